Source: an optimization exercise on an open RTL-to-GDS flow (aim: small area, a short achievable clock period and few clock cycles). Production flows keep margins and buffers that such runs may drop.
At most, simulation tests tie the RTL to the original design; equivalence was not proved.
Runs are listed by start time; runs that overlapped did not see each other's results, and the first one shown may already differ from the original design.
Some runs may be left out. An edit can pass the tests and still lose a function that they never use.
Only the layout flow was run in runs 1 and 2; the RTL was not checked for function there.
No driver is modelled on the clock port, so clocking that relies on it looks cheaper here than on a real chip.
Power and IR drop assume default switching activity.

File: design.v
`default_nettype none
package mips_isa_pkg;
	typedef logic [31:0] instr_t;
	typedef logic [5:0]  opcode_t;
	typedef logic [5:0]  funct_t;
	typedef logic [4:0]  shamt_t;
	typedef logic [15:0] imm_t;
	localparam int OPC_LSB   = 26;
	localparam int RS_LSB    = 21;
	localparam int RT_LSB    = 16;
	localparam int RD_LSB    = 11;
	localparam int SHAMT_LSB = 6;
	localparam int FUNCT_LSB = 0;
	localparam int IMM_LSB   = 0;
	localparam opcode_t OPC_SPECIAL = 6'h00;  
	localparam opcode_t OPC_ADDI    = 6'h08;
	localparam funct_t FN_SLL  = 6'h00;
	localparam funct_t FN_SRL  = 6'h02;
	localparam funct_t FN_SRA  = 6'h03;
	localparam funct_t FN_ADD  = 6'h20;
	localparam funct_t FN_ADDU = 6'h21;
	localparam funct_t FN_SUB  = 6'h22;
	localparam funct_t FN_SUBU = 6'h23;
	localparam funct_t FN_AND  = 6'h24;
	localparam funct_t FN_OR   = 6'h25;
	localparam funct_t FN_XOR  = 6'h26;
	localparam funct_t FN_NOR  = 6'h27;
	localparam funct_t FN_SLT  = 6'h2A;
	typedef enum logic [3:0] {
		OP_SLL,
		OP_SRL,
		OP_SRA,
		OP_ADD,
		OP_SUB,
		OP_AND,
		OP_OR,
		OP_XOR,
		OP_NOR,
		OP_SLT,
		OP_NONE
	} alu_op_t;
endpackage
`default_nettype wire
`default_nettype none
package mips_exec_pkg;
	typedef logic [31:0] word_t;
	typedef logic [4:0]  reg_idx_t;
	localparam reg_idx_t REG_ZERO = 5'd0;  
	localparam int       NUM_REGS = 32;
	typedef enum logic [1:0] {
		EX_IDLE,
		EX_FETCH,  
		EX_EXEC,   
		EX_WRITE   
	} exec_state_t;
endpackage
`default_nettype wire
`timescale 1ns/1ns
`default_nettype none
module mips_regfile
(
	input  wire      clk,
	input  wire      reset,
	input  mips_exec_pkg::reg_idx_t rd_addr_a,
	input  mips_exec_pkg::reg_idx_t rd_addr_b,
	output mips_exec_pkg::word_t    rd_data_a,
	output mips_exec_pkg::word_t    rd_data_b,
	input  wire      wr_en,
	input  mips_exec_pkg::reg_idx_t wr_addr,
	input  mips_exec_pkg::word_t    wr_data
);
	mips_exec_pkg::word_t regs [1:mips_exec_pkg::NUM_REGS-1];
	always_ff @(posedge clk)
	begin
		if (reset)
		begin
			for (int i = 1; i < mips_exec_pkg::NUM_REGS; i++)
				regs[i] <= '0;
		end
		else if (wr_en && wr_addr != mips_exec_pkg::REG_ZERO)
		begin
			regs[wr_addr] <= wr_data;
		end
	end
	always_comb
	begin
		if (rd_addr_a == mips_exec_pkg::REG_ZERO)
			rd_data_a = '0;
		else
			rd_data_a = regs[rd_addr_a];
	end
	always_comb
	begin
		if (rd_addr_b == mips_exec_pkg::REG_ZERO)
			rd_data_b = '0;
		else
			rd_data_b = regs[rd_addr_b];
	end
endmodule
`default_nettype wire
`timescale 1ns/1ns
`default_nettype none
module mips_alu
(
	input  mips_isa_pkg::alu_op_t op,
	input  mips_exec_pkg::word_t   a,
	input  mips_exec_pkg::word_t   b,
	input  mips_isa_pkg::shamt_t  shamt,
	output mips_exec_pkg::word_t   y
);
	logic signed [32-1:0] a_s;
	logic signed [32-1:0] b_s;
	assign a_s = a;
	assign b_s = b;
	always_comb
	begin
		case (op)
			mips_isa_pkg::OP_SLL: y = b << shamt;
			mips_isa_pkg::OP_SRL: y = b >> shamt;
			mips_isa_pkg::OP_SRA: y = b_s >>> shamt;  
			mips_isa_pkg::OP_ADD: y = a + b;
			mips_isa_pkg::OP_SUB: y = a - b;
			mips_isa_pkg::OP_AND: y = a & b;
			mips_isa_pkg::OP_OR:  y = a | b;
			mips_isa_pkg::OP_XOR: y = a ^ b;
			mips_isa_pkg::OP_NOR: y = ~(a | b);
			mips_isa_pkg::OP_SLT:
			begin
				if (a_s < b_s)
					y = 32'd1;
				else
					y = '0;
			end
			default: y = '0;  
		endcase
	end
endmodule
`default_nettype wire
`timescale 1ns/1ns
`default_nettype none
module instr_accept
(
	input  wire     clk,
	input  wire     reset,
	input  wire     dir,
	input  mips_isa_pkg::instr_t  data_in,
	input  wire     result_taken,
	output logic    ack_prev,
	output logic    instr_valid,
	output mips_isa_pkg::alu_op_t op,
	output mips_exec_pkg::reg_idx_t rs,
	output mips_exec_pkg::reg_idx_t rt,
	output mips_exec_pkg::reg_idx_t rd_sel,
	output mips_isa_pkg::imm_t    imm,
	output mips_isa_pkg::shamt_t  shamt,
	output logic    use_imm,
	output logic    write_en
);
	logic     busy;
	mips_isa_pkg::opcode_t  opcode;
	mips_isa_pkg::funct_t   funct;
	mips_isa_pkg::alu_op_t  dec_op;
	logic     dec_use_imm;
	logic     dec_write_en;
	assign opcode = data_in[mips_isa_pkg::OPC_LSB +: 6];
	assign funct  = data_in[mips_isa_pkg::FUNCT_LSB +: 6];
	assign instr_valid = dir && !busy;
	always_comb
	begin
		dec_op       = mips_isa_pkg::OP_NONE;
		dec_use_imm  = 1'b0;
		dec_write_en = 1'b0;
		if (opcode == mips_isa_pkg::OPC_SPECIAL)
		begin
			dec_write_en = 1'b1;
			case (funct)
				mips_isa_pkg::FN_SLL:  dec_op = mips_isa_pkg::OP_SLL;
				mips_isa_pkg::FN_SRL:  dec_op = mips_isa_pkg::OP_SRL;
				mips_isa_pkg::FN_SRA:  dec_op = mips_isa_pkg::OP_SRA;
				mips_isa_pkg::FN_ADD, mips_isa_pkg::FN_ADDU: dec_op = mips_isa_pkg::OP_ADD;
				mips_isa_pkg::FN_SUB, mips_isa_pkg::FN_SUBU: dec_op = mips_isa_pkg::OP_SUB;
				mips_isa_pkg::FN_AND:  dec_op = mips_isa_pkg::OP_AND;
				mips_isa_pkg::FN_OR:   dec_op = mips_isa_pkg::OP_OR;
				mips_isa_pkg::FN_XOR:  dec_op = mips_isa_pkg::OP_XOR;
				mips_isa_pkg::FN_NOR:  dec_op = mips_isa_pkg::OP_NOR;
				mips_isa_pkg::FN_SLT:  dec_op = mips_isa_pkg::OP_SLT;
				default:
				begin
					dec_op       = mips_isa_pkg::OP_NONE;
					dec_write_en = 1'b0;  
				end
			endcase
		end
		else if (opcode == mips_isa_pkg::OPC_ADDI)
		begin
			dec_op       = mips_isa_pkg::OP_ADD;
			dec_use_imm  = 1'b1;
			dec_write_en = 1'b1;
		end
	end
	always_ff @(posedge clk)
	begin
		if (reset)
		begin
			busy     <= 1'b0;
			ack_prev <= 1'b0;
		end
		else
		begin
			ack_prev <= instr_valid;  
			if (instr_valid)
				busy <= 1'b1;
			else if (result_taken)
				busy <= 1'b0;
		end
	end
	always_ff @(posedge clk)
	begin
		if (instr_valid)
		begin
			op       <= dec_op;
			rs       <= data_in[mips_isa_pkg::RS_LSB +: 5];
			rt       <= data_in[mips_isa_pkg::RT_LSB +: 5];
			rd_sel   <= dec_use_imm ? data_in[mips_isa_pkg::RT_LSB +: 5]
			                        : data_in[mips_isa_pkg::RD_LSB +: 5];
			imm      <= data_in[mips_isa_pkg::IMM_LSB +: 16];
			shamt    <= data_in[mips_isa_pkg::SHAMT_LSB +: 5];
			use_imm  <= dec_use_imm;
			write_en <= dec_write_en;
		end
	end
endmodule
`default_nettype wire
`timescale 1ns/1ns
`default_nettype none
module exec_core
(
	input  wire      clk,
	input  wire      reset,
	input  wire      instr_valid,
	input  mips_isa_pkg::alu_op_t  op,
	input  mips_exec_pkg::reg_idx_t rs,
	input  mips_exec_pkg::reg_idx_t rt,
	input  mips_exec_pkg::reg_idx_t rd_sel,
	input  mips_isa_pkg::imm_t     imm,
	input  mips_isa_pkg::shamt_t   shamt,
	input  wire      use_imm,
	input  wire      write_en,
	output logic     result_valid,
	output mips_exec_pkg::word_t    result
);
	mips_exec_pkg::exec_state_t state;
	mips_exec_pkg::word_t       s;
	mips_exec_pkg::word_t       t;
	mips_exec_pkg::word_t       d;
	mips_exec_pkg::word_t       rd_data_a;
	mips_exec_pkg::word_t       rd_data_b;
	mips_exec_pkg::word_t       imm_ext;
	mips_exec_pkg::word_t       alu_y;
	assign imm_ext = {{(32-16){imm[16-1]}}, imm};
	mips_regfile u_regfile (
		.clk       (clk),
		.reset     (reset),
		.rd_addr_a (rs),
		.rd_addr_b (rt),
		.rd_data_a (rd_data_a),
		.rd_data_b (rd_data_b),
		.wr_en     (state == mips_exec_pkg::EX_WRITE && write_en),
		.wr_addr   (rd_sel),
		.wr_data   (d)
	);
	mips_alu u_alu (
		.op    (op),
		.a     (s),
		.b     (t),
		.shamt (shamt),
		.y     (alu_y)
	);
	always_ff @(posedge clk)
	begin
		if (reset)
			state <= mips_exec_pkg::EX_IDLE;
		else
		begin
			case (state)
				mips_exec_pkg::EX_IDLE:  if (instr_valid) state <= mips_exec_pkg::EX_FETCH;
				mips_exec_pkg::EX_FETCH: state <= mips_exec_pkg::EX_EXEC;
				mips_exec_pkg::EX_EXEC:  state <= mips_exec_pkg::EX_WRITE;
				mips_exec_pkg::EX_WRITE: state <= mips_exec_pkg::EX_IDLE;
				default:  state <= mips_exec_pkg::EX_IDLE;
			endcase
		end
	end
	always_ff @(posedge clk)
	begin
		if (state == mips_exec_pkg::EX_FETCH)
		begin
			s <= rd_data_a;
			t <= use_imm ? imm_ext : rd_data_b;
		end
		if (state == mips_exec_pkg::EX_EXEC)
			d <= alu_y;
	end
	assign result_valid = (state == mips_exec_pkg::EX_WRITE);
	assign result       = d;
endmodule
`default_nettype wire
`timescale 1ns/1ns
`default_nettype none
module result_port
(
	input  wire   clk,
	input  wire   reset,
	input  wire   result_valid,
	input  mips_exec_pkg::word_t result,
	input  wire   ack_from_next,
	output logic  dor,
	output mips_exec_pkg::word_t data_out,
	output logic  result_taken
);
	assign result_taken = dor && ack_from_next;
	always_ff @(posedge clk)
	begin
		if (reset)
		begin
			dor      <= 1'b0;
			data_out <= '0;
		end
		else if (result_valid)
		begin
			dor      <= 1'b1;
			data_out <= result;
		end
		else if (result_taken)
		begin
			dor <= 1'b0;  
		end
	end
endmodule
`default_nettype wire
`timescale 1ns/1ns
`default_nettype none
module mips_decoder_top
(
	input  wire    clk,
	input  wire    reset,
	input  wire    dir,
	input  mips_isa_pkg::instr_t data_in,
	input  wire    ack_from_next,
	output logic   ack_prev,
	output logic   dor,
	output mips_exec_pkg::word_t  data_out
);
	logic     instr_valid;
	mips_isa_pkg::alu_op_t  op;
	mips_exec_pkg::reg_idx_t rs;
	mips_exec_pkg::reg_idx_t rt;
	mips_exec_pkg::reg_idx_t rd_sel;
	mips_isa_pkg::imm_t     imm;
	mips_isa_pkg::shamt_t   shamt;
	logic     use_imm;
	logic     write_en;
	logic     result_valid;
	mips_exec_pkg::word_t    result;
	logic     result_taken;
	instr_accept u_accept (
		.clk          (clk),
		.reset        (reset),
		.dir          (dir),
		.data_in      (data_in),
		.result_taken (result_taken),
		.ack_prev     (ack_prev),
		.instr_valid  (instr_valid),
		.op           (op),
		.rs           (rs),
		.rt           (rt),
		.rd_sel       (rd_sel),
		.imm          (imm),
		.shamt        (shamt),
		.use_imm      (use_imm),
		.write_en     (write_en)
	);
	exec_core u_core (
		.clk          (clk),
		.reset        (reset),
		.instr_valid  (instr_valid),
		.op           (op),
		.rs           (rs),
		.rt           (rt),
		.rd_sel       (rd_sel),
		.imm          (imm),
		.shamt        (shamt),
		.use_imm      (use_imm),
		.write_en     (write_en),
		.result_valid (result_valid),
		.result       (result)
	);
	result_port u_result (
		.clk           (clk),
		.reset         (reset),
		.result_valid  (result_valid),
		.result        (result),
		.ack_from_next (ack_from_next),
		.dor           (dor),
		.data_out      (data_out),
		.result_taken  (result_taken)
	);
endmodule
`default_nettype wire
File: run.sh
#!/bin/bash
# synth_recipe.tcl (not shown) runs the flow's synth.tcl, then flattens the netlist and writes it again
# the make line also repeats each setting of config.mk as NAME=value (left out here)
make -C /OpenROAD-flow-scripts/flow DESIGN_CONFIG=/design/flow/config.mk WORK_HOME=/design/flow/orfs CLKGATE_MAP_FILE= SYNTH_SCRIPT=/design/flow/synth_recipe.tcl finish
File: config.mk
export PLATFORM = sky130hd
export DESIGN_NAME = mips_decoder_top
export DESIGN_NICKNAME = mips_decoder_top
export VERILOG_FILES = /design/flow/design.v
export SDC_FILE = /design/flow/constraint.sdc
export NUM_CORES = 4
export LEC_CHECK = 0
export CAP_MARGIN = 20
export CORE_MARGIN = 2
export CORE_UTILIZATION = 40
export SLEW_MARGIN = 20
File: constraint.sdc
create_clock -name core_clock -period 7.0 [get_ports {clk}]
set_input_delay 1.4000 -clock core_clock [delete_from_list [all_inputs] [get_ports {clk}]]
set_output_delay 1.4000 -clock core_clock [all_outputs]
set_load 0.01 [all_outputs]
==> results.rst, run 1 <==
.. list-table::
   :header-rows: 1

   * - Metric
     - Value
   * - Sort of element at the start of the critical path
     - flop
   * - Net count, final
     - 5158
   * - Hold Buf Count CTS
     - 0
   * - Number of cells on the worst hold path
     - 2
   * - Initial antenna violation count
     - 27
   * - Routed wirelength normalized by instance count
     - 34.57 microns
   * - Worst flop-to-flop path startpoint
     - u_accept.shamt[1]
   * - Layout overhead on the synthesized area
     - 10.92%
   * - Worst vdd rail ir drop
     - 259.2 uV
   * - Number of buffers inserted by post-CTS setup repair
     - 0
   * - Highest net fanout along the worst path
     - 38
   * - Initial core utilization
     - 40.16%
   * - RSZ-0062 raised after global routing
     - false
   * - Summed negative setup slack over all endpoints
     - 0 ns
   * - Die boundary width
     - 421.1 microns
   * - Clock Skews
     - 0.05070 ns
   * - MaxCap Viol Count
     - 0
   * - Final Cycle Share
     - 62.15%
   * - Worst Reg-to-Reg Cells
     - 8
   * - Half-perimeter wire length after detailed placement
     - 174.4 mm
   * - Number of cells produced by synthesis
     - 5132
   * - Total number of yosys warnings
     - 5
   * - Peak-usage layer in the global routing report
     - met2
   * - Relative max-transition margin
     - 22.66%
   * - CP endpoint kind
     - flop
   * - Met1 routing resource usage after global routing
     - 39.34%
   * - Remaining global-route overflow
     - 0
   * - Leak
     - 27.52 nW
   * - Sink Count
     - 1199
   * - Most common cell in the netlist
     - sky130_fd_sc_hd__edfxtp_1
   * - Type of the worst setup path
     - reg -> reg
   * - Via count of the routed design
     - 47570
   * - Worst EP arrival
     - 4.82 ns
   * - Final Hold Viols
     - 0
   * - Detailed Routing Iterations Pass 1
     - 8
   * - Final setup violation count
     - 0
   * - Count of buffers inserted at the top-level ports
     - 69
   * - Hold Worst Slack
     - 0.4710 ns
   * - Outcome
     - timing/DRC/antenna clean
   * - Total number of placement rows
     - 153
   * - Std-Cell Core Area
     - 173200 sq um
   * - Worst-path clk slew
     - 0.06 ns
   * - Clock period minus final worst setup slack
     - 4.350 ns
   * - Critical path data required time
     - 7.47 ns
   * - Post-synth ARST share
     - 0%
   * - Cells resized by post-CTS repair
     - 0
   * - First DRT Iteration DRCs
     - 7492
   * - Power density cells
     - 290.3 nW/um^2
   * - Clock tree from TritonCTS
     - built
   * - Startpoint of the tightest hold check path
     - u_accept.rt[2]
   * - Largest buffer count on any clock path
     - 3
   * - Worst slew pin tran
     - 1.151 ns
   * - Final Max Slew Viols
     - 0
   * - Number of CTS-inserted buffers
     - 140
   * - Global router's overall resource usage
     - 28.49%
   * - Unique cell type count in the Yosys netlist
     - 93
   * - Average cell area after synthesis
     - 13.56 sq um
   * - Die Footprint
     - 177300 sq um
   * - Hold/Removal Path Class
     - reg -> reg
   * - Global-route wire length before repair
     - 359.3 mm
   * - Share of layout cells above drive strength 1
     - 20.61%
   * - Clock latency on the worst-skew pair
     - 0.82 ns
   * - Count of pins on the block boundary
     - 70
   * - Global-route met3 utilization
     - 7.031%
   * - Via count of the first global-routing pass
     - 45280
   * - Worst r2r dst
     - u_core.d[24]
   * - Flop and latch count out of synthesis
     - 1199
   * - Final WL
     - 257.2 mm
   * - Maximum achievable frequency
     - 229.9 MHz
   * - R2r setup slk
     - 2.65 ns
   * - Antenna violation net count after detailed routing
     - 0
   * - Die extent in y
     - 421.1 microns
   * - Top cell types by occurrence after synthesis
     - 1157 x sky130_fd_sc_hd__edfxtp_1, 1000 x sky130_fd_sc_hd__and2_1, 562 x sky130_fd_sc_hd__mux4_2
   * - RD Place Congestion
     - 0.9721
   * - Ys flop type
     - sky130_fd_sc_hd__edfxtp_1
   * - Post-synth EDFFs
     - 1157
   * - Synth top area share
     - 49.94%
   * - Average via count per standard cell
     - 6.393
   * - Post-synth design cell area
     - 69570 sq um
   * - Leading post-synthesis cells by cell area
     - sky130_fd_sc_hd__edfxtp_1 50%, sky130_fd_sc_hd__mux4_2 18%, sky130_fd_sc_hd__and2_1 9.0%
   * - Post-route DRC violation count
     - 0
   * - Met2 capacity usage during global routing
     - 42.76%
   * - Number of filler instances in the final layout
     - 15450
   * - Root buffer cell
     - sky130_fd_sc_hd__clkbuf_16
   * - Library cell occupying the most area in the post-synthesis netlist
     - sky130_fd_sc_hd__edfxtp_1
   * - Pin count of the biggest net entering global routing
     - 98
   * - Proportion of synthesized chip area in sequential cells
     - 51.15%
   * - Maximum level of the CTS H-tree
     - 4
[registers in the layout, indices dropped and copies added (netlist names), 2 cells and up, named ones only]
name / count
u_core.d: 32
u_accept.rs: 5
u_core.u_regfile.regs: 1024
u_accept.op: 4
u_accept.rd_sel: 5
u_core.s: 32
u_accept.rt: 5
u_core.state: 2
u_accept.imm: 12
u_result.data_out: 32
u_core.t: 32
u_accept.shamt: 4
[metrics by stage]
stage,cells,setup slack [ns],power (W),cell area [sq um],util (%)
after floorplan,5163,3.843,0.01253,69690,-
after global placement,7182,2.707,0.01506,72600,41.90
after detailed placement,7184,2.649,0.01508,72650,41.94
after CTS,7432,2.816,0.02227,77120,44.51
after global routing,7435,2.529,0.02301,77160,44.54
final,7441,2.650,0.02240,77170,44.54
[cell type report]
type,count,area (sq um),share of cell area [%]
Clock buffer,181,3800,4.924
Inverter,108,405.4,0.5253
Sequential cell,1199,35600,46.13
Antenna cell,8,20.02,0.02594
Timing Repair Buffer,194,1802,2.335
Tap cell,2325,2909,3.770
Multi-Input combinational cell,3359,31970,41.42
Clock inverter,67,668.1,0.8658
[placed cells by master, fill, tap and decap left out, types with 26 or more instances in the layout]
master / synthesis / layout
sky130_fd_sc_hd__inv_1: 106 / 105
sky130_fd_sc_hd__nor3_1: 52 / 50
sky130_fd_sc_hd__nand2b_1: 33 / 33
sky130_fd_sc_hd__clkbuf_1: 374 / 29
sky130_fd_sc_hd__o22ai_1: 46 / 46
sky130_fd_sc_hd__buf_4: 4 / 112
sky130_fd_sc_hd__mux2_2: 62 / 62
sky130_fd_sc_hd__edfxtp_1: 1157 / 1157
sky130_fd_sc_hd__o211ai_1: 38 / 38
sky130_fd_sc_hd__o221ai_1: 44 / 44
sky130_fd_sc_hd__o21ai_0: 138 / 138
sky130_fd_sc_hd__conb_1: 1 / 32
sky130_fd_sc_hd__and2_1: 1000 / 999
sky130_fd_sc_hd__nand3_1: 26 / 26
sky130_fd_sc_hd__a221oi_1: 62 / 62
sky130_fd_sc_hd__nor2_4: 0 / 31
sky130_fd_sc_hd__a21oi_1: 126 / 126
sky130_fd_sc_hd__or2_2: 34 / 32
sky130_fd_sc_hd__a211oi_1: 50 / 49
sky130_fd_sc_hd__nand2_1: 163 / 162
sky130_fd_sc_hd__mux4_2: 562 / 562
sky130_fd_sc_hd__ha_1: 118 / 115
sky130_fd_sc_hd__clkdlybuf4s50_1: 0 / 68
sky130_fd_sc_hd__nor2_1: 235 / 204
sky130_fd_sc_hd__mux2i_1: 239 / 239
sky130_fd_sc_hd__clkbuf_16: 0 / 142
sky130_fd_sc_hd__dfxtp_1: 42 / 37
[power breakdown]
group | switching, W | internal (W) | total, W | leakage (nW)
Combinational | 0.00412 | 0.00204 | 0.00616 | 13.2
Sequential | 0.000551 | 0.00842 | 0.00898 | 12.1
Clock | 0.00312 | 0.00414 | 0.00727 | 2.17
[worst max-delay path, cell delays in order, from the launching register on]
cell and delay (ns):
sky130_fd_sc_hd__edfxtp_1 0.99, sky130_fd_sc_hd__buf_4 0.63, sky130_fd_sc_hd__mux2i_1 0.61, sky130_fd_sc_hd__mux2i_1 0.24, sky130_fd_sc_hd__mux4_2 0.56, sky130_fd_sc_hd__a211oi_1 0.53, sky130_fd_sc_hd__o211a_1 0.23, sky130_fd_sc_hd__o21a_1 0.12
sky130_fd_sc_hd__a31oi_1 0.08
[worst max path at each step]
stage          slack, ns                             to         startpoint  cells past startpoint
3_5_place_dp        2.65    u_core.u_regfile.regs[9][5]              reset                      6
4_1_cts             2.82                   u_core.d[24]  u_accept.shamt[1]                      8
5_1_grt             2.53                   u_core.d[26]  u_accept.shamt[1]                      9
6_report            2.65                   u_core.d[24]  u_accept.shamt[1]                      8
2_1_floorplan       3.84   u_core.u_regfile.regs[12][0]              reset                      5
3_3_place_gp        2.71  u_core.u_regfile.regs[20][13]              reset                      6
[kinds of logic (layout without fill, tap and decap cells)]
kind of cell             after synthesis  after routing  synth area share (%)
AND/OR/NAND/NOR                     1620           1620                 13.12
flip-flops                          1199           1199                 51.15
multiplexers                         865            865                 22.69
AO/OA/AOI/OAI                        719            719                 7.296
buffers and inverters                605            550                 3.519
adder cells (fa/ha/maj)              120            120                 2.180
XOR/XNOR                               3              3               0.03777
other                                  1             40              0.005390
[routing by layer]
metal / vias to the layer above / share of wire (%)
li1: 19460 / -
met1: 24690 / 39
met2: 2950 / 45
met3: 462 / 11
met4: 12 / 5.1
met5: - / 0.040
==> inputs of run 2 (changes only) <==
==> design.v (replaced) <==
`default_nettype none
package mips_isa_pkg;
	typedef logic [31:0] instr_t;
	typedef logic [5:0]  opcode_t;
	typedef logic [5:0]  funct_t;
	typedef logic [4:0]  shamt_t;
	typedef logic [15:0] imm_t;
	localparam int OPC_LSB   = 26;
	localparam int RS_LSB    = 21;
	localparam int RT_LSB    = 16;
	localparam int RD_LSB    = 11;
	localparam int SHAMT_LSB = 6;
	localparam int FUNCT_LSB = 0;
	localparam int IMM_LSB   = 0;
	localparam opcode_t OPC_SPECIAL = 6'h00;  
	localparam opcode_t OPC_ADDI    = 6'h08;
	localparam funct_t FN_SLL  = 6'h00;
	localparam funct_t FN_SRL  = 6'h02;
	localparam funct_t FN_SRA  = 6'h03;
	localparam funct_t FN_ADD  = 6'h20;
	localparam funct_t FN_ADDU = 6'h21;
	localparam funct_t FN_SUB  = 6'h22;
	localparam funct_t FN_SUBU = 6'h23;
	localparam funct_t FN_AND  = 6'h24;
	localparam funct_t FN_OR   = 6'h25;
	localparam funct_t FN_XOR  = 6'h26;
	localparam funct_t FN_NOR  = 6'h27;
	localparam funct_t FN_SLT  = 6'h2A;
	typedef enum logic [3:0] {
		OP_SLL,
		OP_SRL,
		OP_SRA,
		OP_ADD,
		OP_SUB,
		OP_AND,
		OP_OR,
		OP_XOR,
		OP_NOR,
		OP_SLT,
		OP_NONE
	} alu_op_t;
endpackage
`default_nettype wire
`default_nettype none
package mips_exec_pkg;
	typedef logic [31:0] word_t;
	typedef logic [4:0]  reg_idx_t;
	localparam reg_idx_t REG_ZERO = 5'd0;  
	localparam int       NUM_REGS = 32;
endpackage
`default_nettype wire
`timescale 1ns/1ns
`default_nettype none
module mips_regfile
(
	input  wire        clk,
	input  wire        reset,
	input  wire  [4:0] rd_addr_a,
	input  wire  [4:0] rd_addr_b,
	output logic [31:0] rd_data_a,
	output logic [31:0] rd_data_b,
	input  wire        wr_en,
	input  wire  [4:0] wr_addr,
	input  wire [31:0] wr_data
);
	logic [31:0] regs [0:31];
	wire  [31:0] wd = wr_data & {32{~reset}};
	assign regs[0] = 32'd0;
	genvar i;
	for (i = 1; i < 32; i++) begin : g_reg
		logic [31:0] q;
		always_ff @(posedge clk)
			if (reset | (wr_en & (wr_addr == i)))
				q <= wd;
		assign regs[i] = q;
	end
	assign rd_data_a = regs[rd_addr_a];
	assign rd_data_b = regs[rd_addr_b];
endmodule
`default_nettype wire
`timescale 1ns/1ns
`default_nettype none
module mips_alu
(
	input  wire [31:0] s,
	input  wire [31:0] t,
	input  wire [31:0] fwd,
	input  wire        fwd_s,
	input  wire        fwd_t,
	input  wire  [4:0] shamt,
	input  wire        op_add,    
	input  wire        op_sub,    
	input  wire        op_slt,
	input  wire        op_and,
	input  wire        op_or,
	input  wire        op_xor,
	input  wire        op_nor,
	input  wire        op_sll,
	input  wire        op_srl,
	input  wire        op_sra,
	output logic [31:0] y
);
	wire [31:0] a = fwd_s ? fwd : s;
	wire [31:0] b = fwd_t ? fwd : t;
	wire        inv  = op_sub | op_slt;
	wire [31:0] sum  = a + (b ^ {32{inv}}) + {31'd0, inv};
	wire        lt   = (a[31] ^ b[31]) ? a[31] : sum[31];
	logic [31:0] b_rev, sh_in, sh_out, sh_rev;
	always_comb
		for (int k = 0; k < 32; k++)
			b_rev[k] = b[31-k];
	assign sh_in = op_sll ? b_rev : b;
	wire fill = op_sra & b[31];
	assign sh_out = 32'({{32{fill}}, sh_in} >> shamt);
	always_comb
		for (int k = 0; k < 32; k++)
			sh_rev[k] = sh_out[31-k];
	assign y = ({32{op_add | op_sub}} & sum)
	         | ({32{op_and}} & (a & b))
	         | ({32{op_or}}  & (a | b))
	         | ({32{op_xor}} & (a ^ b))
	         | ({32{op_nor}} & ~(a | b))
	         | ({32{op_slt}} & {31'd0, lt})
	         | ({32{op_srl | op_sra}} & sh_out)
	         | ({32{op_sll}} & sh_rev);
endmodule
`default_nettype wire
`timescale 1ns/1ns
`default_nettype none
module instr_accept
(
	input  wire         clk,
	input  wire         reset,
	input  wire         dir,
	input  wire  [31:0] data_in,
	input  wire         adv,
	output logic        ack_prev,
	output logic        ir_v,
	output logic [31:0] ir
);
	always_ff @(posedge clk)
	begin
		if (reset)
		begin
			ack_prev <= 1'b0;
			ir_v     <= 1'b0;
		end
		else
		begin
			ack_prev <= dir & adv;
			if (adv)
				ir_v <= dir;
		end
	end
	always_ff @(posedge clk)
		if (adv)
			ir <= data_in;
endmodule
`default_nettype wire
`timescale 1ns/1ns
`default_nettype none
module exec_core
(
	input  wire         clk,
	input  wire         reset,
	input  wire         adv,
	input  wire         ir_v,
	input  wire  [31:0] ir,
	input  wire  [31:0] d,        
	input  wire         d_wen,    
	input  wire   [4:0] d_dest,
	output logic        x_v,
	output logic        x_wen,
	output logic  [4:0] x_dest,
	output logic [31:0] y
);
	wire [5:0] opcode = ir[31:26];
	wire [5:0] funct  = ir[5:0];
	wire [4:0] rs     = ir[25:21];
	wire [4:0] rt     = ir[20:16];
	wire [4:0] rd     = ir[15:11];
	wire special = (opcode == mips_isa_pkg::OPC_SPECIAL);
	wire addi    = (opcode == mips_isa_pkg::OPC_ADDI);
	wire f_sll = special & (funct == mips_isa_pkg::FN_SLL);
	wire f_srl = special & (funct == mips_isa_pkg::FN_SRL);
	wire f_sra = special & (funct == mips_isa_pkg::FN_SRA);
	wire f_add = special & ((funct == mips_isa_pkg::FN_ADD) | (funct == mips_isa_pkg::FN_ADDU));
	wire f_sub = special & ((funct == mips_isa_pkg::FN_SUB) | (funct == mips_isa_pkg::FN_SUBU));
	wire f_and = special & (funct == mips_isa_pkg::FN_AND);
	wire f_or  = special & (funct == mips_isa_pkg::FN_OR);
	wire f_xor = special & (funct == mips_isa_pkg::FN_XOR);
	wire f_nor = special & (funct == mips_isa_pkg::FN_NOR);
	wire f_slt = special & (funct == mips_isa_pkg::FN_SLT);
	wire writes = addi | f_sll | f_srl | f_sra | f_add | f_sub | f_and | f_or | f_xor
	            | f_nor | f_slt;
	wire [4:0] dest = addi ? rt : rd;
	wire wen = ir_v & writes & (dest != 5'd0);
	wire [31:0] rf_a, rf_b;
	mips_regfile u_regfile (
		.clk       (clk),
		.reset     (reset),
		.rd_addr_a (rs),
		.rd_addr_b (rt),
		.rd_data_a (rf_a),
		.rd_data_b (rf_b),
		.wr_en     (d_wen),
		.wr_addr   (d_dest),
		.wr_data   (d)
	);
	wire [31:0] rd_a = (d_wen & (d_dest == rs)) ? d : rf_a;
	wire [31:0] rd_b = (d_wen & (d_dest == rt)) ? d : rf_b;
	logic [31:0] s, t;
	logic        fwd_s, fwd_t;
	logic  [4:0] shamt;
	logic        op_add, op_sub, op_slt, op_and, op_or, op_xor, op_nor;
	logic        op_sll, op_srl, op_sra;
	always_ff @(posedge clk)
	begin
		if (reset)
		begin
			x_v   <= 1'b0;
			x_wen <= 1'b0;
		end
		else if (adv)
		begin
			x_v   <= ir_v;
			x_wen <= wen;
		end
	end
	always_ff @(posedge clk)
	begin
		if (adv)
		begin
			s      <= rd_a;
			t      <= addi ? {{16{ir[15]}}, ir[15:0]} : rd_b;
			fwd_s  <= x_wen & (x_dest == rs);
			fwd_t  <= x_wen & (x_dest == rt) & ~addi;
			x_dest <= dest;
			shamt  <= ir[10:6];
			op_add <= addi | f_add;
			op_sub <= f_sub;
			op_slt <= f_slt;
			op_and <= f_and;
			op_or  <= f_or;
			op_xor <= f_xor;
			op_nor <= f_nor;
			op_sll <= f_sll;
			op_srl <= f_srl;
			op_sra <= f_sra;
		end
	end
	mips_alu u_alu (
		.s      (s),
		.t      (t),
		.fwd    (d),
		.fwd_s  (fwd_s),
		.fwd_t  (fwd_t),
		.shamt  (shamt),
		.op_add (op_add),
		.op_sub (op_sub),
		.op_slt (op_slt),
		.op_and (op_and),
		.op_or  (op_or),
		.op_xor (op_xor),
		.op_nor (op_nor),
		.op_sll (op_sll),
		.op_srl (op_srl),
		.op_sra (op_sra),
		.y      (y)
	);
endmodule
`default_nettype wire
`timescale 1ns/1ns
`default_nettype none
module result_port
(
	input  wire         clk,
	input  wire         reset,
	input  wire         x_v,
	input  wire         x_wen,
	input  wire   [4:0] x_dest,
	input  wire  [31:0] y,
	input  wire         ack_from_next,
	output logic        adv,
	output logic        dor,
	output logic [31:0] data_out,
	output logic        d_wen,
	output logic  [4:0] d_dest
);
	assign adv = ~dor | ack_from_next;
	always_ff @(posedge clk)
	begin
		if (reset)
		begin
			dor   <= 1'b0;
			d_wen <= 1'b0;
		end
		else if (adv)
		begin
			dor   <= x_v;
			d_wen <= x_wen;
		end
	end
	always_ff @(posedge clk)
	begin
		if (adv)
		begin
			data_out <= y;
			d_dest   <= x_dest;
		end
	end
endmodule
`default_nettype wire
`timescale 1ns/1ns
`default_nettype none
module mips_decoder_top
(
	input  wire    clk,
	input  wire    reset,
	input  wire    dir,
	input  mips_isa_pkg::instr_t data_in,
	input  wire    ack_from_next,
	output logic   ack_prev,
	output logic   dor,
	output mips_exec_pkg::word_t  data_out
);
	logic        adv;
	logic        ir_v;
	logic [31:0] ir;
	logic        x_v, x_wen;
	logic  [4:0] x_dest;
	logic [31:0] y;
	logic        d_wen;
	logic  [4:0] d_dest;
	instr_accept u_accept (
		.clk      (clk),
		.reset    (reset),
		.dir      (dir),
		.data_in  (data_in),
		.adv      (adv),
		.ack_prev (ack_prev),
		.ir_v     (ir_v),
		.ir       (ir)
	);
	exec_core u_core (
		.clk    (clk),
		.reset  (reset),
		.adv    (adv),
		.ir_v   (ir_v),
		.ir     (ir),
		.d      (data_out),
		.d_wen  (d_wen),
		.d_dest (d_dest),
		.x_v    (x_v),
		.x_wen  (x_wen),
		.x_dest (x_dest),
		.y      (y)
	);
	result_port u_result (
		.clk           (clk),
		.reset         (reset),
		.x_v           (x_v),
		.x_wen         (x_wen),
		.x_dest        (x_dest),
		.y             (y),
		.ack_from_next (ack_from_next),
		.adv           (adv),
		.dor           (dor),
		.data_out      (data_out),
		.d_wen         (d_wen),
		.d_dest        (d_dest)
	);
endmodule
`default_nettype wire
==> results.rst, run 2 <==
.. list-table::
   :header-rows: 1

   * - Metric
     - Value
   * - Total number of yosys warnings
     - 6
   * - Most common cell in the netlist
     - sky130_fd_sc_hd__edfxtp_1
   * - Initial core utilization
     - 40.24%
   * - Average cell area after synthesis
     - 13.61 sq um
   * - Routed wirelength normalized by instance count
     - 43.95 microns
   * - Hold Buf Count CTS
     - 0
   * - Post-synth EDFFs
     - 1147
   * - Share of layout cells above drive strength 1
     - 15.04%
   * - Die extent in y
     - 375.4 microns
   * - Most common library cell in the layout ignoring fill and taps
     - sky130_fd_sc_hd__edfxtp_1
   * - Switching part of the total
     - 30.14%
   * - Largest buffer count on any clock path
     - 3
   * - Biggest register
     - u_core.u_regfile.g.q
   * - RD Place Congestion
     - 0.9822
   * - Number of cells on the worst hold path
     - 0
   * - Outcome
     - timing/DRC/antenna clean
   * - Cell total after placement
     - 5802
   * - Count of buffers inserted at the top-level ports
     - 69
   * - Unique cell type count in the Yosys netlist
     - 81
   * - Average via count per standard cell
     - 7.684
   * - Worst flop-to-flop path startpoint
     - u_core.fwd_s
   * - Combinational power share
     - 16.8%
   * - Highest net fanout along the worst path
     - 32
   * - Final Cycle Share
     - 71.52%
   * - Number of cells produced by synthesis
     - 4056
   * - Flop and latch count out of synthesis
     - 1153
   * - Clock tree from TritonCTS
     - built
   * - Half-perimeter wire length after detailed placement
     - 153.9 mm
   * - Origin of the worst setup path
     - u_core.fwd_s
   * - Slowest stage cell, crit path
     - sky130_fd_sc_hd__edfxtp_1
   * - Antenna violation net count after detailed routing
     - 0
   * - Post-synth design cell area
     - 55190 sq um
   * - Root buffer cell
     - sky130_fd_sc_hd__clkbuf_16
   * - Via count of the first global-routing pass
     - 42820
   * - Maximum achievable frequency
     - 199.7 MHz
   * - Number of CTS-inserted buffers
     - 114
   * - Post-layout total power
     - 0.01900 W
   * - Maximum level of the CTS H-tree
     - 3
   * - Largest stage delay on the critical path
     - 1.09 ns
   * - Register share of total power
     - 48.6%
   * - RSZ-0062 raised after global routing
     - false
   * - Std-Cell Core Area
     - 137200 sq um
   * - Initial antenna violation count
     - 15
   * - Leak
     - 22.23 nW
   * - Number of filler instances in the final layout
     - 12060
   * - CP Capture Point
     - u_result.data_out[0]
   * - Via count of the routed design
     - 46300
   * - Most frequent cells in the layout
     - 1147 x sky130_fd_sc_hd__edfxtp_1, 331 x sky130_fd_sc_hd__a221oi_1, 329 x sky130_fd_sc_hd__a22oi_1
   * - Summed negative setup slack over all endpoints
     - 0 ns
   * - Max FFs per register
     - 992
   * - Final Max Slew Viols
     - 0
   * - Remaining global-route overflow
     - 0
   * - Post-synth ARST share
     - 0%
   * - Type of the worst setup path
     - reg -> reg
   * - Proportion of synthesized chip area in sequential cells
     - 62.63%
   * - Critical path data required time
     - 7.46 ns
   * - Non-filler instance count after layout
     - 6025
   * - Library cell occupying the most area in the post-synthesis netlist
     - sky130_fd_sc_hd__edfxtp_1
   * - Clock Skews
     - 0.1013 ns
   * - Detailed Routing Iterations Pass 1
     - 12
   * - Final WL
     - 264.8 mm
   * - Power density cells
     - 300.3 nW/um^2
   * - Final standard cell utilization of the core
     - 46.14%
   * - Worst vdd rail ir drop
     - 244.0 uV
   * - Leading post-synthesis cells by cell area
     - sky130_fd_sc_hd__edfxtp_1 62%, sky130_fd_sc_hd__a221oi_1 5.3%, sky130_fd_sc_hd__a22o_1 4.8%
   * - Top cell types by occurrence after synthesis
     - 1147 x sky130_fd_sc_hd__edfxtp_1, 331 x sky130_fd_sc_hd__a221oi_1, 329 x sky130_fd_sc_hd__a22oi_1
   * - Die Footprint
     - 141000 sq um
   * - Layout overhead on the synthesized area
     - 14.67%
   * - Final Hold Viols
     - 0
   * - Sink Count
     - 1153
   * - Synth top area share
     - 62.41%
   * - Worst setup timing slack at the placement stage
     - 2.186 ns
   * - Worst r2r dst
     - u_result.data_out[0]
   * - First DRT Iteration DRCs
     - 11730
   * - Clock latency on the worst-skew pair
     - 0.79 ns
   * - Sort of element at the start of the critical path
     - flop
   * - Worst EP arrival
     - 5.46 ns
   * - Final setup violation count
     - 0
   * - Relative max-transition margin
     - 15.90%
   * - Switching power
     - 0.005727 W
   * - Int Power
     - 0.01328 W
   * - Total number of placement rows
     - 136
   * - Cells resized by post-CTS repair
     - 0
   * - MaxCap Viol Count
     - 0
   * - Die boundary width
     - 375.4 microns
   * - Clock period minus final worst setup slack
     - 5.006 ns
   * - R2r setup slk
     - 1.99 ns
   * - Net count, final
     - 4258
   * - Number of buffers inserted by post-CTS setup repair
     - 0
   * - Hold/Removal Path Class
     - reg -> reg
   * - Ys flop type
     - sky130_fd_sc_hd__edfxtp_1
   * - Post-route DRC violation count
     - 0
   * - Startpoint of the tightest hold check path
     - u_accept.ir[9]
   * - Relative contribution of the clock network to total power
     - 34.6%
   * - CP endpoint kind
     - flop
   * - Worst Reg-to-Reg Cells
     - 12
   * - Global-route wire length before repair
     - 353.9 mm
   * - Global router's overall resource usage
     - 36.20%
   * - Post-route setup slack
     - 1.994 ns
   * - Pin count of the biggest net entering global routing
     - 121
   * - Worst-path clk slew
     - 0.06 ns
   * - Count of pins on the block boundary
     - 70
   * - Critical-path cell list
     - buf_4, mux2i_1, inv_1, xnor2_1, nand2b_1, mux2_2, o21ai_1, a221o_1, nor3_4, o31ai_1, xnor2_1, o21ai_1
   * - Worst slew pin tran
     - 1.259 ns
-- run 2: power by group through the flow --
stage,Sequential (W),Combinational [W],Clock (W)
after global placement,0.00931,0.00298,0
after floorplan,0.00899,0.00177,0
final,0.00924,0.00320,0.00657
after global routing,0.00925,0.00330,0.00680
after CTS,0.00918,0.00301,0.00654
after detailed placement,0.00931,0.00300,0
-- run 2: stage by stage --
| step | cell area [sq um] | hold WS [ns] |
|---|---|---|
| 6_report | 63290 | 0.4857 |
| 5_1_grt | 63260 | 0.4912 |
| 4_1_cts | 63160 | 0.4785 |
| 3_5_place_dp | 59220 | 0.4467 |
| 3_3_place_gp | 59180 | 0.4691 |
| 2_1_floorplan | 55190 | 0.4272 |
-- run 2: logic make-up (layout without fill, tap and decap cells) --
| logic type | Yosys count | after routing | share of synthesized area (%) |
|---|---|---|---|
| other | 0 | 10 | 0 |
| AO/OA/AOI/OAI | 1390 | 1390 | 19.74 |
| adder cells (fa/ha/maj) | 95 | 95 | 2.167 |
| AND/OR/NAND/NOR | 721 | 721 | 6.445 |
| flip-flops | 1153 | 1153 | 62.63 |
| XOR/XNOR | 86 | 86 | 1.440 |
| buffers and inverters | 409 | 574 | 2.868 |
| multiplexers | 202 | 202 | 4.718 |
-- run 2: per-layer routing --
metal	routed length (microns)	up-vias	GRT usage, %
met5	393	-	1.304
met4	23000	22	23.37
met3	46000	1533	17.57
met2	107300	5224	51.26
met1	88070	22460	43.66
li1	-	17050	-
-- run 2: critical path: cells and delay by family, from the launching register on --
kind	cells	cell delay, ns
multiplexers	2	0.82
buffers and inverters	2	0.77
AND/OR/NAND/NOR	2	0.28
flip-flops	1	1.09
AO/OA/AOI/OAI	4	1.34
XOR/XNOR	2	0.41
-- run 2: final cells by class --
cell class / count / area [sq um] / share of cell area (%)
diodes: 10 / 25.02 / 0.03954
clock buffers: 132 / 2942 / 4.648
clock inverters: 78 / 996.0 / 1.574
inverters: 98 / 375.4 / 0.5931
multi-input cells: 2494 / 19890 / 31.43
flip-flops and latches: 1153 / 34560 / 54.61
well taps: 1794 / 2245 / 3.547
repair buffers: 266 / 2248 / 3.553
-- run 2: how the worst min path moves through the flow --
stage | endpoint
finish | u_core.shamt[3]
global route | u_core.shamt[3]
CTS | u_core.shamt[3]
detailed placement | u_core.shamt[3]
global placement | u_result.dor
floorplan | u_core.shamt[0]
==> inputs of run 3 (changes only) <==
--- a/design.v
+++ b/design.v
@@ -57,4 +57,4 @@
 	input  wire        reset,
-	input  wire  [4:0] rd_addr_a,
-	input  wire  [4:0] rd_addr_b,
+	input  wire [31:1] rd_sel_a,     
+	input  wire [31:1] rd_sel_b,
 	output logic [31:0] rd_data_a,
@@ -76,4 +76,12 @@
 	end
-	assign rd_data_a = regs[rd_addr_a];
-	assign rd_data_b = regs[rd_addr_b];
+	always_comb
+	begin
+		rd_data_a = '0;
+		rd_data_b = '0;
+		for (int i = 1; i < 32; i++)
+		begin
+			rd_data_a = rd_data_a | (regs[i] & {32{rd_sel_a[i]}});
+			rd_data_b = rd_data_b | (regs[i] & {32{rd_sel_b[i]}});
+		end
+	end
 endmodule
@@ -84,32 +92,22 @@
 (
-	input  wire [31:0] s,
-	input  wire [31:0] t,
-	input  wire [31:0] fwd,
-	input  wire        fwd_s,
-	input  wire        fwd_t,
+	input  wire [31:0] a,
+	input  wire [31:0] b,
 	input  wire  [4:0] shamt,
-	input  wire        op_add,    
-	input  wire        op_sub,    
-	input  wire        op_slt,
-	input  wire        op_and,
-	input  wire        op_or,
-	input  wire        op_xor,
-	input  wire        op_nor,
-	input  wire        op_sll,
-	input  wire        op_srl,
-	input  wire        op_sra,
+	input  wire        inv,       
+	input  wire        sel_sum,   
+	input  wire        sel_slt,
+	input  wire  [3:0] lut,       
+	input  wire        sel_sr,    
+	input  wire        sel_sl,    
+	input  wire        sra,
 	output logic [31:0] y
 );
-	wire [31:0] a = fwd_s ? fwd : s;
-	wire [31:0] b = fwd_t ? fwd : t;
-	wire        inv  = op_sub | op_slt;
-	wire [31:0] sum  = a + (b ^ {32{inv}}) + {31'd0, inv};
-	wire        lt   = (a[31] ^ b[31]) ? a[31] : sum[31];
-	logic [31:0] b_rev, sh_in, sh_out, sh_rev;
-	always_comb
-		for (int k = 0; k < 32; k++)
-			b_rev[k] = b[31-k];
-	assign sh_in = op_sll ? b_rev : b;
-	wire fill = op_sra & b[31];
-	assign sh_out = 32'({{32{fill}}, sh_in} >> shamt);
+	wire [32:0] sum_x = {a, 1'b1} + {b, inv};
+	wire [31:0] sum   = sum_x[32:1];
+	wire        lt    = (a[31] ^ b[31]) ? sum[31] : a[31];
+	wire [31:0] logic_y = (a & b & {32{lut[3]}}) | (a & ~b & {32{lut[2]}})
+	                    | (~a & b & {32{lut[1]}}) | (~a & ~b & {32{lut[0]}});
+	wire        fill   = sra & b[31];
+	wire [31:0] sh_out = 32'({{32{fill}}, b} >> shamt);
+	logic [31:0] sh_rev;
 	always_comb
@@ -117,10 +115,7 @@
 			sh_rev[k] = sh_out[31-k];
-	assign y = ({32{op_add | op_sub}} & sum)
-	         | ({32{op_and}} & (a & b))
-	         | ({32{op_or}}  & (a | b))
-	         | ({32{op_xor}} & (a ^ b))
-	         | ({32{op_nor}} & ~(a | b))
-	         | ({32{op_slt}} & {31'd0, lt})
-	         | ({32{op_srl | op_sra}} & sh_out)
-	         | ({32{op_sll}} & sh_rev);
+	assign y = ({32{sel_sum}} & sum)
+	         | logic_y
+	         | ({32{sel_slt}} & {31'd0, lt})
+	         | ({32{sel_sr}} & sh_out)
+	         | ({32{sel_sl}} & sh_rev);
 endmodule
@@ -136,6 +131,45 @@
 	input  wire         adv,
+	input  wire         x_wen,     
+	input  wire   [4:0] x_dest,
 	output logic        ack_prev,
 	output logic        ir_v,
-	output logic [31:0] ir
+	output logic [31:1] rs_sel,    
+	output logic [31:1] rt_sel,
+	output logic  [4:0] dest,
+	output logic [15:0] imm,       
+	output logic        wen,       
+	output logic        addi,
+	output logic        sll,
+	output logic        sr,        
+	output logic        sra,
+	output logic        inv,       
+	output logic        sum,       
+	output logic        slt,
+	output logic  [3:0] lut,       
+	output logic        fwd_s,     
+	output logic        fwd_t,
+	output logic        byp_s,     
+	output logic        byp_t
 );
+	wire [5:0] opcode = data_in[31:26];
+	wire [5:0] funct  = data_in[5:0];
+	wire special = (opcode == mips_isa_pkg::OPC_SPECIAL);
+	wire i_addi  = (opcode == mips_isa_pkg::OPC_ADDI);
+	wire f_sll = special & (funct == mips_isa_pkg::FN_SLL);
+	wire f_srl = special & (funct == mips_isa_pkg::FN_SRL);
+	wire f_sra = special & (funct == mips_isa_pkg::FN_SRA);
+	wire f_add = special & ((funct == mips_isa_pkg::FN_ADD) | (funct == mips_isa_pkg::FN_ADDU));
+	wire f_sub = special & ((funct == mips_isa_pkg::FN_SUB) | (funct == mips_isa_pkg::FN_SUBU));
+	wire f_and = special & (funct == mips_isa_pkg::FN_AND);
+	wire f_or  = special & (funct == mips_isa_pkg::FN_OR);
+	wire f_xor = special & (funct == mips_isa_pkg::FN_XOR);
+	wire f_nor = special & (funct == mips_isa_pkg::FN_NOR);
+	wire f_slt = special & (funct == mips_isa_pkg::FN_SLT);
+	wire writes = i_addi | f_sll | f_srl | f_sra | f_add | f_sub | f_and | f_or | f_xor
+	            | f_nor | f_slt;
+	wire [4:0] i_dest = i_addi ? data_in[20:16] : data_in[15:11];
+	wire [4:0] i_rs = data_in[25:21];
+	wire [4:0] i_rt = data_in[20:16];
+	logic ir_wen;
+	assign ir_wen = ir_v & wen;
 	always_ff @(posedge clk)
@@ -155,4 +189,27 @@
 	always_ff @(posedge clk)
+	begin
 		if (adv)
-			ir <= data_in;
+		begin
+			for (int i = 1; i < 32; i++)
+			begin
+				rs_sel[i] <= (i_rs == i);
+				rt_sel[i] <= (i_rt == i);
+			end
+			dest <= i_dest;
+			imm  <= data_in[15:0];
+			wen  <= writes & (i_dest != 5'd0);
+			addi <= i_addi;
+			sll  <= f_sll;
+			sr   <= f_srl | f_sra;
+			sra  <= f_sra;
+			inv  <= f_sub | f_slt;
+			sum  <= i_addi | f_add | f_sub;
+			slt  <= f_slt;
+			lut  <= {f_and | f_or, f_or | f_xor, f_or | f_xor, f_nor};
+			fwd_s <= ir_wen & (dest == i_rs);
+			fwd_t <= ir_wen & (dest == i_rt);
+			byp_s <= x_wen & (x_dest == i_rs);
+			byp_t <= x_wen & (x_dest == i_rt);
+		end
+	end
 endmodule
@@ -167,3 +224,19 @@
 	input  wire         ir_v,
-	input  wire  [31:0] ir,
+	input  wire  [31:1] rs_sel,
+	input  wire  [31:1] rt_sel,
+	input  wire   [4:0] dest,
+	input  wire  [15:0] imm,
+	input  wire         wen,
+	input  wire         addi,
+	input  wire         sll,
+	input  wire         sr,
+	input  wire         sra,
+	input  wire         inv,
+	input  wire         sum,
+	input  wire         slt,
+	input  wire   [3:0] lut,
+	input  wire         fwd_s,
+	input  wire         fwd_t,
+	input  wire         byp_s,
+	input  wire         byp_t,
 	input  wire  [31:0] d,        
@@ -176,23 +249,2 @@
 );
-	wire [5:0] opcode = ir[31:26];
-	wire [5:0] funct  = ir[5:0];
-	wire [4:0] rs     = ir[25:21];
-	wire [4:0] rt     = ir[20:16];
-	wire [4:0] rd     = ir[15:11];
-	wire special = (opcode == mips_isa_pkg::OPC_SPECIAL);
-	wire addi    = (opcode == mips_isa_pkg::OPC_ADDI);
-	wire f_sll = special & (funct == mips_isa_pkg::FN_SLL);
-	wire f_srl = special & (funct == mips_isa_pkg::FN_SRL);
-	wire f_sra = special & (funct == mips_isa_pkg::FN_SRA);
-	wire f_add = special & ((funct == mips_isa_pkg::FN_ADD) | (funct == mips_isa_pkg::FN_ADDU));
-	wire f_sub = special & ((funct == mips_isa_pkg::FN_SUB) | (funct == mips_isa_pkg::FN_SUBU));
-	wire f_and = special & (funct == mips_isa_pkg::FN_AND);
-	wire f_or  = special & (funct == mips_isa_pkg::FN_OR);
-	wire f_xor = special & (funct == mips_isa_pkg::FN_XOR);
-	wire f_nor = special & (funct == mips_isa_pkg::FN_NOR);
-	wire f_slt = special & (funct == mips_isa_pkg::FN_SLT);
-	wire writes = addi | f_sll | f_srl | f_sra | f_add | f_sub | f_and | f_or | f_xor
-	            | f_nor | f_slt;
-	wire [4:0] dest = addi ? rt : rd;
-	wire wen = ir_v & writes & (dest != 5'd0);
 	wire [31:0] rf_a, rf_b;
@@ -201,4 +253,4 @@
 		.reset     (reset),
-		.rd_addr_a (rs),
-		.rd_addr_b (rt),
+		.rd_sel_a  (rs_sel),
+		.rd_sel_b  (rt_sel),
 		.rd_data_a (rf_a),
@@ -209,9 +261,13 @@
 	);
-	wire [31:0] rd_a = (d_wen & (d_dest == rs)) ? d : rf_a;
-	wire [31:0] rd_b = (d_wen & (d_dest == rt)) ? d : rf_b;
+	wire [31:0] rd_a = byp_s ? d : rf_a;
+	wire [31:0] rd_b = byp_t ? d : rf_b;
+	wire [31:0] b_val = fwd_t ? y : rd_b;
+	logic [31:0] b_rev;
+	always_comb
+		for (int k = 0; k < 32; k++)
+			b_rev[k] = b_val[31-k];
 	logic [31:0] s, t;
-	logic        fwd_s, fwd_t;
 	logic  [4:0] shamt;
-	logic        op_add, op_sub, op_slt, op_and, op_or, op_xor, op_nor;
-	logic        op_sll, op_srl, op_sra;
+	logic        x_inv, x_sum, x_slt, x_sr, x_sl, x_sra;
+	logic  [3:0] x_lut;
 	always_ff @(posedge clk)
@@ -226,3 +282,3 @@
 			x_v   <= ir_v;
-			x_wen <= wen;
+			x_wen <= ir_v & wen;
 		end
@@ -233,18 +289,18 @@
 		begin
-			s      <= rd_a;
-			t      <= addi ? {{16{ir[15]}}, ir[15:0]} : rd_b;
-			fwd_s  <= x_wen & (x_dest == rs);
-			fwd_t  <= x_wen & (x_dest == rt) & ~addi;
+			s      <= fwd_s ? y : rd_a;
+			if (addi)
+				t <= {{16{imm[15]}}, imm};
+			else if (sll)
+				t <= b_rev;
+			else
+				t <= b_val ^ {32{inv}};
 			x_dest <= dest;
-			shamt  <= ir[10:6];
-			op_add <= addi | f_add;
-			op_sub <= f_sub;
-			op_slt <= f_slt;
-			op_and <= f_and;
-			op_or  <= f_or;
-			op_xor <= f_xor;
-			op_nor <= f_nor;
-			op_sll <= f_sll;
-			op_srl <= f_srl;
-			op_sra <= f_sra;
+			shamt  <= imm[10:6];
+			x_inv  <= inv;
+			x_sum  <= sum;
+			x_slt  <= slt;
+			x_lut  <= lut;
+			x_sr   <= sr;
+			x_sl   <= sll;
+			x_sra  <= sra;
 		end
@@ -252,19 +308,13 @@
 	mips_alu u_alu (
-		.s      (s),
-		.t      (t),
-		.fwd    (d),
-		.fwd_s  (fwd_s),
-		.fwd_t  (fwd_t),
-		.shamt  (shamt),
-		.op_add (op_add),
-		.op_sub (op_sub),
-		.op_slt (op_slt),
-		.op_and (op_and),
-		.op_or  (op_or),
-		.op_xor (op_xor),
-		.op_nor (op_nor),
-		.op_sll (op_sll),
-		.op_srl (op_srl),
-		.op_sra (op_sra),
-		.y      (y)
+		.a       (s),
+		.b       (t),
+		.shamt   (shamt),
+		.inv     (x_inv),
+		.sel_sum (x_sum),
+		.sel_slt (x_slt),
+		.lut     (x_lut),
+		.sel_sr  (x_sr),
+		.sel_sl  (x_sl),
+		.sra     (x_sra),
+		.y       (y)
 	);
@@ -328,3 +378,8 @@
 	logic        ir_v;
-	logic [31:0] ir;
+	logic [31:1] rs_sel, rt_sel;
+	logic  [4:0] dest;
+	logic [15:0] imm;
+	logic        wen, addi, sll, sr, sra, inv, sum, slt;
+	logic  [3:0] lut;
+	logic        fwd_s, fwd_t, byp_s, byp_t;
 	logic        x_v, x_wen;
@@ -340,5 +395,23 @@
 		.adv      (adv),
+		.x_wen    (x_wen),
+		.x_dest   (x_dest),
 		.ack_prev (ack_prev),
 		.ir_v     (ir_v),
-		.ir       (ir)
+		.rs_sel   (rs_sel),
+		.rt_sel   (rt_sel),
+		.dest     (dest),
+		.imm      (imm),
+		.wen      (wen),
+		.addi     (addi),
+		.sll      (sll),
+		.sr       (sr),
+		.sra      (sra),
+		.inv      (inv),
+		.sum      (sum),
+		.slt      (slt),
+		.lut      (lut),
+		.fwd_s    (fwd_s),
+		.fwd_t    (fwd_t),
+		.byp_s    (byp_s),
+		.byp_t    (byp_t)
 	);
@@ -349,3 +422,19 @@
 		.ir_v   (ir_v),
-		.ir     (ir),
+		.rs_sel (rs_sel),
+		.rt_sel (rt_sel),
+		.dest   (dest),
+		.imm    (imm),
+		.wen    (wen),
+		.addi   (addi),
+		.sll    (sll),
+		.sr     (sr),
+		.sra    (sra),
+		.inv    (inv),
+		.sum    (sum),
+		.slt    (slt),
+		.lut    (lut),
+		.fwd_s  (fwd_s),
+		.fwd_t  (fwd_t),
+		.byp_s  (byp_s),
+		.byp_t  (byp_t),
 		.d      (data_out),
--- a/config.mk
+++ b/config.mk
@@ -9,3 +9,6 @@
 export CORE_MARGIN = 2
-export CORE_UTILIZATION = 40
+export CORE_UTILIZATION = 45
+export CTS_CLUSTER_DIAMETER = 100
+export CTS_CLUSTER_SIZE = 30
+export SETUP_SLACK_MARGIN = 3.5
 export SLEW_MARGIN = 20
==> results.rst, run 3 <==
.. list-table::
   :header-rows: 1

   * - Metric
     - Value
   * - Footprint of the multi-input gates
     - 19560 sq um
   * - Final Max Slew Viols
     - 0
   * - Average via count per standard cell
     - 8.102
   * - Number of cells produced by synthesis
     - 4084
   * - Worst-path clk slew
     - 0.11 ns
   * - Kind of cell adding the most delay to the critical path
     - compound AO/OA/AOI/OAI gates
   * - Largest stage delay on the critical path
     - 0.75 ns
   * - Power density cells
     - 304.0 nW/um^2
   * - Post-synth EDFFs
     - 1210
   * - Via count of the routed design
     - 47460
   * - Type of the worst setup path
     - reg -> reg
   * - Maximum achievable frequency
     - 270.7 MHz
   * - Hold Worst Slack
     - 0.4334 ns
   * - Final Cycle Share
     - 52.78%
   * - Most frequent cells in the layout
     - 1210 x sky130_fd_sc_hd__edfxtp_1, 381 x sky130_fd_sc_hd__a22oi_1, 324 x sky130_fd_sc_hd__a221oi_1
   * - Top cell types by occurrence after synthesis
     - 1210 x sky130_fd_sc_hd__edfxtp_1, 382 x sky130_fd_sc_hd__a22oi_1, 331 x sky130_fd_sc_hd__a221oi_1
   * - Die boundary width
     - 359.0 microns
   * - Initial antenna violation count
     - 13
   * - Summed negative setup slack over all endpoints
     - 0 ns
   * - Most common cell in the netlist
     - sky130_fd_sc_hd__edfxtp_1
   * - Critical-path cell list
     - buf_4, a22o_1, a221oi_1, nand4_1, o32a_1, nor2_1, a41oi_2, o22ai_1, nor3_2
   * - Number of filler instances in the final layout
     - 10560
   * - Half-perimeter wire length after detailed placement
     - 150.9 mm
   * - Final setup violation count
     - 0
   * - Average cell area after synthesis
     - 13.89 sq um
   * - Post-synth ARST share
     - 0%
   * - Via count of the first global-routing pass
     - 43040
   * - Total number of placement rows
     - 130
   * - Sink Count
     - 1216
   * - Proportion of synthesized chip area in sequential cells
     - 64.28%
   * - Worst Reg-to-Reg Cells
     - 9
   * - Post-synth design cell area
     - 56710 sq um
   * - RD Place Congestion
     - 1.022
   * - Global router's overall resource usage
     - 40.86%
   * - Worst slew pin tran
     - 1.341 ns
   * - Initial core utilization
     - 45.22%
   * - Post-route DRC violation count
     - 0
   * - Layout overhead on the synthesized area
     - 11.00%
   * - Relative max-transition margin
     - 10.52%
   * - Leak
     - 22.04 nW
   * - Library cell occupying the most area in the post-synthesis netlist
     - sky130_fd_sc_hd__edfxtp_1
   * - Global-route wire length before repair
     - 362.5 mm
   * - Worst EP arrival
     - 4.22 ns
   * - Hold/Removal Path Class
     - reg -> reg
   * - Root buffer cell
     - sky130_fd_sc_hd__clkbuf_16
   * - Largest buffer count on any clock path
     - 3
   * - Worst flop-to-flop path startpoint
     - u_accept.rt_sel[17]
   * - Flop and latch count out of synthesis
     - 1216
   * - Final WL
     - 274.3 mm
   * - Clock Skews
     - 0.03078 ns
   * - Clock period minus final worst setup slack
     - 3.695 ns
   * - Worst r2r dst
     - u_core.t[13]
   * - Highest net fanout along the worst path
     - 26
   * - Sort of element at the start of the critical path
     - flop
   * - Unique cell type count in the Yosys netlist
     - 85
   * - Slowest stage cell, crit path
     - sky130_fd_sc_hd__edfxtp_1
   * - Number of CTS-inserted buffers
     - 49
   * - First DRT Iteration DRCs
     - 11300
   * - Maximum level of the CTS H-tree
     - 2
   * - WP buf/inv
     - 1
   * - Final Hold Viols
     - 0
   * - Routed wirelength normalized by instance count
     - 46.83 microns
   * - Count of buffers inserted at the top-level ports
     - 69
   * - Startpoint of the tightest hold check path
     - u_accept.lut[2]
   * - R2r setup slk
     - 3.31 ns
   * - Clock latency on the worst-skew pair
     - 0.74 ns
   * - MaxCap Viol Count
     - 0
   * - Critical path data required time
     - 7.52 ns
   * - Clock tree from TritonCTS
     - built
   * - Final standard cell utilization of the core
     - 50.20%
   * - Count of pins on the block boundary
     - 70
   * - Std-Cell Core Area
     - 125400 sq um
   * - Origin of the worst setup path
     - u_accept.rt_sel[17]
   * - Detailed Routing Iterations Pass 1
     - 11
   * - Net count, final
     - 4351
   * - Ys flop type
     - sky130_fd_sc_hd__edfxtp_1
   * - Biggest register
     - u_core.u_regfile.g.q
   * - Synth top area share
     - 64.07%
   * - Number of cells on the worst hold path
     - 0
   * - Max FFs per register
     - 992
   * - Leading post-synthesis cells by cell area
     - sky130_fd_sc_hd__edfxtp_1 64%, sky130_fd_sc_hd__a221oi_1 5.1%, sky130_fd_sc_hd__a22oi_1 5.1%
   * - Die Footprint
     - 128900 sq um
   * - Hold Buf Count CTS
     - 0
   * - Register cell area after layout
     - 36460 sq um
   * - CP endpoint kind
     - flop
   * - Antenna violation net count after detailed routing
     - 0
   * - Post-layout total power
     - 0.01914 W
   * - Total number of yosys warnings
     - 6
   * - Most common library cell in the layout ignoring fill and taps
     - sky130_fd_sc_hd__edfxtp_1
   * - Share of layout cells above drive strength 1
     - 12.89%
   * - Worst vdd rail ir drop
     - 227.9 uV
   * - Die extent in y
     - 359.0 microns
   * - RSZ-0062 raised after global routing
     - true
   * - Remaining global-route overflow
     - 0
   * - Outcome
     - timing/DRC/antenna clean
   * - Hold Path Sink
     - u_core.x_lut[2]
   * - Pin count of the biggest net entering global routing
     - 138
run 3: worst max path at each step:
stage / cells past startpoint / slack (ns) / to
floorplan: 3 / 1.72 / u_accept.addi
global placement: 8 / 2.99 / u_core.t[13]
detailed placement: 11 / 2.98 / u_core.t[30]
CTS: 12 / 3.38 / u_core.t[30]
global route: 12 / 3.40 / u_core.t[30]
finish: 9 / 3.31 / u_core.t[13]
run 3: per-layer routing:
| layer | GRT usage (%) | wire (microns) | share of wire [%] |
|---|---|---|---|
| met4 | 26.70 | 25220 | 9.2 |
| met1 | 48.04 | 87850 | 32 |
| met5 | 1.887 | 538 | 0.20 |
| met3 | 22.63 | 51080 | 19 |
| met2 | 57.14 | 109600 | 40 |
run 3: layout make-up:
type	count	share of cell area (%)
timing repair buffer	348	4.814
clock inverter	12	0.2723
antenna	9	0.03577
timing repair inverter	1	0.01192
inverter	95	0.5903
sequential	1216	57.91
multi-input combinational	2475	31.06
tap	1650	3.279
clock buffer	51	2.027
run 3: repair_timing:
action | CTS | global route
resized for setup | 38 | 80
pin swaps | 5 | 20
setup endpoints to repair | 51 | 42
gates cloned | 1 | 1
setup buffers | 35 | 43
run 3: worst register-to-register path, cell delays in order, from the launching register on:
cell,delay [ns]
sky130_fd_sc_hd__edfxtp_1,0.75
sky130_fd_sc_hd__buf_4,0.76
sky130_fd_sc_hd__a22o_1,0.26
sky130_fd_sc_hd__a221oi_1,0.05
sky130_fd_sc_hd__nand4_1,0.15
sky130_fd_sc_hd__o32a_1,0.50
sky130_fd_sc_hd__nor2_1,0.15
sky130_fd_sc_hd__a41oi_2,0.36
sky130_fd_sc_hd__o22ai_1,0.18
sky130_fd_sc_hd__nor3_2,0.32
run 3: report_power, final:
part           total, W  internal [W]  switching, W
logic           0.00533       0.00180       0.00353
registers        0.0101       0.00925      0.000806
clock network   0.00376       0.00139       0.00237
run 3: cells by family (layout without fill, tap and decap cells):
group           Yosys count  count (layout)  share of synthesized area [%]
buf+inv                 393             507                          2.698
fa+ha+maj               129             129                          2.859
compound gates         1530            1530                          21.01
flops                  1216            1216                          64.28
simple gates            689             689                          6.107
other cells               0               9                              0
xor+xnor                 52              52                         0.8030
mux                      75              75                          2.246
run 3: through the flow:
stage	worst slack, ns	instances	cell area [sq um]
final	3.305	5857	62960
after global routing	3.396	5848	62930
after CTS	3.380	5803	62140
after detailed placement	2.976	5704	60140
after global placement	2.989	5704	60120
after floorplan	1.722	4084	56740
Testbench counts for the RTL of run 3, summed over its fixed seeds: cycles 4,824.
==> inputs of run 4 (changes only) <==
--- a/design.v
+++ b/design.v
@@ -130,3 +130,3 @@
 	input  wire  [31:0] data_in,
-	input  wire         adv,
+	input  wire         ready,
 	input  wire         x_wen,     
@@ -183,5 +183,4 @@
 		begin
-			ack_prev <= dir & adv;
-			if (adv)
-				ir_v <= dir;
+			ack_prev <= dir & ready;
+			ir_v     <= dir & ready;
 		end
@@ -190,3 +189,2 @@
 	begin
-		if (adv)
 		begin
@@ -222,3 +220,2 @@
 	input  wire         reset,
-	input  wire         adv,
 	input  wire         ir_v,
@@ -279,3 +276,3 @@
 		end
-		else if (adv)
+		else
 		begin
@@ -287,3 +284,2 @@
 	begin
-		if (adv)
 		begin
@@ -328,3 +324,4 @@
 	input  wire         reset,
-	input  wire         x_v,
+	input  wire         ir_v,           
+	input  wire         x_v,            
 	input  wire         x_wen,
@@ -333,3 +330,3 @@
 	input  wire         ack_from_next,
-	output logic        adv,
+	output logic        ready,
 	output logic        dor,
@@ -337,5 +334,5 @@
 	output logic        d_wen,
-	output logic  [4:0] d_dest
+	output logic  [4:0] d_dest,
+	output logic [31:0] d
 );
-	assign adv = ~dor | ack_from_next;
 	always_ff @(posedge clk)
@@ -343,19 +340,35 @@
 		if (reset)
-		begin
-			dor   <= 1'b0;
 			d_wen <= 1'b0;
-		end
-		else if (adv)
-		begin
-			dor   <= x_v;
+		else
 			d_wen <= x_wen;
-		end
+		d      <= y;
+		d_dest <= x_dest;
 	end
+	logic  [1:0] cnt;      
+	logic [31:0] q1, q2;   
+	wire       take = dor & ack_from_next;
+	wire [1:0] left = cnt - {1'b0, take};           
+	wire [2:0] room = {1'b0, left} + {2'b0, x_v} + {2'b0, ir_v};
+	assign ready = (room <= 3'd2);
 	always_ff @(posedge clk)
 	begin
-		if (adv)
+		if (reset)
 		begin
-			data_out <= y;
-			d_dest   <= x_dest;
+			cnt <= 2'd0;
+			dor <= 1'b0;
 		end
+		else
+		begin
+			cnt <= left + {1'b0, x_v};
+			dor <= (left != 2'd0) | x_v;
+		end
+	end
+	always_ff @(posedge clk)
+	begin
+		if (take | (cnt == 2'd0))
+			data_out <= (take & cnt[1]) ? q1 : y;
+		if (take | (cnt == 2'd1))
+			q1 <= (take & (cnt == 2'd3)) ? q2 : y;
+		if (left == 2'd2)
+			q2 <= y;
 	end
@@ -376,3 +389,3 @@
 );
-	logic        adv;
+	logic        ready;
 	logic        ir_v;
@@ -389,2 +402,3 @@
 	logic  [4:0] d_dest;
+	logic [31:0] d;
 	instr_accept u_accept (
@@ -394,3 +408,3 @@
 		.data_in  (data_in),
-		.adv      (adv),
+		.ready    (ready),
 		.x_wen    (x_wen),
@@ -420,3 +434,2 @@
 		.reset  (reset),
-		.adv    (adv),
 		.ir_v   (ir_v),
@@ -439,3 +452,3 @@
 		.byp_t  (byp_t),
-		.d      (data_out),
+		.d      (d),
 		.d_wen  (d_wen),
@@ -455,3 +468,4 @@
 		.ack_from_next (ack_from_next),
-		.adv           (adv),
+		.ready         (ready),
+		.ir_v          (ir_v),
 		.dor           (dor),
@@ -459,3 +473,4 @@
 		.d_wen         (d_wen),
-		.d_dest        (d_dest)
+		.d_dest        (d_dest),
+		.d             (d)
 	);
==> flow/run.sh (new file) <==
#!/bin/bash
# The standard layout (standard.sh, unchanged synthesis and steps),
# with one addition: flow/post_cts.tcl runs at the end of the clock tree
# step as ORFS's POST_CTS_TCL hook, for a second setup repair.
# make's output goes to standard_flow.log; each ORFS step keeps its own log
# under orfs/logs/.
set -euo pipefail
here=$(pwd)
export POST_CTS_TCL="$here/flow/post_cts.tcl"
bash standard.sh POST_CTS_TCL="$POST_CTS_TCL" finish > "$here/standard_flow.log" 2>&1
==> flow/post_cts.tcl (new file) <==
# Extra setup repair at the end of the clock tree step (ORFS POST_CTS_TCL
# hook). The port buffers the standard flow inserts are slow delay cells
# (clkdlybuf4s50_1) that the footprint-matched standard repair cannot swap;
# they become plain buffers here, so every port still has its own buffer.
# Then fresh repair passes that work only on the worst path continue to
# upsize and buffer it. Gate cloning stays off so the registers keep their
# synthesized names and count.
foreach inst [get_cells -filter "ref_name == sky130_fd_sc_hd__clkdlybuf4s50_1"] {
  replace_cell $inst sky130_fd_sc_hd__buf_2
}
estimate_parasitics -placement
repair_timing -setup -setup_margin 4.5 -repair_tns 0 -skip_gate_cloning -verbose
repair_timing -setup -setup_margin 4.5 -repair_tns 0 -skip_gate_cloning -verbose
detailed_placement
check_placement -verbose
estimate_parasitics -placement
report_worst_slack -max
==> standard.sh (new file) <==
#!/bin/bash
# synth_recipe.tcl (not shown) runs the flow's synth.tcl, then flattens the netlist and writes it again
# the make line also repeats each setting of config.mk as NAME=value (left out here)
make -C /OpenROAD-flow-scripts/flow DESIGN_CONFIG=/design/flow/config.mk WORK_HOME=/design/flow/orfs CLKGATE_MAP_FILE= SYNTH_SCRIPT=/design/flow/synth_recipe.tcl "${@:-finish}"
--- a/config.mk
+++ b/config.mk
@@ -9,5 +9,5 @@
 export CORE_MARGIN = 2
-export CORE_UTILIZATION = 45
-export CTS_CLUSTER_DIAMETER = 100
-export CTS_CLUSTER_SIZE = 30
+export CORE_UTILIZATION = 55
+export CTS_CLUSTER_DIAMETER = 80
+export CTS_CLUSTER_SIZE = 25
 export SETUP_SLACK_MARGIN = 3.5
removed: run.sh
==> results.rst, run 4 <==
.. list-table::
   :header-rows: 1

   * - Metric
     - Value
   * - Most frequent cells in the layout
     - 1088 x sky130_fd_sc_hd__edfxtp_1, 404 x sky130_fd_sc_hd__a22oi_1, 312 x sky130_fd_sc_hd__a221oi_1
   * - Most common cell in the netlist
     - sky130_fd_sc_hd__edfxtp_1
   * - Routed wirelength normalized by instance count
     - 47.14 microns
   * - Met2 wirelength from detailed routing
     - 106.5 mm
   * - Clock period minus final worst setup slack
     - 3.589 ns
   * - Initial core utilization
     - 55.40%
   * - Std-Cell Core Area
     - 105100 sq um
   * - Final Cell Area
     - 64030 sq um
   * - Clock Skews
     - 0.04266 ns
   * - Number of cells produced by synthesis
     - 4289
   * - Total met3 wirelength after detailed routing
     - 49.26 mm
   * - Top cell types by occurrence after synthesis
     - 1088 x sky130_fd_sc_hd__edfxtp_1, 404 x sky130_fd_sc_hd__a22oi_1, 315 x sky130_fd_sc_hd__a221oi_1
   * - Leading post-synthesis cells by cell area
     - sky130_fd_sc_hd__edfxtp_1 56%, sky130_fd_sc_hd__dfxtp_1 7.7%, sky130_fd_sc_hd__a22oi_1 5.2%
   * - M1 wire length
     - 92.55 mm
   * - MaxCap Viol Count
     - 0
   * - Critical path data required time
     - 7.62 ns
   * - Unique cell type count in the Yosys netlist
     - 90
   * - Final Hold Viols
     - 0
   * - Total number of yosys warnings
     - 6
   * - Summed negative setup slack over all endpoints
     - 0 ns
   * - Power density cells
     - 253.4 nW/um^2
   * - Detailed Routing Iterations Pass 1
     - 10
   * - Total cell area at the placement stage
     - 61180 sq um
   * - Biggest register
     - u_core.u_regfile.g.q
   * - Worst Reg-to-Reg Cells
     - 10
   * - CP endpoint kind
     - flop
   * - Final setup violation count
     - 0
   * - Layout overhead on the synthesized area
     - 9.943%
   * - Die Footprint
     - 108500 sq um
   * - RD Place Congestion
     - 1.040
   * - R2r setup slk
     - 3.41 ns
   * - Via count of the routed design
     - 48460
   * - Number of filler instances in the final layout
     - 8352
   * - Type of the worst setup path
     - reg -> reg
   * - Ys flop type
     - sky130_fd_sc_hd__edfxtp_1
   * - Max FFs per register
     - 992
   * - Die boundary width
     - 329.4 microns
   * - Final WL
     - 272.5 mm
   * - Post-synth ARST share
     - 0%
   * - Count of pins on the block boundary
     - 70
   * - Sort of element at the start of the critical path
     - flop
   * - Global router's overall resource usage
     - 49.43%
   * - Post-synth design cell area
     - 58240 sq um
   * - Number of cells on the worst hold path
     - 0
   * - Leak
     - 22.76 nW
   * - Global-route wire length before repair
     - 364.3 mm
   * - Antenna violation net count after detailed routing
     - 0
   * - Post-route DRC violation count
     - 0
   * - Average cell area after synthesis
     - 13.58 sq um
   * - Max Used Layer
     - met5
   * - Half-perimeter wire length after detailed placement
     - 158.6 mm
   * - Clock latency on the worst-skew pair
     - 0.70 ns
   * - Post-synth EDFFs
     - 1088
   * - Worst slew pin tran
     - 1.303 ns
   * - Highest net fanout along the worst path
     - 25
   * - Hold/Removal Path Class
     - reg -> reg
   * - Library cell occupying the most area in the post-synthesis netlist
     - sky130_fd_sc_hd__edfxtp_1
   * - Worst EP arrival
     - 4.21 ns
   * - Maximum achievable frequency
     - 278.6 MHz
   * - Relative max-transition margin
     - 13.16%
   * - Proportion of synthesized chip area in sequential cells
     - 63.83%
   * - Initial antenna violation count
     - 17
   * - Count of buffers inserted at the top-level ports
     - 69
   * - Die extent in y
     - 329.4 microns
   * - Worst-path clk slew
     - 0.10 ns
   * - Final standard cell utilization of the core
     - 60.91%
   * - Via count of the first global-routing pass
     - 44560
   * - Synth top area share
     - 56.10%
   * - Sink Count
     - 1313
   * - Worst vdd rail ir drop
     - 387.6 uV
   * - Total number of placement rows
     - 119
   * - First DRT Iteration DRCs
     - 11820
   * - Outcome
     - timing/DRC/antenna clean
   * - Final Max Slew Viols
     - 0
   * - Clock tree from TritonCTS
     - built
   * - Net count, final
     - 4505
   * - Most common library cell in the layout ignoring fill and taps
     - sky130_fd_sc_hd__edfxtp_1
   * - Pin count of the biggest net entering global routing
     - 63
   * - Share of layout cells above drive strength 1
     - 16.90%
   * - Flop and latch count out of synthesis
     - 1313
   * - Remaining global-route overflow
     - 0
   * - RSZ-0062 raised after global routing
     - false
   * - Average via count per standard cell
     - 8.383
   * - Final Cycle Share
     - 51.28%
[run 4: final cells by class]
type / instances / area (sq um) / share of cell area, %
antenna: 18 / 45.04 / 0.07035
clock buffer: 93 / 1891 / 2.953
clock inverter: 12 / 173.9 / 0.2716
inverter: 102 / 389.1 / 0.6077
multi-input combinational: 2563 / 20350 / 31.79
sequential: 1313 / 37350 / 58.33
tap: 1391 / 1740 / 2.718
timing repair buffer: 288 / 2083 / 3.254
timing repair inverter: 1 / 5.005 / 0.007817
[run 4: stage by stage]
stage	total power [W]	hold WS [ns]	cells	worst slack, ns
floorplan	0.01051	0.3096	4289	3.189
global placement	0.01157	0.3118	5617	2.870
detailed placement	0.01158	0.3161	5617	2.868
global route	0.01653	0.3424	5763	3.562
finish	0.01622	0.3345	5781	3.411
[run 4: logic make-up after synthesis]
group	count (synthesis)	synth area share, %
xor gates and xnor gates	53	0.7971
muxes	136	3.298
and+or+nand+nor	702	5.971
AOI/OAI and AO/OA	1538	20.40
adders and majority gates	134	2.905
DFF	1313	63.83
buffers and inverters	413	2.791
[run 4: final timing paths]
| check | startpoint | to |
|---|---|---|
| hold reg to reg | u_accept.lut[2] | u_core.x_lut[2] |
| hold / removal | u_accept.lut[2] | u_core.x_lut[2] |
| setup / recovery | u_accept.rt_sel[3] | u_core.t[23] |
| setup reg to reg | u_accept.rt_sel[3] | u_core.t[23] |
[run 4: critical path, cell delays in order (launching register included)]
cell and delay [ns]:
sky130_fd_sc_hd__dfxtp_2 0.50, sky130_fd_sc_hd__buf_4 0.43, sky130_fd_sc_hd__a22o_1 0.31, sky130_fd_sc_hd__a221oi_1 0.22, sky130_fd_sc_hd__nand3_1 0.14, sky130_fd_sc_hd__nor4_1 1.05, sky130_fd_sc_hd__nor3_1 0.24, sky130_fd_sc_hd__a21oi_1 0.22
sky130_fd_sc_hd__a21oi_1 0.05, sky130_fd_sc_hd__o21ai_1 0.12, sky130_fd_sc_hd__and3_1 0.15
[run 4: power breakdown]
part	internal (W)	switching, W
clock network	0.00200	0.00262
logic	0.000669	0.00153
registers	0.00901	0.000398
total	0.0117	0.00455
[run 4: routing by layer]
| metal | track usage [%] | up-vias |
|---|---|---|
| li1 | - | 17700 |
| met2 | 66.17 | 5681 |
| met3 | 22.36 | 1497 |
| met5 | 0 | - |
| met4 | 31.87 | 16 |
| met1 | 64.75 | 23570 |
Testbench counts for the RTL of run 4, summed over its fixed seeds: cycles 4,824.
==> inputs of run 5 (changes only) <==
==> run.sh (new file) <==
#!/bin/bash
# synth_recipe.tcl (not shown) runs the flow's synth.tcl, then flattens the netlist and writes it again
# the make line also repeats each setting of config.mk as NAME=value (left out here)
make -C /OpenROAD-flow-scripts/flow DESIGN_CONFIG=/design/flow/config.mk WORK_HOME=/design/flow/orfs CLKGATE_MAP_FILE= SYNTH_SCRIPT=/design/flow/synth_recipe.tcl finish
removed: flow/run.sh
removed: flow/post_cts.tcl
removed: standard.sh
==> results.rst, run 5 <==
.. list-table::
   :header-rows: 1

   * - Metric
     - Value
   * - Final Max Slew Viols
     - 0
   * - Clock period minus final worst setup slack
     - 3.688 ns
   * - Final WL
     - 271.4 mm
   * - Worst-path clk slew
     - 0.10 ns
   * - Most common library cell in the layout ignoring fill and taps
     - sky130_fd_sc_hd__edfxtp_1
   * - Post-synth EDFFs
     - 1088
   * - Unique cell type count in the Yosys netlist
     - 90
   * - First DRT Iteration DRCs
     - 11470
   * - Hold Buf Count CTS
     - 0
   * - Flop and latch count out of synthesis
     - 1313
   * - Root buffer cell
     - sky130_fd_sc_hd__clkbuf_16
   * - Routed wirelength normalized by instance count
     - 47.10 microns
   * - Ys flop type
     - sky130_fd_sc_hd__edfxtp_1
   * - Post-synth design cell area
     - 58240 sq um
   * - Synth top area share
     - 56.10%
   * - Final Cycle Share
     - 52.69%
   * - Type of the worst setup path
     - reg -> reg
   * - Count of buffers inserted at the top-level ports
     - 69
   * - Proportion of synthesized chip area in sequential cells
     - 63.83%
   * - Detailed Routing Iterations Pass 1
     - 9
   * - R2r setup slk
     - 3.31 ns
   * - Worst flop-to-flop path startpoint
     - u_accept.rt_sel[9]
   * - Most frequent cells in the layout
     - 1088 x sky130_fd_sc_hd__edfxtp_1, 404 x sky130_fd_sc_hd__a22oi_1, 315 x sky130_fd_sc_hd__a221oi_1
   * - M1 wire length
     - 92.73 mm
   * - Std-Cell Core Area
     - 105100 sq um
   * - Clock Skews
     - 0.04170 ns
   * - Total number of yosys warnings
     - 6
   * - Via count of the routed design
     - 48030
   * - Initial antenna violation count
     - 15
   * - Biggest register
     - u_core.u_regfile.g.q
   * - Maximum achievable frequency
     - 271.1 MHz
   * - Max Used Layer
     - met5
   * - Highest net fanout along the worst path
     - 16
   * - Post-route setup slack
     - 3.312 ns
   * - Die boundary width
     - 329.4 microns
   * - Worst setup timing slack at the placement stage
     - 2.868 ns
   * - Post-synth ARST share
     - 0%
   * - Sink Count
     - 1313
   * - Number of cells produced by synthesis
     - 4289
   * - Share of layout cells above drive strength 1
     - 13.76%
   * - Leak
     - 22.53 nW
   * - Relative max-transition margin
     - 11.31%
   * - Die Footprint
     - 108500 sq um
   * - Pin count of the biggest net entering global routing
     - 63
   * - Met2 wirelength from detailed routing
     - 106.3 mm
   * - Worst Reg-to-Reg Cells
     - 9
   * - Top cell types by occurrence after synthesis
     - 1088 x sky130_fd_sc_hd__edfxtp_1, 404 x sky130_fd_sc_hd__a22oi_1, 315 x sky130_fd_sc_hd__a221oi_1
   * - Worst slew pin tran
     - 1.330 ns
   * - CP Capture Point
     - u_core.t[6]
   * - Worst vdd rail ir drop
     - 390.0 uV
   * - Origin of the worst setup path
     - u_accept.rt_sel[9]
   * - MaxCap Viol Count
     - 0
   * - Library cell occupying the most area in the post-synthesis netlist
     - sky130_fd_sc_hd__edfxtp_1
   * - Power density cells
     - 253.9 nW/um^2
   * - Die extent in y
     - 329.4 microns
   * - Sort of element at the start of the critical path
     - flop
   * - Outcome
     - timing/DRC/antenna clean
   * - Clock latency on the worst-skew pair
     - 0.69 ns
   * - Hold Worst Slack
     - 0.3369 ns
   * - Half-perimeter wire length after detailed placement
     - 158.6 mm
   * - Clock tree from TritonCTS
     - built
   * - Critical path data required time
     - 7.52 ns
   * - Net count, final
     - 4487
   * - Initial core utilization
     - 55.40%
   * - Count of pins on the block boundary
     - 70
   * - RSZ-0062 raised after global routing
     - true
   * - Remaining global-route overflow
     - 0
   * - CP endpoint kind
     - flop
   * - Post-route DRC violation count
     - 0
   * - Global router's overall resource usage
     - 49.15%
   * - Max FFs per register
     - 992
   * - Global-route wire length before repair
     - 362.2 mm
   * - RD Place Congestion
     - 1.040
   * - Leading post-synthesis cells by cell area
     - sky130_fd_sc_hd__edfxtp_1 56%, sky130_fd_sc_hd__dfxtp_1 7.7%, sky130_fd_sc_hd__a22oi_1 5.2%
   * - Number of CTS-inserted buffers
     - 66
   * - Layout overhead on the synthesized area
     - 9.548%
   * - Number of filler instances in the final layout
     - 8346
   * - Total number of placement rows
     - 119
   * - Summed negative setup slack over all endpoints
     - 0 ns
   * - Total met3 wirelength after detailed routing
     - 48.45 mm
   * - Maximum level of the CTS H-tree
     - 3
   * - Via count of the first global-routing pass
     - 44260
   * - Largest buffer count on any clock path
     - 3
   * - Final Hold Viols
     - 0
   * - Final setup violation count
     - 0
   * - Most common cell in the netlist
     - sky130_fd_sc_hd__edfxtp_1
   * - Worst r2r dst
     - u_core.t[6]
   * - Worst EP arrival
     - 4.21 ns
   * - Antenna violation net count after detailed routing
     - 0
   * - Average cell area after synthesis
     - 13.58 sq um
   * - Average via count per standard cell
     - 8.336
   * - Hold/Removal Path Class
     - reg -> reg
[run 5: cell count changes in the layout (fill, tap and decap cells not counted), moves of 8 or more]
cell                              previous run  this run
sky130_fd_sc_hd__dfxtp_4                    19         8
sky130_fd_sc_hd__clkdlybuf4s50_1             0        68
sky130_fd_sc_hd__dfxtp_1                   127       136
sky130_fd_sc_hd__o32ai_2                    14         6
sky130_fd_sc_hd__o32ai_1                    39        48
sky130_fd_sc_hd__buf_4                     211       194
sky130_fd_sc_hd__buf_2                      69         1
sky130_fd_sc_hd__a21oi_1                   121       129
sky130_fd_sc_hd__ha_1                      118       127
sky130_fd_sc_hd__ha_4                        9         1
[run 5: how the worst min path moves through the flow]
stage,start,end,slack [ns],depth (start not counted)
6_report,u_accept.lut[2],u_core.x_lut[2],0.34,0
3_5_place_dp,u_accept.slt,u_core.x_slt,0.32,0
4_1_cts,u_accept.lut[2],u_core.x_lut[2],0.34,0
5_1_grt,u_accept.sum,u_core.x_sum,0.34,0
2_1_floorplan,u_accept.lut[0],u_core.x_lut[0],0.31,0
3_3_place_gp,u_accept.sr,u_core.x_sr,0.31,0
[run 5: final cells by class]
cell class | instances | area [sq um] | share of cell area, %
Clock buffer | 93 | 1891 | 2.963
Antenna cell | 17 | 42.54 | 0.06668
Timing Repair Buffer | 270 | 2267 | 3.554
Clock inverter | 12 | 173.9 | 0.2726
Timing Repair inverter | 1 | 5.005 | 0.007845
Multi-Input combinational cell | 2563 | 19980 | 31.32
Inverter | 102 | 387.9 | 0.6080
Tap cell | 1391 | 1740 | 2.728
Sequential cell | 1313 | 37310 | 58.48
[run 5: worst max-delay path, cell delays in order, from the launching register on]
cell	delay (ns)
sky130_fd_sc_hd__dfxtp_2	0.66
sky130_fd_sc_hd__buf_4	0.41
sky130_fd_sc_hd__a22o_1	0.25
sky130_fd_sc_hd__a221oi_1	0.21
sky130_fd_sc_hd__nand4_1	0.14
sky130_fd_sc_hd__o32ai_1	1.03
sky130_fd_sc_hd__nor2_1	0.20
sky130_fd_sc_hd__a21oi_4	0.27
sky130_fd_sc_hd__xor2_1	0.17
sky130_fd_sc_hd__o221ai_1	0.15
[run 5: where the power goes]
part | switching [W] | internal [W] | leakage [nW] | total, W
registers | 0.000405 | 0.00901 | 13.1 | 0.00941
logic | 0.00149 | 0.000686 | 8.42 | 0.00218
clock network | 0.00261 | 0.00200 | 1.01 | 0.00461
total | 0.00451 | 0.0117 | 22.5 | 0.0162
[run 5: cells by family (layout without fill, tap and decap cells)]
| family | Yosys count | in the layout | share of synthesized area [%] |
|---|---|---|---|
| xor gates and xnor gates | 53 | 53 | 0.7971 |
| and+or+nand+nor | 702 | 702 | 5.971 |
| DFF | 1313 | 1313 | 63.83 |
| buffers and inverters | 413 | 478 | 2.791 |
| AOI/OAI and AO/OA | 1538 | 1538 | 20.40 |
| adders and majority gates | 134 | 134 | 2.905 |
| muxes | 136 | 136 | 3.298 |
| other | 0 | 17 | 0 |
[run 5: metrics by stage]
step           total power (W)  cell area, sq um  utilization, %  instances
6_report               0.01620             63800           60.69       5762
5_1_grt                0.01651             63760           60.65       5746
4_1_cts                0.01600             63380           60.30       5730
3_5_place_dp           0.01158             61180           58.20       5617
3_3_place_gp           0.01157             61180           58.20       5617
2_1_floorplan          0.01051             58290               -       4289
[run 5: timing repair]
item | 4_1_cts | 5_1_grt
setup buffers | 7 | 15
setup endpoints to repair | 87 | 137
gates cloned | 1 | 0
resized for setup | 24 | 63
pin swaps | 6 | 14
[run 5: layer usage]
layer / GRT usage, % / vias up
met3: 21.73 / 1503
met1: 64.57 / 23270
met5: 0.5217 / -
met2: 66.01 / 5591
li1: - / 17660
met4: 31.50 / 15
==> inputs of run 6 (changes only) <==
==> design.v: back to that of run 3 <==
==> flow/run.sh (new file) <==
#!/bin/bash
# The standard layout (standard.sh, unchanged synthesis and steps),
# with one addition: flow/post_cts.tcl runs at the end of the clock tree
# step as ORFS's POST_CTS_TCL hook, for a second setup repair.
# make's output goes to standard_flow.log; each ORFS step keeps its own log
# under orfs/logs/.
set -euo pipefail
here=$(pwd)
export POST_CTS_TCL="$here/flow/post_cts.tcl"
bash standard.sh POST_CTS_TCL="$POST_CTS_TCL" finish > "$here/standard_flow.log" 2>&1
==> flow/post_cts.tcl (new file) <==
# Extra setup repair at the end of the clock tree step (ORFS POST_CTS_TCL
# hook). The port buffers the standard flow inserts are slow delay cells
# (clkdlybuf4s50_1) that the footprint-matched standard repair cannot swap;
# they become plain buffers here, so every port still has its own buffer.
# Then fresh repair passes that work only on the worst path continue to
# upsize and buffer it. Gate cloning stays off so the registers keep their
# synthesized names and count.
foreach inst [get_cells -filter "ref_name == sky130_fd_sc_hd__clkdlybuf4s50_1"] {
  replace_cell $inst sky130_fd_sc_hd__buf_2
}
estimate_parasitics -placement
repair_timing -setup -setup_margin 4.5 -repair_tns 0 -skip_gate_cloning -verbose
repair_timing -setup -setup_margin 4.5 -repair_tns 0 -skip_gate_cloning -verbose
detailed_placement
check_placement -verbose
estimate_parasitics -placement
report_worst_slack -max
==> standard.sh (new file) <==
#!/bin/bash
# synth_recipe.tcl (not shown) runs the flow's synth.tcl, then flattens the netlist and writes it again
# the make line also repeats each setting of config.mk as NAME=value (left out here)
make -C /OpenROAD-flow-scripts/flow DESIGN_CONFIG=/design/flow/config.mk WORK_HOME=/design/flow/orfs CLKGATE_MAP_FILE= SYNTH_SCRIPT=/design/flow/synth_recipe.tcl "${@:-finish}"
--- a/config.mk
+++ b/config.mk
@@ -9,3 +9,3 @@
 export CORE_MARGIN = 2
-export CORE_UTILIZATION = 55
+export CORE_UTILIZATION = 45
 export CTS_CLUSTER_DIAMETER = 80
removed: run.sh
==> results.rst, run 6 <==
.. list-table::
   :header-rows: 1

   * - Metric
     - Value
   * - Routed wirelength normalized by instance count
     - 46.68 microns
   * - Post-route setup slack
     - 3.361 ns
   * - Pin count of the biggest net entering global routing
     - 138
   * - Worst vdd rail ir drop
     - 250.1 uV
   * - Largest stage delay on the critical path
     - 1.22 ns
   * - Highest net fanout along the worst path
     - 22
   * - R2r setup slk
     - 3.36 ns
   * - Power density cells
     - 308.9 nW/um^2
   * - Sort of element at the start of the critical path
     - flop
   * - Proportion of synthesized chip area in sequential cells
     - 64.28%
   * - Leading post-synthesis cells by cell area
     - sky130_fd_sc_hd__edfxtp_1 64%, sky130_fd_sc_hd__a221oi_1 5.1%, sky130_fd_sc_hd__a22oi_1 5.1%
   * - Sink Count
     - 1216
   * - Levels on crit path
     - 5
   * - WP buf/inv
     - 1
   * - Type of the worst setup path
     - reg -> reg
   * - Worst EP arrival
     - 4.10 ns
   * - Flop and latch count out of synthesis
     - 1216
   * - Clock tree from TritonCTS
     - built
   * - Worst Reg-to-Reg Cells
     - 5
   * - Number of cells produced by synthesis
     - 4084
   * - Count of buffers inserted at the top-level ports
     - 69
   * - Synth top area share
     - 64.07%
   * - First DRT Iteration DRCs
     - 11530
   * - Top cell types by occurrence after synthesis
     - 1210 x sky130_fd_sc_hd__edfxtp_1, 382 x sky130_fd_sc_hd__a22oi_1, 331 x sky130_fd_sc_hd__a221oi_1
   * - Layout overhead on the synthesized area
     - 12.30%
   * - Most common cell in the netlist
     - sky130_fd_sc_hd__edfxtp_1
   * - Final Hold Viols
     - 0
   * - Final Cycle Share
     - 51.98%
   * - MaxCap Viol Count
     - 0
   * - Ys flop type
     - sky130_fd_sc_hd__edfxtp_1
   * - Average cell area after synthesis
     - 13.89 sq um
   * - Final Cell Area
     - 63690 sq um
   * - Global router's overall resource usage
     - 41.44%
   * - Kind of cell adding the most delay to the critical path
     - compound AO/OA/AOI/OAI gates
   * - Worst-path clk slew
     - 0.10 ns
   * - Count of pins on the block boundary
     - 70
   * - Final setup violation count
     - 0
   * - Critical path data required time
     - 7.46 ns
   * - Post-synth design cell area
     - 56710 sq um
   * - Worst setup timing slack at the placement stage
     - 2.976 ns
   * - CP Capture Point
     - u_core.s[13]
   * - Final WL
     - 276.0 mm
   * - Remaining global-route overflow
     - 0
   * - RD Place Congestion
     - 1.022
   * - Critical-path cell list
     - buf_4, a22oi_1, nand4_1, o32ai_1, o21ai_0
   * - Clock Skews
     - 0.05435 ns
   * - Most common library cell in the layout ignoring fill and taps
     - sky130_fd_sc_hd__edfxtp_1
   * - Average via count per standard cell
     - 8.073
   * - Total number of placement rows
     - 130
   * - Summed negative setup slack over all endpoints
     - 0 ns
   * - Unique cell type count in the Yosys netlist
     - 85
   * - Worst r2r dst
     - u_core.s[13]
   * - Most frequent cells in the layout
     - 1210 x sky130_fd_sc_hd__edfxtp_1, 382 x sky130_fd_sc_hd__a22oi_1, 317 x sky130_fd_sc_hd__a221oi_1
   * - Initial antenna violation count
     - 23
   * - Slowest stage cell, crit path
     - sky130_fd_sc_hd__o32ai_1
   * - Post-route DRC violation count
     - 0
   * - Clock latency on the worst-skew pair
     - 0.81 ns
   * - Half-perimeter wire length after detailed placement
     - 150.9 mm
   * - Number of filler instances in the final layout
     - 10500
   * - Std-Cell Core Area
     - 125400 sq um
   * - Global-route wire length before repair
     - 368.0 mm
   * - Antenna violation net count after detailed routing
     - 0
   * - Worst flop-to-flop path startpoint
     - u_accept.rs_sel[5]
   * - Clock period minus final worst setup slack
     - 3.639 ns
   * - Die extent in y
     - 359.0 microns
   * - Biggest register
     - u_core.u_regfile.g.q
   * - Post-synth ARST share
     - 0%
   * - Final Max Slew Viols
     - 0
   * - Net count, final
     - 4392
   * - Die Footprint
     - 128900 sq um
   * - Hold/Removal Path Class
     - reg -> reg
   * - Worst slew pin tran
     - 1.456 ns
   * - Outcome
     - timing/DRC/antenna clean
   * - Relative max-transition margin
     - 2.654%
   * - Total number of yosys warnings
     - 6
   * - Detailed Routing Iterations Pass 1
     - 13
   * - Initial core utilization
     - 45.22%
   * - Origin of the worst setup path
     - u_accept.rs_sel[5]
   * - CP endpoint kind
     - flop
   * - Max FFs per register
     - 992
   * - Maximum achievable frequency
     - 274.8 MHz
   * - Via count of the first global-routing pass
     - 44060
   * - Total cell area at the placement stage
     - 60140 sq um
   * - Leak
     - 22.48 nW
   * - Library cell occupying the most area in the post-synthesis netlist
     - sky130_fd_sc_hd__edfxtp_1
   * - Die boundary width
     - 359.0 microns
   * - Via count of the routed design
     - 47730
   * - Post-synth EDFFs
     - 1210
   * - RSZ-0062 raised after global routing
     - false
   * - Share of layout cells above drive strength 1
     - 17.04%
## run 6: through the flow
step | utilization [%] | instances | total power, W | hold slack (ns)
global route | 50.76 | 5899 | 0.02007 | 0.4405
global placement | 47.94 | 5704 | 0.01460 | 0.4044
floorplan | - | 4084 | 0.01237 | 0.4003
finish | 50.79 | 5912 | 0.01968 | 0.4301
detailed placement | 47.96 | 5704 | 0.01461 | 0.4066
## run 6: final cells by class
| cell class | count | area [sq um] | area share [%] |
|---|---|---|---|
| clock buffers | 63 | 1513 | 2.375 |
| multi-input cells | 2475 | 19990 | 31.39 |
| well taps | 1650 | 2064 | 3.241 |
| diodes | 14 | 35.03 | 0.05501 |
| clock inverters | 20 | 254.0 | 0.3988 |
| flip-flops and latches | 1216 | 36460 | 57.24 |
| inverters | 95 | 371.6 | 0.5835 |
| repair inverters | 1 | 7.507 | 0.01179 |
| repair buffers | 378 | 2998 | 4.707 |
## run 6: report_power, final
part / total (W) / internal, W / switching, W
sequential: 0.0101 / 0.00925 / 0.000822
clock: 0.00413 / 0.00164 / 0.00249
combinational: 0.00548 / 0.00187 / 0.00361
## run 6: metal layers
layer | up-vias | share of wire (%) | track usage (%)
li1 | 17330 | - | -
met1 | 23080 | 32 | 48.80
met2 | 5549 | 40 | 57.75
met3 | 1725 | 19 | 22.14
met4 | 42 | 9.5 | 28.33
met5 | - | 0.29 | 3.330
## run 6: kinds of logic (layout without fill, tap and decap cells)
kind of cell,count (synthesis),count (layout),share of synthesized area [%]
compound gates,1530,1530,21.01
xor+xnor,52,52,0.8030
fa+ha+maj,129,129,2.859
buf+inv,393,557,2.698
flops,1216,1216,64.28
mux,75,75,2.246
other cells,0,14,0
simple gates,689,689,6.107
## run 6: worst min-delay path by stage
stage                     from  depth (start not counted)         endpoint
2_1_floorplan  u_accept.lut[0]                          0  u_core.x_lut[0]
3_3_place_gp      u_accept.sra                          0     u_core.x_sra
3_5_place_dp       u_accept.sr                          0      u_core.x_sr
5_1_grt           u_accept.sum                          0     u_core.x_sum
6_report          u_accept.sum                          0     u_core.x_sum
Testbench counts for the RTL of run 6, summed over its fixed seeds: cycles 4,824.
==> inputs of run 7 (changes only) <==
--- a/config.mk
+++ b/config.mk
@@ -9,3 +9,3 @@
 export CORE_MARGIN = 2
-export CORE_UTILIZATION = 45
+export CORE_UTILIZATION = 55
 export CTS_CLUSTER_DIAMETER = 80
==> results.rst, run 7 <==
.. list-table::
   :header-rows: 1

   * - Metric
     - Value
   * - RSZ-0062 raised after global routing
     - true
   * - Worst setup timing slack at the placement stage
     - 2.727 ns
   * - Die boundary width
     - 325.1 microns
   * - Antenna violation net count after detailed routing
     - 0
   * - Final Hold Viols
     - 0
   * - Layout overhead on the synthesized area
     - 12.20%
   * - Worst slew pin tran
     - 1.313 ns
   * - Critical path data required time
     - 7.45 ns
   * - Largest stage delay on the critical path
     - 1.05 ns
   * - Post-synth design cell area
     - 56710 sq um
   * - Share of layout cells above drive strength 1
     - 17.28%
   * - Outcome
     - timing/DRC/antenna clean
   * - Most frequent cells in the layout
     - 1210 x sky130_fd_sc_hd__edfxtp_1, 381 x sky130_fd_sc_hd__a22oi_1, 321 x sky130_fd_sc_hd__a221oi_1
   * - Portion of netlist area occupied by mux cells
     - 2.246%
   * - Pin count of the biggest net entering global routing
     - 111
   * - Final Max Slew Viols
     - 0
   * - Post-synth ARST share
     - 0%
   * - Top cell types by occurrence after synthesis
     - 1210 x sky130_fd_sc_hd__edfxtp_1, 382 x sky130_fd_sc_hd__a22oi_1, 331 x sky130_fd_sc_hd__a221oi_1
   * - Sort of element at the start of the critical path
     - flop
   * - RD Place Congestion
     - 1.037
   * - Global-route met3 utilization
     - 27.56%
   * - Sink Count
     - 1216
   * - Highest net fanout along the worst path
     - 11
   * - R2r setup slk
     - 3.41 ns
   * - Clock tree from TritonCTS
     - built
   * - Proportion of synthesized chip area in sequential cells
     - 64.28%
   * - Clock latency on the worst-skew pair
     - 0.78 ns
   * - Arithmetic-cell share of the synthesized area counting full adders, half adders and majority gates
     - 2.859%
   * - Total number of placement rows
     - 117
   * - Count of pins on the block boundary
     - 70
   * - Die extent in y
     - 325.1 microns
   * - Initial core utilization
     - 55.58%
   * - Critical-path cell list
     - buf_4, a22o_1, a221oi_1, nand3_1, o32ai_1, o21ai_0
   * - Initial antenna violation count
     - 36
   * - Worst EP arrival
     - 4.04 ns
   * - Final Cycle Share
     - 51.26%
   * - Worst r2r dst
     - u_core.s[14]
   * - Post-synth EDFFs
     - 1210
   * - Clock period minus final worst setup slack
     - 3.588 ns
   * - Library cell occupying the most area in the post-synthesis netlist
     - sky130_fd_sc_hd__edfxtp_1
   * - Clock Skews
     - 0.05033 ns
   * - Number of cells on the worst hold path
     - 0
   * - First DRT Iteration DRCs
     - 13500
   * - Via count of the routed design
     - 49170
   * - Final Cell Area
     - 63640 sq um
   * - Synth top area share
     - 64.07%
   * - Global-route wire length before repair
     - 374.7 mm
   * - Met2 capacity usage during global routing
     - 67.77%
   * - Unique cell type count in the Yosys netlist
     - 85
   * - Most common cell in the netlist
     - sky130_fd_sc_hd__edfxtp_1
   * - Type of the worst setup path
     - reg -> reg
   * - Worst vdd rail ir drop
     - 243.7 uV
   * - Share of the synthesized netlist area taken by xor and xnor gates
     - 0.8030%
   * - Ys flop type
     - sky130_fd_sc_hd__edfxtp_1
   * - Largest family of logic cells by synthesized area
     - compound AO/OA/AOI/OAI gates
   * - Post-route DRC violation count
     - 0
   * - MaxCap Viol Count
     - 0
   * - Max FFs per register
     - 992
   * - Leading post-synthesis cells by cell area
     - sky130_fd_sc_hd__edfxtp_1 64%, sky130_fd_sc_hd__a221oi_1 5.1%, sky130_fd_sc_hd__a22oi_1 5.1%
   * - Hold Worst Slack
     - 0.4369 ns
   * - Worst Reg-to-Reg Cells
     - 6
   * - Routed wirelength normalized by instance count
     - 49.40 microns
   * - Net count, final
     - 4430
   * - Average via count per standard cell
     - 8.644
   * - Hold/Removal Path Class
     - reg -> reg
   * - WP buf/inv
     - 1
   * - Global router's overall resource usage
     - 51.82%
   * - Slowest stage cell, crit path
     - sky130_fd_sc_hd__o32ai_1
   * - Post-route setup slack
     - 3.412 ns
   * - Detailed Routing Iterations Pass 1
     - 14
   * - Most common library cell in the layout ignoring fill and taps
     - sky130_fd_sc_hd__edfxtp_1
   * - Half-perimeter wire length after detailed placement
     - 156.6 mm
   * - Number of cells produced by synthesis
     - 4084
   * - Total number of yosys warnings
     - 6
   * - Kind of cell adding the most delay to the critical path
     - compound AO/OA/AOI/OAI gates
   * - Peak-usage layer in the global routing report
     - met2
   * - Maximum achievable frequency
     - 278.7 MHz
   * - Hold Path Sink
     - u_core.x_sr
   * - Flop and latch count out of synthesis
     - 1216
   * - Worst flop-to-flop path startpoint
     - u_accept.rs_sel[17]
   * - Count of buffers inserted at the top-level ports
     - 69
   * - Post-layout total power
     - 0.01991 W
   * - Area fraction in compound gates after synthesis
     - 21.01%
   * - Biggest register
     - u_core.u_regfile.g.q
   * - Relative max-transition margin
     - 12.47%
   * - CP endpoint kind
     - flop
   * - Via count of the first global-routing pass
     - 45520
   * - Average cell area after synthesis
     - 13.89 sq um
   * - Final WL
     - 281.0 mm
   * - Worst-path clk slew
     - 0.10 ns
   * - Met1 routing resource usage after global routing
     - 64.72%
   * - Area fraction in and, or, nand and nor cells after synthesis
     - 6.107%
   * - Total cell area at the placement stage
     - 59880 sq um
   * - Die Footprint
     - 105700 sq um
   * - Leak
     - 22.70 nW
   * - Power density cells
     - 312.9 nW/um^2
   * - Startpoint of the tightest hold check path
     - u_accept.sr
   * - Summed negative setup slack over all endpoints
     - 0 ns
   * - Final setup violation count
     - 0
   * - Std-Cell Core Area
     - 102000 sq um
   * - Remaining global-route overflow
     - 0
run 7: cell counts after synthesis:
Identical to the previous run, type by type.
run 7: worst register-to-register path, stage by stage, from the launching register on:
cell and delay, ns:
sky130_fd_sc_hd__edfxtp_1 0.82, sky130_fd_sc_hd__buf_4 0.49, sky130_fd_sc_hd__a22o_1 0.31, sky130_fd_sc_hd__a221oi_1 0.29, sky130_fd_sc_hd__nand3_1 0.15, sky130_fd_sc_hd__o32ai_1 1.05, sky130_fd_sc_hd__o21ai_0 0.17
run 7: worst max path at each step:
stage | from | to | slack [ns] | cells after the start
2_1_floorplan | ack_from_next | u_accept.addi | 1.72 | 3
6_report | u_accept.rs_sel[17] | u_core.s[14] | 3.41 | 6
3_3_place_gp | u_core.shamt[1] | u_core.t[10] | 2.59 | 10
3_5_place_dp | u_core.shamt[1] | u_core.t[10] | 2.73 | 10
5_1_grt | u_core.shamt[0] | u_core.t[14] | 3.44 | 11
run 7: where the power goes:
| group | total (W) | leakage (nW) | internal (W) | switching (W) |
|---|---|---|---|---|
| Sequential | 0.0101 | 12.7 | 0.00925 | 0.000819 |
| Clock | 0.00423 | 0.894 | 0.00172 | 0.00251 |
| Combinational | 0.00561 | 9.08 | 0.00190 | 0.00371 |
| Total | 0.0199 | 22.7 | 0.0129 | 0.00704 |
run 7: layout make-up:
class	instances	area [sq um]
Fill cell	7701	38400
Sequential cell	1216	36460
Multi-Input combinational cell	2475	19860
Timing Repair Buffer	416	3308
Tap cell	1368	1712
Clock buffer	71	1564
Inverter	95	371.6
Clock inverter	19	289.0
Antenna cell	27	67.56
Timing Repair inverter	1	7.507
run 7: metrics by stage:
stage | std cells | util [%]
5_1_grt | 5665 | 62.31
3_5_place_dp | 5424 | 58.69
6_report | 5688 | 62.37
2_1_floorplan | 4084 | -
3_3_place_gp | 5422 | 58.60
run 7: cells by family after synthesis:
group	after synthesis
AOI/OAI and AO/OA	1530
DFF	1216
xor gates and xnor gates	52
adders and majority gates	129
muxes	75
buffers and inverters	393
and+or+nand+nor	689
run 7: metal layers:
| metal | wire [microns] | vias up |
|---|---|---|
| met5 | 403 | - |
| met4 | 28380 | 38 |
| met2 | 106800 | 6399 |
| met3 | 56960 | 1917 |
| met1 | 88390 | 23390 |
| li1 | - | 17420 |
==> inputs of run 8 (changes only) <==
==> design.v: back to that of run 4 <==
--- a/config.mk
+++ b/config.mk
@@ -9,3 +9,3 @@
 export CORE_MARGIN = 2
-export CORE_UTILIZATION = 55
+export CORE_UTILIZATION = 45
 export CTS_CLUSTER_DIAMETER = 80
==> results.rst, run 8 <==
.. list-table::
   :header-rows: 1

   * - Metric
     - Value
   * - Non-filler instance count after layout
     - 6110
   * - Layout overhead on the synthesized area
     - 10.46%
   * - Remaining global-route overflow
     - 0
   * - Most common library cell in the layout ignoring fill and taps
     - sky130_fd_sc_hd__edfxtp_1
   * - Clock latency on the worst-skew pair
     - 0.70 ns
   * - Worst slew pin tran
     - 1.281 ns
   * - Detailed Routing Iterations Pass 1
     - 9
   * - Synth top area share
     - 56.10%
   * - Leading post-synthesis cells by cell area
     - sky130_fd_sc_hd__edfxtp_1 56%, sky130_fd_sc_hd__dfxtp_1 7.7%, sky130_fd_sc_hd__a22oi_1 5.2%
   * - Via count of the first global-routing pass
     - 44320
   * - Number of cells produced by synthesis
     - 4289
   * - Most common cell in the netlist
     - sky130_fd_sc_hd__edfxtp_1
   * - Share of the synthesized netlist area taken by xor and xnor gates
     - 0.7971%
   * - Sink Count
     - 1313
   * - Critical path data required time
     - 7.56 ns
   * - Post-route setup slack
     - 3.396 ns
   * - Largest family of logic cells by synthesized area
     - compound AO/OA/AOI/OAI gates
   * - Half-perimeter wire length after detailed placement
     - 156.4 mm
   * - Die extent in y
     - 363.7 microns
   * - Antenna violation net count after detailed routing
     - 0
   * - Cell total after placement
     - 5960
   * - Proportion of synthesized chip area in sequential cells
     - 63.83%
   * - Worst-path clk slew
     - 0.10 ns
   * - Clock tree from TritonCTS
     - built
   * - Max FFs per register
     - 992
   * - Type of the worst setup path
     - reg -> reg
   * - Worst vdd rail ir drop
     - 196.5 uV
   * - Global router's overall resource usage
     - 40.15%
   * - Footprint of the multi-input gates
     - 20300 sq um
   * - Average via count per standard cell
     - 7.794
   * - Portion of netlist area occupied by mux cells
     - 3.298%
   * - Initial antenna violation count
     - 24
   * - Unique cell type count in the Yosys netlist
     - 90
   * - Power density cells
     - 250.6 nW/um^2
   * - Hold/Removal Path Class
     - reg -> reg
   * - Final standard cell utilization of the core
     - 50.25%
   * - Routed wirelength normalized by instance count
     - 44.62 microns
   * - Global-route wire length before repair
     - 365.0 mm
   * - Most frequent cells in the layout
     - 1088 x sky130_fd_sc_hd__edfxtp_1, 404 x sky130_fd_sc_hd__a22oi_1, 310 x sky130_fd_sc_hd__a221oi_1
   * - Via count of the routed design
     - 47620
   * - First DRT Iteration DRCs
     - 11120
   * - Biggest register
     - u_core.u_regfile.g.q
   * - Critical-path cell list
     - buf_4, a22o_1, a221oi_1, nand4_1, o32ai_1, nor2_1, a21o_1, xor2_1, a21oi_1, a2bb2oi_2
   * - Register cell area after layout
     - 37330 sq um
   * - Die Footprint
     - 132300 sq um
   * - Pin count of the biggest net entering global routing
     - 63
   * - Total number of yosys warnings
     - 6
   * - Post-synth design cell area
     - 58240 sq um
   * - Share of layout cells above drive strength 1
     - 16.53%
   * - Relative max-transition margin
     - 14.36%
   * - Worst EP arrival
     - 4.16 ns
   * - MaxCap Viol Count
     - 0
   * - Final setup violation count
     - 0
   * - Flop and latch count out of synthesis
     - 1313
   * - Die boundary width
     - 363.7 microns
   * - Initial core utilization
     - 45.49%
   * - Final Hold Viols
     - 0
   * - Largest stage delay on the critical path
     - 0.95 ns
   * - Count of pins on the block boundary
     - 70
   * - Maximum achievable frequency
     - 277.5 MHz
   * - Clock Skews
     - 0.05818 ns
   * - Highest net fanout along the worst path
     - 23
   * - Final WL
     - 272.7 mm
   * - Final Cycle Share
     - 51.48%
   * - Std-Cell Core Area
     - 128000 sq um
   * - Outcome
     - timing/DRC/antenna clean
   * - Area fraction in compound gates after synthesis
     - 20.40%
   * - Post-synth EDFFs
     - 1088
   * - Summed negative setup slack over all endpoints
     - 0 ns
   * - RSZ-0062 raised after global routing
     - false
   * - Library cell occupying the most area in the post-synthesis netlist
     - sky130_fd_sc_hd__edfxtp_1
   * - Post-route DRC violation count
     - 0
   * - Area fraction in and, or, nand and nor cells after synthesis
     - 5.971%
   * - Average cell area after synthesis
     - 13.58 sq um
   * - Net count, final
     - 4507
   * - CP endpoint kind
     - flop
   * - Clock period minus final worst setup slack
     - 3.604 ns
   * - Post-synth ARST share
     - 0%
   * - Count of buffers inserted at the top-level ports
     - 69
   * - Post-layout total power
     - 0.01612 W
   * - Leak
     - 22.80 nW
   * - Arithmetic-cell share of the synthesized area counting full adders, half adders and majority gates
     - 2.905%
   * - Final Max Slew Viols
     - 0
   * - Ys flop type
     - sky130_fd_sc_hd__edfxtp_1
   * - Total number of placement rows
     - 131
   * - WP buf/inv
     - 1
   * - Slowest stage cell, crit path
     - sky130_fd_sc_hd__o32ai_1
   * - Kind of cell adding the most delay to the critical path
     - compound AO/OA/AOI/OAI gates
   * - Sort of element at the start of the critical path
     - flop
   * - RD Place Congestion
     - 0.9764
   * - Number of filler instances in the final layout
     - 10890
   * - Top cell types by occurrence after synthesis
     - 1088 x sky130_fd_sc_hd__edfxtp_1, 404 x sky130_fd_sc_hd__a22oi_1, 315 x sky130_fd_sc_hd__a221oi_1
   * - Worst setup timing slack at the placement stage
     - 2.703 ns
run 8: cell types whose count changed after synthesis, moves of 14 or more:
cell,change
sky130_fd_sc_hd__a22o_1,-14
sky130_fd_sc_hd__mux2_2,+60
sky130_fd_sc_hd__edfxtp_1,-122
sky130_fd_sc_hd__dfxtp_1,+219
sky130_fd_sc_hd__a22oi_1,+22
sky130_fd_sc_hd__nand2_1,+16
sky130_fd_sc_hd__a221oi_1,-16
run 8: final cells by class:
type / count / share of cell area (%)
Clock inverter: 17 / 0.2665
Inverter: 102 / 0.5952
Multi-Input combinational cell: 2563 / 31.56
Timing Repair Buffer: 290 / 3.273
Sequential cell: 1313 / 58.03
Antenna cell: 6 / 0.02334
Clock buffer: 90 / 2.886
Tap cell: 1729 / 3.363
run 8: layer usage:
metal	wire (microns)	share of wire, %	track usage, %
met1	89580	33	48.52
met2	110200	40	57.30
met3	47880	18	18.20
met4	24530	9.0	27.08
met5	474	0.17	1.053
run 8: path summary, 6_finish.rpt:
path | start | endpoint | slack [ns] | cells past startpoint
max | u_accept.rt_sel[25] | u_core.t[2] | 3.40 | 10
min | u_accept.sr | u_core.x_sr | 0.33 | 0
max reg2reg | u_accept.rt_sel[25] | u_core.t[2] | 3.40 | 10
min reg2reg | u_accept.sr | u_core.x_sr | 0.33 | 0
run 8: logic make-up (layout without fill, tap and decap cells):
kind of cell	Yosys count	after routing
and+or+nand+nor	702	702
AOI/OAI and AO/OA	1538	1538
buffers and inverters	413	499
other	0	6
xor gates and xnor gates	53	53
adders and majority gates	134	134
muxes	136	136
DFF	1313	1313
run 8: power breakdown:
part / leakage [nW] / internal [W] / switching, W
Combinational: 8.69 / 0.000663 / 0.00151
Clock: 0.998 / 0.00194 / 0.00262
Sequential: 13.1 / 0.00901 / 0.000394
run 8: worst reg2reg max path, stage by stage (launching register included):
cell and delay [ns]:
sky130_fd_sc_hd__dfxtp_2 0.52, sky130_fd_sc_hd__buf_4 0.45, sky130_fd_sc_hd__a22o_1 0.31, sky130_fd_sc_hd__a221oi_1 0.36, sky130_fd_sc_hd__nand4_1 0.15, sky130_fd_sc_hd__o32ai_1 0.95, sky130_fd_sc_hd__nor2_1 0.10, sky130_fd_sc_hd__a21o_1 0.23
sky130_fd_sc_hd__xor2_1 0.14, sky130_fd_sc_hd__a21oi_1 0.19, sky130_fd_sc_hd__a2bb2oi_2 0.08
run 8: per-stage QoR:
stage	hold slack [ns]	cell area, sq um
global placement	0.3101	61650
detailed placement	0.3150	61660
global route	0.3403	64310
floorplan	0.3096	58290
finish	0.3307	64330
Testbench counts for the RTL of run 8, summed over its fixed seeds: cycles 4,824.

## what the ideal ports hide
The results above use ideal ports. As a check the final layouts listed here were re-extracted and re-timed, cells and wires unchanged. Step 1: set_driving_cell puts a clkbuf_16 on clk and a buf_2 on each other input, an assumption about the parent block. Step 2 times the ports against the registers' clock, not the clock port: input delays grow and output delays shrink by t, the midpoint of the rising clock arrivals with the driver on. Slacks: ideal / step 1 / step 2; pairs: ideal / step 1.
run	t (ns)	setup slack, ns	worst setup path after step 2
run 1	0.873	2.650 / 2.650 / 2.604	input to register
run 2	0.822	1.994 / 1.994 / 1.994	register to register
run 3	0.803	3.305 / 3.305 / 2.822	input to register
run 4	0.756	3.411 / 3.411 / 3.232	input to register
run 5	0.756	3.312 / 3.312 / 2.644	input to register
run 6	0.855	3.361 / 3.361 / 2.789	input to register
run 7	0.833	3.412 / 3.412 / 2.717	input to register
run 8	0.746	3.396 / 3.396 / 3.109	input to register
After both steps setup and hold are still met in every run listed. The setup slack of run 7, which loses most, moves by 0.000 ns with the drivers and by -0.695 ns with both steps.
